Source: an optimization exercise on an open RTL-to-GDS flow (aim: small area, a short achievable clock period and few clock cycles per item). Production flows keep margins and buffers that such runs may drop.
Where RTL was checked, it was by simulation tests only, not by an equivalence proof against the original.
The runs stand in the order in which they began. Some may have run side by side, so a run need not build on the results above it, and the first need not be the original design.
Some runs may be left out. An edit can pass the tests and still lose a function that they never use.
Only the layout flow was run in runs 10 and 12; the RTL was not checked for function there.
The flow treats the clock pin as an ideal source, which a real chip does not have.

**flow/config.mk**
```make
export PLATFORM = sky130hd
export DESIGN_NAME = smallest_free_id_allocator
export DESIGN_NICKNAME = smallest_free_id_allocator
export VERILOG_FILES = /design/flow/design.v
export SDC_FILE = /design/flow/constraint.sdc
export NUM_CORES = 4
export LEC_CHECK = 0
export CAP_MARGIN = 20
export CORE_MARGIN = 2
export CORE_UTILIZATION = 40
export SLEW_MARGIN = 20
```
**flow/constraint.sdc**
```tcl
create_clock -name core_clock -period 6.0 [get_ports {clk}]
set_input_delay 1.2000 -clock core_clock [delete_from_list [all_inputs] [get_ports {clk}]]
set_output_delay 1.2000 -clock core_clock [all_outputs]
set_load 0.01 [all_outputs]
```
**flow/design.v**
```verilog
package sfid_pkg;
	localparam int VALUE_W = 11;
	localparam int TDATA_W = 16;
	localparam int WORD_W   = 64;
	localparam int BIT_W    = 6;
	localparam logic OP_TAKE = 1'b0;
	localparam logic OP_GIVE = 1'b1;
	localparam logic ST_IDLE   = 1'b0;
	localparam logic ST_MODIFY = 1'b1;
endpackage
module sfid_ram #(
	parameter int WIDTH = 64,
	parameter int DEPTH = 17,
	localparam int ADDR_W = (DEPTH > 1) ? $clog2(DEPTH) : 1
) (
	input  logic              clk,
	input  logic              wr_en,
	input  logic [ADDR_W-1:0] wr_addr,
	input  logic [WIDTH-1:0]  wr_data,
	input  logic              rd_en,
	input  logic [ADDR_W-1:0] rd_addr,
	output logic [WIDTH-1:0]  rd_data
);
	logic [WIDTH-1:0] mem [DEPTH];
	always_ff @(posedge clk) begin
		if (wr_en) begin
			mem[wr_addr] <= wr_data;
		end
	end
	always_ff @(posedge clk) begin
		if (rd_en) begin
			rd_data <= mem[rd_addr];
		end
	end
endmodule
import sfid_pkg::*;
module smallest_free_id_allocator #(
	parameter int VALUE_MAX = 1024
) (
	input  logic               clk,
	input  logic               arst_n,
	input  logic               s_tvalid,
	output logic               s_tready,
	input  logic [TDATA_W-1:0] s_tdata,    
	input  logic               s_tuser,    
	output logic               m_tvalid,
	input  logic               m_tready,
	output logic [TDATA_W-1:0] m_tdata,    
	output logic               m_tuser     
);
	localparam int NWORDS  = (VALUE_MAX + WORD_W) / WORD_W;
	localparam int WIDX_W  = (NWORDS > 1) ? $clog2(NWORDS) : 1;
	localparam int FRESH_W = $clog2(VALUE_MAX + 2);
	function automatic logic [BIT_W-1:0] lowest_bit(input logic [WORD_W-1:0] w);
		logic [BIT_W-1:0] idx;
		idx = '0;
		for (int i = WORD_W - 1; i >= 0; i--) begin
			if (w[i]) begin
				idx = BIT_W'(i);
			end
		end
		lowest_bit = idx;
	endfunction
	logic               state_q, state_d;
	logic [FRESH_W-1:0] fresh_q;
	logic [NWORDS-1:0]  summary_q;
	logic               op_s1;
	logic               hit_s1;
	logic               give_ok_s1;
	logic [WIDX_W-1:0]  widx_s1;
	logic [BIT_W-1:0]   bit_s1;
	logic               m_tvalid_q;
	logic [VALUE_W-1:0] m_value_q;
	logic               m_exh_q;
	logic               accept;
	logic               sum_any;
	logic [WIDX_W-1:0]  sum_idx;
	logic [31:0]        value_ext;
	logic [WIDX_W-1:0]  give_widx;
	logic               give_ok;
	logic               rd_en;
	logic [WIDX_W-1:0]  rd_addr;
	logic [WORD_W-1:0]  rd_data;
	logic [WORD_W-1:0]  base_word;
	logic [BIT_W-1:0]   take_bit;
	logic [WORD_W-1:0]  new_word;
	logic               wr_en;
	logic               out_free;
	logic               load_out;
	logic [VALUE_W-1:0] out_value;
	logic               out_exh;
	logic               fresh_inc;
	logic               sum_wr;
	assign s_tready = (state_q == ST_IDLE);
	assign accept   = s_tvalid && s_tready;
	always_comb begin
		sum_idx = '0;
		for (int i = NWORDS - 1; i >= 0; i--) begin
			if (summary_q[i]) begin
				sum_idx = WIDX_W'(i);
			end
		end
	end
	assign sum_any = |summary_q;
	assign value_ext = 32'(s_tdata[VALUE_W-1:0]);
	assign give_widx = WIDX_W'(value_ext >> BIT_W);
	assign give_ok   = (value_ext != 32'd0) && (value_ext < 32'(fresh_q));
	always_comb begin
		rd_en   = 1'b0;
		rd_addr = sum_idx;
		if (accept) begin
			if (s_tuser == OP_GIVE) begin
				rd_en   = give_ok;
				rd_addr = give_widx;
			end else begin
				rd_en   = sum_any;
				rd_addr = sum_idx;
			end
		end
	end
	sfid_ram #(
		.WIDTH (WORD_W),
		.DEPTH (NWORDS)
	) u_map_ram (
		.clk     (clk),
		.wr_en   (wr_en),
		.wr_addr (widx_s1),
		.wr_data (new_word),
		.rd_en   (rd_en),
		.rd_addr (rd_addr),
		.rd_data (rd_data)
	);
	assign base_word = summary_q[widx_s1] ? rd_data : '0;
	assign take_bit  = lowest_bit(base_word);
	assign out_free  = !m_tvalid_q || m_tready;
	always_comb begin
		state_d   = state_q;
		wr_en     = 1'b0;
		new_word  = base_word;
		load_out  = 1'b0;
		out_value = '0;
		out_exh   = 1'b0;
		fresh_inc = 1'b0;
		sum_wr    = 1'b0;
		case (state_q)
			ST_IDLE: begin
				if (accept) begin
					state_d = ST_MODIFY;
				end
			end
			ST_MODIFY: begin
				if (op_s1 == OP_GIVE) begin
					state_d  = ST_IDLE;
					new_word = base_word | (WORD_W'(1) << bit_s1);
					wr_en    = give_ok_s1;
					sum_wr   = give_ok_s1;
				end else if (out_free) begin
					state_d  = ST_IDLE;
					load_out = 1'b1;
					if (hit_s1) begin
						new_word  = base_word & ~(WORD_W'(1) << take_bit);
						wr_en     = 1'b1;
						sum_wr    = 1'b1;
						out_value = VALUE_W'((32'(widx_s1) << BIT_W) | 32'(take_bit));
					end else if (fresh_q <= FRESH_W'(VALUE_MAX)) begin
						fresh_inc = 1'b1;
						out_value = VALUE_W'(32'(fresh_q));
					end else begin
						out_exh = 1'b1;
					end
				end
			end
			default: begin
				state_d = ST_IDLE;
			end
		endcase
	end
	always_ff @(posedge clk or negedge arst_n) begin
		if (!arst_n) begin
			state_q <= ST_IDLE;
		end else begin
			state_q <= state_d;
		end
	end
	always_ff @(posedge clk or negedge arst_n) begin
		if (!arst_n) begin
			fresh_q   <= FRESH_W'(1);
			summary_q <= '0;
		end else begin
			if (fresh_inc) begin
				fresh_q <= fresh_q + FRESH_W'(1);
			end
			if (sum_wr) begin
				summary_q[widx_s1] <= |new_word;
			end
		end
	end
	always_ff @(posedge clk) begin
		if (accept) begin
			op_s1      <= s_tuser;
			hit_s1     <= sum_any;
			give_ok_s1 <= give_ok;
			widx_s1    <= (s_tuser == OP_GIVE) ? give_widx : sum_idx;
			bit_s1     <= s_tdata[BIT_W-1:0];
		end
	end
	always_ff @(posedge clk or negedge arst_n) begin
		if (!arst_n) begin
			m_tvalid_q <= 1'b0;
		end else if (load_out) begin
			m_tvalid_q <= 1'b1;
		end else if (m_tready) begin
			m_tvalid_q <= 1'b0;
		end
	end
	always_ff @(posedge clk) begin
		if (load_out) begin
			m_value_q <= out_value;
			m_exh_q   <= out_exh;
		end
	end
	assign m_tvalid = m_tvalid_q;
	assign m_tdata  = TDATA_W'(m_value_q);
	assign m_tuser  = m_exh_q;
endmodule
```
**flow/run.sh**
```bash
#!/bin/bash
# synth_recipe.tcl (not shown) runs the flow's synth.tcl, then flattens the netlist and writes it again
# the make line also repeats each setting of config.mk as NAME=value (left out here)
make -C /OpenROAD-flow-scripts/flow DESIGN_CONFIG=/design/flow/config.mk WORK_HOME=/design/flow/orfs CLKGATE_MAP_FILE= SYNTH_SCRIPT=/design/flow/synth_recipe.tcl finish
```
==> results of run 1 <==
stage by stage:
step           utilization  cell area (sq um)  std cells  hold slack, ps
6_report             0.466              57800       5298             527
5_1_grt              0.466              57800       5298             565
4_1_cts              0.466              57800       5298             532
3_5_place_dp         0.434              53900       5073             516
3_3_place_gp         0.434              53900       5073             511
2_1_floorplan            -              50200       3412             484
per-layer routing:
metal / vias up / wire (um) / GRT usage / part of all wire
met4: 2 / 4580 / 0.0788 / 0.030
met3: 248 / 11900 / 0.0366 / 0.079
met5: - / 7 / 0 / 0.000046
li1: 13700 / - / - / -
met1: 16100 / 64800 / 0.333 / 0.43
met2: 1427 / 69900 / 0.368 / 0.46
synth_stat cells, drive strengths merged (44+ instances only):
library cell	count	area [sq um]
edfxtp	1178	35400
and3	76	475
a211oi	132	996
inv	45	169
nor2	171	644
clkbuf	169	634
a22oi	44	330
mux4	65	1460
nand2	443	1660
a311o	64	641
nand3	152	761
a2bb2oi	64	561
mux2	75	845
mux2i	69	691
a21oi	202	1010
state kept, by name, indices dropped and copies added (netlist names), 5 cells and up:
register           flops
bit_s1                 6
widx_s1                5
m_value_q             11
u_map_ram.mem       1088
summary_q             17
u_map_ram.rd_data     64
fresh_q               11
worst register-to-register path, cell delays in order (launching register included):
cell      delay (ps)
edfxtp_1         510
buf_4            240
or3b_2           620
o22a_1           280
a22o_1           310
a21oi_1          330
nand3_1          460
nor2_1           630
a21oi_1          310
nor4_1           350
nand4_1          120
or4_1            490
buf_4            230
mux2_2           300
layout make-up:
class,instances,area [sq um],area share
Clock inverter,78,776,0.0134
Inverter,45,169,0.00292
Sequential cell,1208,36100,0.624
Timing Repair Buffer,226,2180,0.0377
Clock buffer,147,3190,0.0551
Multi-Input combinational cell,1957,13400,0.231
Tap cell,1637,2050,0.0354
final timing paths:
| check | from | slack, ps | cells past startpoint | endpoint |
|---|---|---|---|---|
| setup / recovery | widx_s1[2]$_DFFE_PP_ | 710 | 13 | summary_q[8]$_DFFE_PN0P_ |
| max in group asynchronous | arst_n | 4800 | 2 | fresh_q[0]$_DFFE_PN1P_ |
| hold / removal | m_tvalid_q$_DFFE_PN0P_ | 530 | 2 | m_tvalid_q$_DFFE_PN0P_ |
| min in group asynchronous | arst_n | 850 | 2 | fresh_q[8]$_DFFE_PN0P_ |
| setup reg to reg | widx_s1[2]$_DFFE_PP_ | 710 | 13 | summary_q[8]$_DFFE_PN0P_ |
| hold reg to reg | m_tvalid_q$_DFFE_PN0P_ | 530 | 2 | m_tvalid_q$_DFFE_PN0P_ |
cells by family (layout without fill, tap and decap cells):
logic type	Yosys count	in the layout	share of synthesized area
flip-flops	1208	1208	0.720
buffers and inverters	247	496	0.0195
AO/OA/AOI/OAI	696	696	0.100
adder cells (fa/ha/maj)	16	16	0.00399
other	1	5	0.0000748
XOR/XNOR	12	12	0.00210
multiplexers	209	209	0.0598
AND/OR/NAND/NOR	1019	1019	0.0937
==> impl_metrics.tcl, run 1 <==
set metrics [dict create \
    hold_buffers 0 \
    first_global_vias 30300 \
    fin_nets 3596 \
    post-place-ws_ps 554 \
    async_flop_share 0.0248 \
    slowest_stage "nor2_1" \
    area.growth.synth_to_final_pct 15.4 \
    hold_violations 0 \
    yosysWarnings 2 \
    synth_seq_cells 1208 \
    critPathKind "flop to flop" \
    fp.dieH_um 358 \
    maxCapViolations 0 \
    layout_common_cells "1178 x edfxtp_1, 438 x nand2_1, 200 x a21oi_1, 164 x buf_4, 152 x nor2_1" \
    portBuffers 29 \
    cts-resized-gates 0 \
    die_w_um 358 \
    ys.flop_type "edfxtp_1" \
    cts.sink_count 1208 \
    cts_tree "built" \
    fin_tns_setup_ps 0 \
    fp.coreArea_sq_um 124000 \
    cts_buffers 121 \
    critical_path.endpoint_type "flop" \
    diodes 0 \
    synth.yosys.seq_area_share 0.720 \
    finalSetupViolations 0 \
    rows 129 \
    grt_usage 0.234 \
    cts.path.max_buffers 3 \
    post_drt_wl_per_cell_um 28.5 \
    setup_ws_ps 707 \
    grt_max_degree 97 \
    htreeDepth 3 \
    postCtsSetupBuffers 0 \
    syn_inst 3408 \
    layout_commonest_cell "edfxtp_1" \
    rsz0062_at_grt "no" \
    timing.fmax_mhz 189 \
    clk_pin_slew_ps 60 \
    dieArea_sq_um 128000 \
    critical_path_required_ps 6640 \
    critPathLaunchType "flop" \
    drive_gt1_frac 0.157 \
    hpwl_um 89900 \
    antenna_left 0 \
    via_count 31400 \
    antenna_found_initial 4 \
    relSlewSlack 0.184 \
    drt_iter0_markers 4043 \
    nFillCells 10600 \
    cp.arrival_ps 5940 \
    overflow 0 \
    start_util 0.404 \
    synth_area_per_cell_sq_um 14.7 \
    root_buffer "clkbuf_16" \
    min_path_type "flop to flop" \
    crit_buf_inv 2 \
    max_stage_delay_ps 630 \
    cp_top_family "simple AND/OR/NAND/NOR gates" \
    drcViolationCount 0 \
    drv_slew 0 \
    gp_congestion 1.03 \
    boundaryPins 40 \
    clock_skew_ps 45.2 \
    outcome "timing/DRC/antenna clean" \
    cp_cell_sequence "buf_4 > or3b_2 > o22a_1 > a22o_1 > a21oi_1 > nand3_1 > nor2_1 > a21oi_1 > nor4_1 > nand4_1 > or4_1 > buf_4 > mux2_2" \
    routed_via_density 5.93 \
    grt_first_pass_wirelength_um 217000 \
    period_needed_ps 5290 \
    totalWireLength_um 151000 \
    worstMarginPinSlew_ps 1220 \
    period_share 0.882 \
    synth_edf_count 1178 \
    netlist_area_sq_um 50100 \
    dr.pass1.iters 5 \
    ys_types 92 \
    insertion_delay_ps 760 \
    crit_fanout 17 \
]
Testbench counts, summed over its fixed seeds: cycles 38,536, items 19,264.
Power of run 1 is not shown: the default activity estimate is doubtful for this run.
==> run 2: changes to the inputs <==
==> flow/design.v (replaced) <==
package sfid_pkg;
	localparam int VALUE_W = 11;
	localparam int TDATA_W = 16;
	localparam int WORD_W   = 64;
	localparam int BIT_W    = 6;
	localparam logic OP_TAKE = 1'b0;
	localparam logic OP_GIVE = 1'b1;
	localparam logic ST_IDLE   = 1'b0;
	localparam logic ST_MODIFY = 1'b1;
endpackage
import sfid_pkg::*;
module smallest_free_id_allocator #(
	parameter int VALUE_MAX = 1024
) (
	input  logic               clk,
	input  logic               arst_n,
	input  logic               s_tvalid,
	output logic               s_tready,
	input  logic [TDATA_W-1:0] s_tdata,    
	input  logic               s_tuser,    
	output logic               m_tvalid,
	input  logic               m_tready,
	output logic [TDATA_W-1:0] m_tdata,    
	output logic               m_tuser     
);
	localparam int NWORDS  = (VALUE_MAX + WORD_W) / WORD_W;
	localparam int WIDX_W  = (NWORDS > 1) ? $clog2(NWORDS) : 1;
	localparam int FRESH_W = $clog2(VALUE_MAX + 2);
	logic               in_v_q;
	logic               in_op_q;
	logic [VALUE_W-1:0] in_val_q;
	logic               hd_v_q, sk_v_q;
	logic [VALUE_W-1:0] hd_val_q, sk_val_q;
	logic               hd_exh_q, sk_exh_q;
	logic [FRESH_W-1:0] fresh_q;
	logic [NWORDS-1:0]  flag_q;              
	logic [NWORDS-1:0]  low_q;               
	logic [WORD_W-1:0]  hot_q;               
	logic [NWORDS*WORD_W-1:0] mem_q;       
	logic               go, take, give;
	logic               any;
	logic [NWORDS-1:0]  low2;                
	logic [WIDX_W-1:0]  gv_w;
	logic [BIT_W-1:0]   gv_b;
	logic [NWORDS-1:0]  gv_dec;
	logic [WORD_W-1:0]  gv_bit;
	logic               give_ok;
	logic               give_low;
	logic [NWORDS-1:0]  rd_sel;
	logic [WORD_W-1:0]  rd_word;
	logic               gv_flag;
	logic [WORD_W-1:0]  below;               
	logic [WORD_W-1:0]  hot_rest;            
	logic [WORD_W-1:0]  hot_low;             
	logic               two;                 
	logic [BIT_W-1:0]   hot_idx;
	logic [WIDX_W-1:0]  low_idx;
	logic               fresh_ok;
	logic [VALUE_W-1:0] res_val;
	logic               res_exh;
	logic [NWORDS-1:0]  wr_en;
	logic [WORD_W-1:0]  wr_data;
	logic               push, pop;
	assign go   = in_v_q && (in_op_q == OP_GIVE || !sk_v_q);
	assign take = go && (in_op_q == OP_TAKE);
	assign give = go && (in_op_q == OP_GIVE);
	assign s_tready = !in_v_q || go;
	always_ff @(posedge clk or negedge arst_n) begin
		if (!arst_n) begin
			in_v_q <= 1'b0;
		end else begin
			in_v_q <= (s_tvalid && s_tready) || (in_v_q && !go);
		end
	end
	always_ff @(posedge clk) begin
		if (s_tvalid && s_tready) begin
			in_op_q  <= s_tuser;
			in_val_q <= s_tdata[VALUE_W-1:0];
		end
	end
	always_comb begin
		below[0] = 1'b0;
		for (int i = 1; i < WORD_W; i++) begin
			below[i] = below[i-1] | hot_q[i-1];
		end
	end
	assign hot_rest = hot_q & below;
	assign hot_low  = hot_q & ~below;
	assign two      = |hot_rest;
	always_comb begin
		hot_idx = '0;
		for (int i = 0; i < WORD_W; i++) begin
			if (hot_low[i]) begin
				hot_idx = hot_idx | BIT_W'(i);
			end
		end
		low_idx = '0;
		for (int i = 0; i < NWORDS; i++) begin
			if (low_q[i]) begin
				low_idx = low_idx | WIDX_W'(i);
			end
		end
	end
	always_comb begin
		logic seen;
		seen = 1'b0;
		for (int i = 0; i < NWORDS; i++) begin
			low2[i] = flag_q[i] && !low_q[i] && !seen;
			seen    = seen | (flag_q[i] && !low_q[i]);
		end
	end
	assign any = |flag_q;
	assign gv_w    = WIDX_W'(in_val_q >> BIT_W);
	assign gv_b    = in_val_q[BIT_W-1:0];
	assign give_ok = (in_val_q != '0) && (32'(in_val_q) < 32'(fresh_q));
	always_comb begin
		for (int i = 0; i < NWORDS; i++) begin
			gv_dec[i] = (32'(in_val_q >> BIT_W) == i);
		end
		for (int i = 0; i < WORD_W; i++) begin
			gv_bit[i] = (gv_b == BIT_W'(i));
		end
	end
	assign gv_flag = |(flag_q & gv_dec);
	always_comb begin
		logic lower;
		lower = 1'b0;
		for (int i = 0; i < NWORDS; i++) begin
			if (32'(gv_w) > i && flag_q[i]) begin
				lower = 1'b1;
			end
		end
		give_low = !lower;
	end
	assign rd_sel = (in_op_q == OP_GIVE) ? gv_dec : low2;
	always_comb begin
		rd_word = '0;
		for (int i = 0; i < NWORDS; i++) begin
			rd_word = rd_word | (rd_sel[i] ? mem_q[i*WORD_W +: WORD_W] : '0);
		end
	end
	assign wr_en   = take ? (any ? low_q : '0) : (give && give_ok ? gv_dec : '0);
	assign wr_data = take ? hot_rest : ((gv_flag ? rd_word : '0) | gv_bit);
	generate
		for (genvar w = 0; w < NWORDS; w++) begin : g_word
			for (genvar b = 0; b < WORD_W; b++) begin : g_bit
				if (w * WORD_W + b >= 1 && w * WORD_W + b <= VALUE_MAX) begin : g_used
					always_ff @(posedge clk) begin
						if (wr_en[w]) begin
							mem_q[w*WORD_W+b] <= wr_data[b];
						end
					end
				end else begin : g_unused
					assign mem_q[w*WORD_W+b] = 1'b0;
				end
			end
		end
	endgenerate
	assign fresh_ok = (32'(fresh_q) <= VALUE_MAX);
	always_ff @(posedge clk or negedge arst_n) begin
		if (!arst_n) begin
			fresh_q <= FRESH_W'(1);
			flag_q  <= '0;
			low_q   <= '0;
		end else begin
			if (take) begin
				if (any) begin
					flag_q <= (flag_q & ~low_q) | (two ? low_q : '0);
					if (!two) begin
						low_q <= low2;
					end
				end else if (fresh_ok) begin
					fresh_q <= fresh_q + FRESH_W'(1);
				end
			end
			if (give && give_ok) begin
				flag_q <= flag_q | gv_dec;
				if (give_low) begin
					low_q <= gv_dec;
				end
			end
		end
	end
	always_ff @(posedge clk) begin
		if (take && any) begin
			hot_q <= two ? hot_rest : rd_word;
		end else if (give && give_ok && give_low) begin
			hot_q <= (gv_flag ? hot_q : '0) | gv_bit;
		end
	end
	assign res_val = any ? VALUE_W'((32'(low_idx) << BIT_W) | 32'(hot_idx))
	                     : (fresh_ok ? VALUE_W'(fresh_q) : '0);
	assign res_exh = !any && !fresh_ok;
	assign push    = take;
	assign pop     = hd_v_q && m_tready;
	always_ff @(posedge clk or negedge arst_n) begin
		if (!arst_n) begin
			hd_v_q <= 1'b0;
			sk_v_q <= 1'b0;
		end else begin
			if (!hd_v_q || pop) begin
				hd_v_q <= push || sk_v_q;
				sk_v_q <= 1'b0;
			end else if (push) begin
				sk_v_q <= 1'b1;
			end
		end
	end
	always_ff @(posedge clk) begin
		if (!hd_v_q || pop) begin
			if (sk_v_q) begin
				hd_val_q <= sk_val_q;
				hd_exh_q <= sk_exh_q;
			end else begin
				hd_val_q <= res_val;
				hd_exh_q <= res_exh;
			end
		end
		if (push) begin
			sk_val_q <= res_val;
			sk_exh_q <= res_exh;
		end
	end
	assign m_tvalid = hd_v_q;
	assign m_tdata  = TDATA_W'(hd_val_q);
	assign m_tuser  = hd_exh_q;
endmodule
==> impl_metrics.tcl, run 2 <==
set metrics [dict create \
    outcome "timing/DRC/antenna clean" \
    placed_cells 5386 \
    drt_iter0_markers 5697 \
    layout_commonest_cell "edfxtp_1" \
    dr.pass1.iters 9 \
    ys.flop_type "edfxtp_1" \
    critical_path_required_ps 6570 \
    reg_top3 "mem_q x1024, hot_q x64, low_q x17" \
    synth_area_per_cell_sq_um 13.4 \
    period_needed_ps 4820 \
    dieArea_sq_um 131000 \
    yosysTopAreaCell "edfxtp_1" \
    cp.arrival_ps 5390 \
    netlist_top_cells_area "edfxtp_1 66%, a222oi_1 2.6%, a21oi_1 2.4%" \
    worstMarginPinSlew_ps 1150 \
    grt_first_pass_wirelength_um 250000 \
    finalInstanceArea_sq_um 58000 \
    synth_edf_count 1124 \
    rows 131 \
    hpwl_um 101000 \
    portBuffers 29 \
    boundaryPins 40 \
    first_global_vias 35200 \
    overflow 0 \
    relSlewSlack 0.226 \
    post_drt_wl_per_cell_um 31.1 \
    hold_violations 0 \
    dpl_cell_area_sq_um 54500 \
    cts.path.max_buffers 3 \
    postCtsSetupBuffers 0 \
    fin_util 0.456 \
    antenna_left 0 \
    finalSetupViolations 0 \
    min_path_type "flop to flop" \
    area.growth.synth_to_final_pct 13.4 \
    insertion_delay_ps 790 \
    drive_gt1_frac 0.108 \
    finalNonFillerCells 5604 \
    via_count 37000 \
    cts.sink_count 1172 \
    r2r_start "in_val_q[7]$_DFFE_PP_" \
    maxCapViolations 0 \
    start_util 0.402 \
    yosysWarnings 64 \
    fin_nets 3877 \
    timing.fmax_mhz 208 \
    crit_fanout 78 \
    cts_buffers 118 \
    cp-startpoint "in_val_q[7]$_DFFE_PP_" \
    fin_tns_setup_ps 0 \
    hold_buffers 0 \
    netlist.area_leader.share 0.660 \
    cts-resized-gates 0 \
    use_met3 0.0514 \
    yosys-top-cells-count "1124 x edfxtp_1, 275 x nand2_1, 260 x clkbuf_1, 250 x a21oi_1, 197 x nand3_1" \
    grt.met2_usage 0.392 \
    async_flop_share 0.0410 \
    totalWireLength_um 174000 \
    ys_types 88 \
    synth.yosys.seq_area_share 0.683 \
    grt_max_degree 118 \
    grt_usage 0.261 \
    yosys.cell_count.top_type "edfxtp_1" \
    hp-start "fresh_q[2]$_DFFE_PN0P_" \
    gp_congestion 1.01 \
    critPathLaunchType "flop" \
    die_w_um 362 \
    rsz0062_at_grt "no" \
    antenna_found_initial 2 \
    fp.coreArea_sq_um 127000 \
    syn_inst 3815 \
    synth_seq_cells 1172 \
    largest-register "mem_q" \
    root_buffer "clkbuf_16" \
    netlist_area_sq_um 51200 \
    period_share 0.803 \
    grt_busiest_layer "met2" \
    cts_tree "built" \
    routed_via_density 6.61 \
    layout_common_cells "1124 x edfxtp_1, 271 x nand2_1, 250 x a21oi_1, 197 x nand3_1, 161 x a22oi_1" \
    critPathKind "flop to flop" \
    drv_slew 0 \
    drcViolationCount 0 \
    fp.dieH_um 362 \
    largest_reg_flops 1024 \
    critical_path.endpoint_type "flop" \
    clk_pin_slew_ps 60 \
    htreeDepth 3 \
    clock_skew_ps 64.5 \
    met1_usage 0.377 \
]
## run 2: cell types whose count changed after synthesis, sizes merged, moves of 50 or more
cell,delta
nand4,+100
mux4,-65
a2111oi,+50
mux2,-65
clkbuf,+92
a222oi,+134
nand2,-168
a311o,-64
a22oi,+117
edfxtp,-54
a2bb2oi,-62
## run 2: final timing paths
kind / end / slack [ps] / depth (start not counted)
setup / recovery: mem_q[72]$_DFFE_PP_ / 1180 / 12
hold / removal: fresh_q[2]$_DFFE_PN0P_ / 500 / 1
setup reg to reg: mem_q[72]$_DFFE_PP_ / 1180 / 12
hold reg to reg: fresh_q[2]$_DFFE_PN0P_ / 500 / 1
max in group asynchronous: low_q[4]$_DFF_PN0_ / 4960 / 2
min in group asynchronous: fresh_q[8]$_DFFE_PN0P_ / 560 / 2
## run 2: routing by layer
| metal | wire length (um) | vias up | part of all wire |
|---|---|---|---|
| met5 | 21 | - | 0.00012 |
| met4 | 5890 | 4 | 0.034 |
| met3 | 19800 | 333 | 0.11 |
| met2 | 76000 | 2317 | 0.44 |
| met1 | 72400 | 18700 | 0.42 |
| li1 | - | 15600 | - |
## run 2: stage by stage
stage / worst slack [ps] / hold WS, ps
6_report: 1180 / 497
5_1_grt: 1080 / 518
4_1_cts: 1320 / 499
3_5_place_dp: 1380 / 490
3_3_place_gp: 1420 / 489
2_1_floorplan: 1580 / 465
## run 2: cells by family after synthesis
logic type | share of synthesized area
buffers and inverters | 0.0266
flip-flops | 0.683
AO/OA/AOI/OAI | 0.162
multiplexers | 0.00611
other | 0.0000733
XOR/XNOR | 0.00154
AND/OR/NAND/NOR | 0.117
adder cells (fa/ha/maj) | 0.00313
## run 2: layout make-up
| cell class | instances | area, sq um |
|---|---|---|
| fill | 11300 | 69100 |
| sequential | 1172 | 35000 |
| multi-input combinational | 2304 | 15300 |
| clock buffer | 149 | 3120 |
| tap | 1662 | 2080 |
| timing repair buffer | 203 | 1970 |
| clock inverter | 68 | 467 |
| inverter | 45 | 171 |
| antenna | 1 | 2.50 |
## run 2: critical path, stage by stage, from the launching register on
cell,delay [ps]
edfxtp_1,770
nor4b_2,520
buf_12,470
and2_1,810
buf_4,450
a222oi_1,160
a21boi_0,190
and4_1,210
and3_1,170
nand4_1,190
a211oi_1,110
a21oi_1,230
buf_4,270
Testbench counts for the RTL of run 2, summed over its fixed seeds: cycles 19,280, items 19,264.
Power of run 2 is not shown: the default activity estimate is doubtful for this run.
==> run 3: changes to the inputs <==
==> flow/design.v (replaced) <==
package sfid_pkg;
	localparam int VALUE_W = 11;
	localparam int TDATA_W = 16;
	localparam int WORD_W   = 64;
	localparam int BIT_W    = 6;
	localparam logic OP_TAKE = 1'b0;
	localparam logic OP_GIVE = 1'b1;
	localparam logic ST_IDLE   = 1'b0;
	localparam logic ST_MODIFY = 1'b1;
endpackage
import sfid_pkg::*;
module smallest_free_id_allocator #(
	parameter int VALUE_MAX = 1024
) (
	input  logic               clk,
	input  logic               arst_n,
	input  logic               s_tvalid,
	output logic               s_tready,
	input  logic [TDATA_W-1:0] s_tdata,    
	input  logic               s_tuser,    
	output logic               m_tvalid,
	input  logic               m_tready,
	output logic [TDATA_W-1:0] m_tdata,    
	output logic               m_tuser     
);
	localparam int NWORDS  = (VALUE_MAX + WORD_W) / WORD_W;
	localparam int WIDX_W  = (NWORDS > 1) ? $clog2(NWORDS) : 1;
	localparam int FRESH_W = $clog2(VALUE_MAX + 2);
	function automatic logic [NWORDS-1:0] lowest_w(input logic [NWORDS-1:0] v);
		logic              seen;
		logic [NWORDS-1:0] r;
		seen = 1'b0;
		for (int i = 0; i < NWORDS; i++) begin
			r[i] = v[i] && !seen;
			seen = seen | v[i];
		end
		lowest_w = r;
	endfunction
	logic               clr_q;               
	logic               s_tready_q;
	logic               in_v_q;
	logic               in_op_q;
	logic [BIT_W-1:0]   in_bit_q;            
	logic [NWORDS-1:0]  in_dec_q;            
	logic               in_ok_q;             
	logic [NWORDS-1:0]  rsel_q;              
	logic               hd_v_q, sk_v_q;
	logic [VALUE_W-1:0] hd_val_q, sk_val_q;
	logic               hd_exh_q, sk_exh_q;
	logic [FRESH_W-1:0] fresh_q;
	logic [NWORDS-1:0]  flag_q;              
	logic [NWORDS-1:0]  low_q;               
	logic               any_q;               
	logic [WORD_W-1:0]  hot_q;               
	logic [NWORDS*WORD_W-1:0] mem_q;         
	logic               take, give, tk_hit, gv_hit, accept;
	logic               fresh_ok, fresh_inc;
	logic [FRESH_W-1:0] fresh_d;
	logic [NWORDS-1:0]  low2, low3;
	logic [NWORDS-1:0]  gv_above;            
	logic               give_low;
	logic [WORD_W-1:0]  gv_bit;
	logic [WORD_W-1:0]  rd_word;
	logic [WORD_W-1:0]  below;
	logic [WORD_W-1:0]  hot_rest;
	logic [WORD_W-1:0]  hot_low;
	logic               two;
	logic [BIT_W-1:0]   hot_idx;
	logic [WIDX_W-1:0]  low_idx;
	logic [NWORDS-1:0]  wr_en;
	logic [WORD_W-1:0]  wr_data;
	logic [NWORDS-1:0]  flag_d, low_d, low2_d;
	logic               any_d;
	logic               in_v_d, in_op_d, sk_v_d;
	logic [VALUE_W-1:0] s_val;
	logic [NWORDS-1:0]  s_dec;
	logic               s_ok;
	logic [VALUE_W-1:0] res_val;
	logic               res_exh;
	logic               push, pop;
	assign take     = in_v_q && (in_op_q == OP_TAKE) && !sk_v_q;
	assign give     = in_v_q && (in_op_q == OP_GIVE);
	assign tk_hit   = take && any_q;
	assign gv_hit   = give && in_ok_q;
	assign s_tready = s_tready_q;
	assign accept   = s_tvalid && s_tready_q;
	assign in_v_d  = accept || (in_v_q && !take && !give);
	assign in_op_d = accept ? s_tuser : in_op_q;
	assign fresh_ok  = (32'(fresh_q) <= VALUE_MAX);
	assign fresh_inc = take && !any_q && fresh_ok;
	assign fresh_d   = fresh_inc ? fresh_q + FRESH_W'(1) : fresh_q;
	assign s_val = s_tdata[VALUE_W-1:0];
	assign s_ok  = (s_val != '0) && (32'(s_val) < 32'(fresh_d));
	always_comb begin
		for (int i = 0; i < NWORDS; i++) begin
			s_dec[i] = (32'(s_val >> BIT_W) == i);
		end
	end
	always_ff @(posedge clk or negedge arst_n) begin
		if (!arst_n) begin
			clr_q      <= 1'b1;
			s_tready_q <= 1'b0;
			in_v_q     <= 1'b0;
		end else begin
			clr_q      <= 1'b0;
			s_tready_q <= !in_v_d || in_op_d || !sk_v_d;
			in_v_q     <= in_v_d;
		end
	end
	always_ff @(posedge clk) begin
		if (accept) begin
			in_op_q  <= s_tuser;
			in_bit_q <= s_val[BIT_W-1:0];
			in_dec_q <= s_dec;
			in_ok_q  <= s_ok;
		end
		rsel_q <= (in_op_d == OP_GIVE) ? (accept ? s_dec : in_dec_q) : low2_d;
	end
	always_comb begin
		below[0] = 1'b0;
		for (int i = 1; i < WORD_W; i++) begin
			below[i] = below[i-1] | hot_q[i-1];
		end
	end
	assign hot_rest = hot_q & below;
	assign hot_low  = hot_q & ~below;
	logic [WORD_W-1:0] tr_a, tr_t;
	always_comb begin
		tr_a = hot_q;
		tr_t = '0;
		for (int n = WORD_W / 2; n >= 1; n = n / 2) begin
			for (int i = 0; i < n; i++) begin
				tr_t[i] = tr_t[2*i] | tr_t[2*i+1] | (tr_a[2*i] & tr_a[2*i+1]);
				tr_a[i] = tr_a[2*i] | tr_a[2*i+1];
			end
		end
		two = tr_t[0];
	end
	always_comb begin
		hot_idx = '0;
		for (int i = 0; i < WORD_W; i++) begin
			if (hot_low[i]) begin
				hot_idx = hot_idx | BIT_W'(i);
			end
		end
		low_idx = '0;
		for (int i = 0; i < NWORDS; i++) begin
			if (low_q[i]) begin
				low_idx = low_idx | WIDX_W'(i);
			end
		end
	end
	assign low2 = lowest_w(flag_q & ~low_q);
	assign low3 = lowest_w(flag_q & ~low_q & ~low2);
	always_comb begin
		logic seen;
		seen = 1'b0;
		for (int i = 0; i < NWORDS; i++) begin
			gv_above[i] = seen;
			seen        = seen | in_dec_q[i];
		end
		for (int i = 0; i < WORD_W; i++) begin
			gv_bit[i] = (in_bit_q == BIT_W'(i));
		end
	end
	assign give_low = !(|(flag_q & ~gv_above & ~in_dec_q));    
	always_comb begin
		rd_word = '0;
		for (int i = 0; i < NWORDS; i++) begin
			rd_word = rd_word | (rsel_q[i] ? mem_q[i*WORD_W +: WORD_W] : '0);
		end
	end
	assign wr_en   = (tk_hit ? low_q : '0) | (gv_hit ? in_dec_q : '0) | {NWORDS{clr_q}};
	assign wr_data = clr_q ? '0 : (give ? (rd_word | gv_bit) : hot_rest);
	generate
		for (genvar w = 0; w < NWORDS; w++) begin : g_word
			for (genvar b = 0; b < WORD_W; b++) begin : g_bit
				if (w * WORD_W + b >= 1 && w * WORD_W + b <= VALUE_MAX) begin : g_used
					always_ff @(posedge clk) begin
						if (wr_en[w]) begin
							mem_q[w*WORD_W+b] <= wr_data[b];
						end
					end
				end else begin : g_unused
					assign mem_q[w*WORD_W+b] = 1'b0;
				end
			end
		end
	endgenerate
	always_comb begin
		flag_d = flag_q;
		low_d  = low_q;
		any_d  = any_q;
		low2_d = low2;
		if (tk_hit && !two) begin
			flag_d = flag_q & ~low_q;
			low_d  = low2;
			any_d  = |low2;
			low2_d = low3;
		end
		if (gv_hit) begin
			flag_d = flag_q | in_dec_q;
			any_d  = 1'b1;
			if (give_low) begin
				low_d  = in_dec_q;
				low2_d = lowest_w((flag_q | in_dec_q) & ~in_dec_q);
			end else begin
				low2_d = lowest_w((flag_q | in_dec_q) & ~low_q);
			end
		end
	end
	always_ff @(posedge clk or negedge arst_n) begin
		if (!arst_n) begin
			fresh_q <= FRESH_W'(1);
			flag_q  <= '0;
			low_q   <= '0;
			any_q   <= 1'b0;
		end else begin
			fresh_q <= fresh_d;
			flag_q  <= flag_d;
			low_q   <= low_d;
			any_q   <= any_d;
		end
	end
	always_ff @(posedge clk) begin
		if (tk_hit) begin
			hot_q <= two ? hot_rest : rd_word;
		end else if (gv_hit && give_low) begin
			hot_q <= (|(low_q & in_dec_q) ? hot_q : '0) | gv_bit;
		end
	end
	assign res_val = any_q ? VALUE_W'((32'(low_idx) << BIT_W) | 32'(hot_idx))
	                       : (fresh_ok ? VALUE_W'(fresh_q) : '0);
	assign res_exh = !any_q && !fresh_ok;
	assign push    = take;
	assign pop     = hd_v_q && m_tready;
	assign sk_v_d  = (!hd_v_q || pop) ? 1'b0 : (sk_v_q || push);
	always_ff @(posedge clk or negedge arst_n) begin
		if (!arst_n) begin
			hd_v_q <= 1'b0;
			sk_v_q <= 1'b0;
		end else begin
			if (!hd_v_q || pop) begin
				hd_v_q <= push || sk_v_q;
			end
			sk_v_q <= sk_v_d;
		end
	end
	always_ff @(posedge clk) begin
		if (!hd_v_q || pop) begin
			if (sk_v_q) begin
				hd_val_q <= sk_val_q;
				hd_exh_q <= sk_exh_q;
			end else begin
				hd_val_q <= res_val;
				hd_exh_q <= res_exh;
			end
		end
		if (push) begin
			sk_val_q <= res_val;
			sk_exh_q <= res_exh;
		end
	end
	assign m_tvalid = hd_v_q;
	assign m_tdata  = TDATA_W'(hd_val_q);
	assign m_tuser  = hd_exh_q;
endmodule
--- a/flow/config.mk
+++ b/flow/config.mk
@@ -8,4 +8,5 @@
 export CAP_MARGIN = 20
 export CORE_MARGIN = 2
-export CORE_UTILIZATION = 40
+export CORE_UTILIZATION = 55
+export SETUP_SLACK_MARGIN = 3.0
 export SLEW_MARGIN = 20
==> impl_metrics.tcl, run 3 <==
set metrics [dict create \
    whs_path_depth 2 \
    via_count 37000 \
    dpl_cell_area_sq_um 52200 \
    cts_tree "built" \
    post_drt_wl_per_cell_um 36.1 \
    cts_buffers 117 \
    fin_tns_setup_ps 0 \
    hpwl_um 97600 \
    dr.pass1.iters 7 \
    r2r-end "hd_val_q[0]$_DFFE_PP_" \
    grt_max_degree 62 \
    drive_gt1_frac 0.223 \
    finalNonFillerCells 5134 \
    drv_slew 0 \
    finalInstanceArea_sq_um 60100 \
    boundaryPins 40 \
    critPathLaunchType "flop" \
    maxCapViolations 0 \
    htreeDepth 3 \
    placed_cells 4658 \
    clock_skew_ps 28.1 \
    cts.path.max_buffers 3 \
    layout_commonest_cell "edfxtp_1" \
    root_buffer "clkbuf_16" \
    fp.dieH_um 306 \
    rows 110 \
    diodes 0 \
    critical_path_required_ps 6460 \
    period_needed_ps 3290 \
    async_flop_share 0.0423 \
    grt_usage 0.385 \
    fin_nets 3896 \
    hp-start "sk_val_q[5]$_DFFE_PP_" \
    rrSetupSlack_ps 2710 \
    relSlewSlack 0.252 \
    whs_endpoint "hd_val_q[5]$_DFFE_PP_" \
    drt_iter0_markers 5769 \
    critical_path.endpoint_type "flop" \
    rr_worst_depth 10 \
    synth_area_per_cell_sq_um 14.0 \
    netlist.area_leader.share 0.671 \
    cts.sink_count 1205 \
    totalWireLength_um 185000 \
    gp_congestion 1.01 \
    dieArea_sq_um 93500 \
    yosys-top-cells-count "1119 x edfxtp_1, 387 x a22oi_1, 244 x nor2_1, 197 x clkbuf_1, 164 x nand2_1" \
    yosysTopAreaCell "edfxtp_1" \
    min_path_type "flop to flop" \
    clk_pin_slew_ps 70 \
    synth_edf_count 1119 \
    first_global_vias 34900 \
    r2r_start "hot_q[1]$_DFFE_PP_" \
    setup_ws_ps 2710 \
    hold_buffers 0 \
    syn_inst 3587 \
    area.growth.synth_to_final_pct 19.9 \
    synth_seq_cells 1205 \
    nFillCells 6371 \
    critPathKind "flop to flop" \
    cp.arrival_ps 3750 \
    overflow 0 \
    ys.flop_type "edfxtp_1" \
    largest-register "mem_q" \
    largest_reg_flops 1024 \
    finalSetupViolations 0 \
    worstMarginPinSlew_ps 1120 \
    reg_top3 "mem_q x1024, hot_q x64" \
    routed_via_density 7.21 \
    portBuffers 29 \
    layout_common_cells "1119 x edfxtp_1, 384 x a22oi_1, 308 x buf_4, 226 x nor2_1, 150 x nand2_1" \
    crit_fanout 7 \
    antenna_left 0 \
    drcViolationCount 0 \
    fp.coreArea_sq_um 90100 \
    ys_types 85 \
    yosysWarnings 64 \
    antenna_found_initial 4 \
    hold_violations 0 \
    grt_first_pass_wirelength_um 255000 \
    start_util 0.555 \
    rsz0062_at_grt "yes" \
    netlist_area_sq_um 50100 \
    outcome "timing/DRC/antenna clean" \
    insertion_delay_ps 740 \
    period_share 0.548 \
    timing.fmax_mhz 304 \
    netlist_top_cells_area "edfxtp_1 67%, a22oi_1 5.8%, a221oi_1 2.5%" \
    yosys.cell_count.top_type "edfxtp_1" \
    synth.yosys.seq_area_share 0.711 \
    post-place-ws_ps 1680 \
    die_w_um 306 \
]
## run 3: how the worst max path moves through the flow
stage | from | end | slack [ps]
finish | hot_q[1]$_DFFE_PP_ | hd_val_q[0]$_DFFE_PP_ | 2710
global route | hot_q[1]$_DFFE_PP_ | hot_q[47]$_DFFE_PP_ | 2700
CTS | hot_q[11]$_DFFE_PP_ | rsel_q[8]$_DFF_P_ | 2860
detailed placement | hot_q[16]$_DFFE_PP_ | hot_q[2]$_DFFE_PP_ | 1680
global placement | hot_q[16]$_DFFE_PP_ | hot_q[15]$_DFFE_PP_ | 1680
floorplan | hot_q[6]$_DFFE_PP_ | mem_q[1015]$_DFFE_PP_ | 2910
## run 3: logic make-up after synthesis
kind of cell / count (synthesis) / share of synthesized area
AND/OR/NAND/NOR: 882 / 0.0903
XOR/XNOR: 11 / 0.00192
buffers and inverters: 316 / 0.0254
flip-flops: 1205 / 0.711
other: 1 / 0.0000749
AO/OA/AOI/OAI: 1138 / 0.164
multiplexers: 21 / 0.00442
adder cells (fa/ha/maj): 13 / 0.00320
## run 3: critical path, cell delays in order, from the launching register on
cell and delay [ps]:
edfxtp_1 650, buf_6 170, nor4_4 40, buf_4 160, nand3_1 370, nor3_1 170, a32oi_2 370, nand4_1 240
nor4_2 410, a21oi_2 120, mux2_4 300
## run 3: through the flow
step	hold slack [ps]	util
global route	571	0.666
CTS	552	0.650
floorplan	495	-
global placement	522	0.579
finish	550	0.666
detailed placement	533	0.579
## run 3: cell type report
class | instances | area, sq um | share of cell area
clock buffers | 140 | 3090 | 0.0514
clock inverters | 74 | 788 | 0.0131
inverters | 38 | 146 | 0.00244
multi-input cells | 2092 | 15300 | 0.254
flip-flops and latches | 1205 | 35700 | 0.594
well taps | 1176 | 1470 | 0.0245
repair buffers | 409 | 3640 | 0.0605
## run 3: repair_timing
action	in CTS	in global routing
pin swaps	73	82
setup endpoints to repair	1806	708
setup buffers	181	42
gates resized for setup	187	247
cloned	24	15
## run 3: per-layer routing
layer,vias to the layer above,part of all wire,track usage
li1,15100,-,-
met1,18600,0.37,0.528
met3,557,0.13,0.0978
met4,2,0.054,0.186
met5,-,0.000059,0
met2,2773,0.44,0.579
Testbench counts for the RTL of run 3, summed over its fixed seeds: cycles 19,280, items 19,264.
Power of run 3 is not shown: the default activity estimate is doubtful for this run.
==> run 4: changes to the inputs <==
--- a/flow/config.mk
+++ b/flow/config.mk
@@ -9,4 +9,6 @@
 export CORE_MARGIN = 2
 export CORE_UTILIZATION = 55
+export CTS_BUF_LIST = sky130_fd_sc_hd__clkbuf_4 sky130_fd_sc_hd__clkbuf_8
+export CTS_CLUSTER_SIZE = 20
 export SETUP_SLACK_MARGIN = 3.0
 export SLEW_MARGIN = 20
==> impl_metrics.tcl, run 4 <==
set metrics [dict create \
    outcome "timing/DRC/antenna clean" \
    cts.path.max_buffers 3 \
    largest-register "mem_q" \
    netlist_top_cells_area "edfxtp_1 67%, a22oi_1 5.8%, a221oi_1 2.5%" \
    largest_reg_flops 1024 \
    cp_cell_sequence "buf_4 > a22oi_1 > nand4_1 > nor3_4 > nand3_2 > or4_4 > o21ai_0 > nor2_1 > a21oi_1" \
    synth.yosys.seq_area_share 0.711 \
    grt_first_pass_wirelength_um 259000 \
    antenna_found_initial 7 \
    yosys.cell_count.top_type "edfxtp_1" \
    synth_seq_cells 1205 \
    crit_buf_inv 1 \
    dieArea_sq_um 93500 \
    synth_edf_count 1119 \
    max_stage_delay_ps 820 \
    fin_tns_setup_ps 0 \
    layout_commonest_cell "edfxtp_1" \
    first_global_vias 35600 \
    hold_buffers 0 \
    fin_nets 3993 \
    critical_path.endpoint_type "flop" \
    ys_types 85 \
    fp.coreArea_sq_um 90100 \
    area.growth.synth_to_final_pct 19.9 \
    use_met3 0.110 \
    netlist.area_leader.share 0.671 \
    post_drt_wl_per_cell_um 35.6 \
    cts_buffers 188 \
    synth_area_per_cell_sq_um 14.0 \
    dpl_cell_area_sq_um 52200 \
    htreeDepth 4 \
    cp_top_family "simple AND/OR/NAND/NOR gates" \
    period_needed_ps 3310 \
    hold_violations 0 \
    netlist_area_sq_um 50100 \
    layout_common_cells "1119 x edfxtp_1, 383 x a22oi_1, 327 x buf_4, 229 x nor2_1, 193 x clkbuf_8" \
    finalInstanceArea_sq_um 60000 \
    yosys-top-cells-count "1119 x edfxtp_1, 387 x a22oi_1, 244 x nor2_1, 197 x clkbuf_1, 164 x nand2_1" \
    drv_slew 0 \
    finalNonFillerCells 5286 \
    root_buffer "clkbuf_8" \
    grt.met2_usage 0.587 \
    ys.flop_type "edfxtp_1" \
    critPathLaunchType "flop" \
    dr.pass1.iters 5 \
    portBuffers 29 \
    routed_via_density 7.13 \
    critPathKind "flop to flop" \
    boundaryPins 40 \
    cts.sink_count 1205 \
    cp.arrival_ps 4040 \
    syn_inst 3587 \
    maxCapViolations 0 \
    min_path_type "input pin to asynchronous set/reset pin" \
    rsz0062_at_grt "yes" \
    grt_busiest_layer "met2" \
    hpwl_um 97600 \
    antenna_left 0 \
    met1_usage 0.531 \
    die_w_um 306 \
    fp.dieH_um 306 \
    yosysTopAreaCell "edfxtp_1" \
    relSlewSlack 0.188 \
    overflow 0 \
    timing.fmax_mhz 302 \
    drt_iter0_markers 5309 \
    finalSetupViolations 0 \
    grt_usage 0.393 \
    via_count 37700 \
    rows 110 \
    grt_max_degree 64 \
    placed_cells 4658 \
    yosysWarnings 64 \
    clock_skew_ps 56.0 \
    start_util 0.555 \
    critical_path_required_ps 6740 \
    clk_pin_slew_ps 70 \
    crit_fanout 23 \
    drive_gt1_frac 0.247 \
    worstMarginPinSlew_ps 1220 \
    async_flop_share 0.0423 \
    reg_top3 "mem_q x1024, hot_q x64" \
    gp_congestion 1.01 \
    insertion_delay_ps 930 \
    totalWireLength_um 188000 \
    drcViolationCount 0 \
    cts_tree "built" \
    period_share 0.551 \
    slowest_stage "or4_4" \
]
-- run 4: cell counts after synthesis --
Identical to the previous run, type by type.
-- run 4: path summary, 6_finish.rpt --
check / startpoint / endpoint / slack [ps] / cells past startpoint
hold reg to reg: sk_val_q[6]$_DFFE_PP_ / hd_val_q[6]$_DFFE_PP_ / 540 / 1
setup / recovery: hot_q[1]$_DFFE_PP_ / hot_q[31]$_DFFE_PP_ / 2690 / 9
hold / removal: arst_n / flag_q[10]$_DFFE_PN0P_ / 430 / 2
min in group core_clock: sk_val_q[6]$_DFFE_PP_ / hd_val_q[6]$_DFFE_PP_ / 540 / 1
max in group asynchronous: arst_n / sk_v_q$_DFF_PN0_ / 5010 / 2
setup reg to reg: hot_q[1]$_DFFE_PP_ / hot_q[31]$_DFFE_PP_ / 2690 / 9
-- run 4: what timing repair did --
action                     in CTS  in global routing
gates resized for setup       192                253
setup endpoints to repair    1824                613
pin swaps                      67                 78
setup buffers                 183                 60
gates cloned                   25                 19
-- run 4: layout make-up --
class / instances / area [sq um]
Clock buffer: 247 / 3060
Fill cell: 6381 / 30100
Timing Repair Buffer: 435 / 3860
Clock inverter: 88 / 617
Sequential cell: 1205 / 35700
Tap cell: 1176 / 1470
Multi-Input combinational cell: 2092 / 15200
Inverter: 38 / 149
Antenna cell: 5 / 12.5
-- run 4: cells by family (layout without fill, tap and decap cells) --
family | after synthesis | count (layout) | share of synthesized area
multiplexers | 21 | 21 | 0.00442
buffers and inverters | 316 | 808 | 0.0254
AO/OA/AOI/OAI | 1138 | 1150 | 0.164
other | 1 | 11 | 0.0000749
flip-flops | 1205 | 1205 | 0.711
AND/OR/NAND/NOR | 882 | 891 | 0.0903
adder cells (fa/ha/maj) | 13 | 13 | 0.00320
XOR/XNOR | 11 | 11 | 0.00192
-- run 4: routing by layer --
layer	vias to the layer above	share of wire
li1	15400	-
met1	18900	0.37
met2	2894	0.44
met3	553	0.13
met4	4	0.056
met5	-	0.00014
-- run 4: through the flow --
step / utilization / hold slack (ps) / worst slack (ps)
2_1_floorplan: - / 495 / 2910
3_3_place_gp: 0.579 / 522 / 1680
3_5_place_dp: 0.579 / 533 / 1680
4_1_cts: 0.648 / 399 / 2870
5_1_grt: 0.666 / 479 / 2710
6_report: 0.666 / 427 / 2690
Power of run 4 is not shown: the default activity estimate is doubtful for this run.
==> run 5: changes to the inputs <==
--- a/flow/config.mk
+++ b/flow/config.mk
@@ -9,6 +9,4 @@
 export CORE_MARGIN = 2
 export CORE_UTILIZATION = 55
-export CTS_BUF_LIST = sky130_fd_sc_hd__clkbuf_4 sky130_fd_sc_hd__clkbuf_8
-export CTS_CLUSTER_SIZE = 20
-export SETUP_SLACK_MARGIN = 3.0
+export SETUP_SLACK_MARGIN = 2.6
 export SLEW_MARGIN = 20
==> impl_metrics.tcl, run 5 <==
set metrics [dict create \
    timing.fmax_mhz 291 \
    grt_max_degree 65 \
    async_flop_share 0.0423 \
    portBuffers 29 \
    hold_buffers 0 \
    period_needed_ps 3440 \
    rows 110 \
    synth_compound_area_frac 0.164 \
    netlist_area_sq_um 50100 \
    rsz0062_at_grt "yes" \
    drcViolationCount 0 \
    relSlewSlack 0.201 \
    finalSetupViolations 0 \
    root_buffer "clkbuf_16" \
    drive_gt1_frac 0.143 \
    antenna_found_initial 2 \
    synthMuxAreaShare 0.00442 \
    synth_comb_area_leader "compound AO/OA/AOI/OAI gates" \
    netlist.area_leader.share 0.671 \
    yosys-top-cells-count "1119 x edfxtp_1, 387 x a22oi_1, 244 x nor2_1, 197 x clkbuf_1, 164 x nand2_1" \
    cts.path.max_buffers 3 \
    hold_violations 0 \
    grt_first_pass_wirelength_um 240000 \
    max_stage_delay_ps 650 \
    area.growth.synth_to_final_pct 14.2 \
    drv_slew 0 \
    syn_inst 3587 \
    totalWireLength_um 169000 \
    dieArea_sq_um 93500 \
    cp.arrival_ps 4020 \
    synth_edf_count 1119 \
    post_drt_wl_per_cell_um 34.0 \
    overflow 0 \
    ys.flop_type "edfxtp_1" \
    cts.sink_count 1205 \
    grt_usage 0.358 \
    start_util 0.555 \
    cts_buffers 116 \
    period_share 0.573 \
    crit_buf_inv 2 \
    largest_reg_flops 1024 \
    cts_tree "built" \
    cpMostUsedCell "nor4_4" \
    critPathLaunchType "flop" \
    layout_common_cells "1119 x edfxtp_1, 387 x a22oi_1, 242 x nor2_1, 219 x buf_4, 159 x nand2_1" \
    routed_via_density 7.11 \
    boundaryPins 40 \
    dr.pass1.iters 8 \
    yosysTopAreaCell "edfxtp_1" \
    via_count 35400 \
    maxCapViolations 0 \
    slowest_stage "or4_4" \
    antenna_left 0 \
    ys_types 85 \
    fp.coreArea_sq_um 90100 \
    first_global_vias 33700 \
    cp_cell_sequence "or4_4 > nor4_4 > buf_6 > nand4_1 > buf_4 > o32ai_4 > a2111o_1 > nor4_4 > a21oi_1 > mux2_2" \
    critPathKind "flop to flop" \
    hpwl_um 96800 \
    synth_xor_area_frac 0.00192 \
    yosys.cell_count.top_type "edfxtp_1" \
    synth.yosys.seq_area_share 0.711 \
    synth_seq_cells 1205 \
    die_w_um 306 \
    outcome "timing/DRC/antenna clean" \
    synth_area_per_cell_sq_um 14.0 \
    synth-simple-area-share 0.0903 \
    netlist_top_cells_area "edfxtp_1 67%, a22oi_1 5.8%, a221oi_1 2.5%" \
    largest-register "mem_q" \
    min_path_type "flop to flop" \
    drt_iter0_markers 4910 \
    fp.dieH_um 306 \
    synthAdderAreaFrac 0.00320 \
    crit_fanout 8 \
    layout_commonest_cell "edfxtp_1" \
    worstMarginPinSlew_ps 1190 \
    fin_tns_setup_ps 0 \
    yosysWarnings 64 \
    critical_path_required_ps 6590 \
    critical_path.endpoint_type "flop" \
    gp_congestion 1.02 \
    clock_skew_ps 32.2 \
    insertion_delay_ps 730 \
    cp_top_family "simple AND/OR/NAND/NOR gates" \
    clk_pin_slew_ps 70 \
    fin_nets 3735 \
    reg_top3 "mem_q x1024, hot_q x64" \
    htreeDepth 3 \
]
## run 5: cell counts after synthesis
No cell type changed its count.
## run 5: final timing paths
kind                                     from               endpoint  slack [ps]  cells after the start
min                        sk_exh_q$_DFFE_PP_     hd_exh_q$_DFFE_PP_         540                      2
max                        hot_q[2]$_DFFE_PP_  hd_val_q[0]$_DFFE_PP_        2560                     10
max reg2reg                hot_q[2]$_DFFE_PP_  hd_val_q[0]$_DFFE_PP_        2560                     10
min in group asynchronous              arst_n       in_v_q$_DFF_PN0_         630                      2
max in group asynchronous              arst_n       sk_v_q$_DFF_PN0_        4830                      2
min reg2reg                sk_exh_q$_DFFE_PP_     hd_exh_q$_DFFE_PP_         540                      2
## run 5: worst min-delay path, cell delays in order, from the launching register on
cell and delay [ps]:
edfxtp_1 330, nand2_1 50, o31ai_1 60
## run 5: cells by family after synthesis
family | after synthesis
compound gates | 1138
fa+ha+maj | 13
buf+inv | 316
mux | 21
flops | 1205
simple gates | 882
other cells | 1
xor+xnor | 11
## run 5: area by class of cell
| cell class | count | area (sq um) |
|---|---|---|
| fillers | 6647 | 33000 |
| clock buffers | 137 | 3070 |
| clock inverters | 76 | 659 |
| flip-flops and latches | 1205 | 35600 |
| diodes | 2 | 5.00 |
| inverters | 38 | 146 |
| multi-input cells | 2071 | 13900 |
| repair buffers | 270 | 2330 |
| well taps | 1176 | 1470 |
## run 5: what timing repair did
item	CTS	global route
setup buffers	45	48
resized for setup	32	39
endpoints found under the setup margin	411	298
pin swaps	8	20
cloned	1	2
## run 5: layer usage
metal	vias to the layer above	wire length [um]	GRT usage
li1	14700	-	-
met1	18100	66400	0.505
met2	2220	79300	0.573
met3	378	17100	0.0512
met4	0	6280	0.129
met5	-	0	0
## run 5: per-stage QoR
stage | hold WS [ps] | instance area [sq um] | utilization | cells | setup slack (ps)
after floorplan | 495 | 50100 | - | 3592 | 2600
after global placement | 536 | 52300 | 0.580 | 4664 | 1720
after detailed placement | 529 | 52300 | 0.580 | 4664 | 1750
after CTS | 544 | 56600 | 0.628 | 4923 | 2440
after global routing | 573 | 57200 | 0.634 | 4974 | 2530
final | 543 | 57200 | 0.634 | 4975 | 2560
Power of run 5 is not shown: the default activity estimate is doubtful for this run.
==> run 6: changes to the inputs <==
--- a/flow/design.v
+++ b/flow/design.v
@@ -37,5 +37,4 @@
 		lowest_w = r;
 	endfunction
-	logic               clr_q;               
 	logic               s_tready_q;
 	logic               in_v_q;
@@ -43,5 +42,10 @@
 	logic [BIT_W-1:0]   in_bit_q;            
 	logic [NWORDS-1:0]  in_dec_q;            
+	logic [WIDX_W-1:0]  in_val_w_q;          
 	logic               in_ok_q;             
+	logic               in_low_q;            
+	logic               in_same_q;           
+	logic [NWORDS-1:0]  wen_q;               
+	logic               wbh_q;               
 	logic [NWORDS-1:0]  rsel_q;              
 	logic               hd_v_q, sk_v_q;
@@ -53,11 +57,14 @@
 	logic               any_q;               
 	logic [WORD_W-1:0]  hot_q;               
+	logic               two_q;               
+	logic [NWORDS-1:0]  f2_q;                
+	logic               pend_v_q;
+	logic [WIDX_W-1:0]  pend_w_q;
+	logic [7:0]         pend_g_q;
 	logic [NWORDS*WORD_W-1:0] mem_q;         
-	logic               take, give, tk_hit, gv_hit, accept;
+	logic               take, give, tk_hit, gv_hit, drain, accept;
 	logic               fresh_ok, fresh_inc;
 	logic [FRESH_W-1:0] fresh_d;
 	logic [NWORDS-1:0]  low2, low3;
-	logic [NWORDS-1:0]  gv_above;            
-	logic               give_low;
 	logic [WORD_W-1:0]  gv_bit;
 	logic [WORD_W-1:0]  rd_word;
@@ -65,15 +72,17 @@
 	logic [WORD_W-1:0]  hot_rest;
 	logic [WORD_W-1:0]  hot_low;
-	logic               two;
+	logic               hot_three;           
+	logic [NWORDS-1:0]  f2_d, f2;
+	logic [NWORDS-1:0]  pend_dec;
+	logic [7:0]         gv_g;
 	logic [BIT_W-1:0]   hot_idx;
 	logic [WIDX_W-1:0]  low_idx;
-	logic [NWORDS-1:0]  wr_en;
 	logic [WORD_W-1:0]  wr_data;
 	logic [NWORDS-1:0]  flag_d, low_d, low2_d;
-	logic               any_d;
+	logic               any_d, two_d;
 	logic               in_v_d, in_op_d, sk_v_d;
 	logic [VALUE_W-1:0] s_val;
-	logic [NWORDS-1:0]  s_dec;
-	logic               s_ok;
+	logic [NWORDS-1:0]  s_dec, s_below;
+	logic               s_ok, s_low, s_same, s_give;
 	logic [VALUE_W-1:0] res_val;
 	logic               res_exh;
@@ -83,4 +92,5 @@
 	assign tk_hit   = take && any_q;
 	assign gv_hit   = give && in_ok_q;
+	assign drain    = tk_hit && !two_q;
 	assign s_tready = s_tready_q;
 	assign accept   = s_tvalid && s_tready_q;
@@ -90,18 +100,21 @@
 	assign fresh_inc = take && !any_q && fresh_ok;
 	assign fresh_d   = fresh_inc ? fresh_q + FRESH_W'(1) : fresh_q;
-	assign s_val = s_tdata[VALUE_W-1:0];
-	assign s_ok  = (s_val != '0) && (32'(s_val) < 32'(fresh_d));
-	always_comb begin
-		for (int i = 0; i < NWORDS; i++) begin
-			s_dec[i] = (32'(s_val >> BIT_W) == i);
-		end
-	end
+	assign s_val  = s_tdata[VALUE_W-1:0];
+	assign s_give = accept && (s_tuser == OP_GIVE);
+	assign s_ok   = (s_val != '0) && (fresh_inc ? (32'(s_val) <= 32'(fresh_q))
+	                                            : (32'(s_val) < 32'(fresh_q)));
+	always_comb begin
+		for (int i = 0; i < NWORDS; i++) begin
+			s_dec[i]   = (32'(s_val >> BIT_W) == i);
+			s_below[i] = (32'(s_val >> BIT_W) > i);
+		end
+	end
+	assign s_low  = !(|(flag_d & s_below));
+	assign s_same = |(low_d & s_dec);
 	always_ff @(posedge clk or negedge arst_n) begin
 		if (!arst_n) begin
-			clr_q      <= 1'b1;
 			s_tready_q <= 1'b0;
 			in_v_q     <= 1'b0;
 		end else begin
-			clr_q      <= 1'b0;
 			s_tready_q <= !in_v_d || in_op_d || !sk_v_d;
 			in_v_q     <= in_v_d;
@@ -113,35 +126,56 @@
 			in_bit_q <= s_val[BIT_W-1:0];
 			in_dec_q <= s_dec;
+			in_val_w_q <= WIDX_W'(s_val >> BIT_W);
 			in_ok_q  <= s_ok;
 		end
-		rsel_q <= (in_op_d == OP_GIVE) ? (accept ? s_dec : in_dec_q) : low2_d;
-	end
-	always_comb begin
-		below[0] = 1'b0;
-		for (int i = 1; i < WORD_W; i++) begin
-			below[i] = below[i-1] | hot_q[i-1];
-		end
+		in_low_q  <= s_low;
+		in_same_q <= s_same;
+		wen_q     <= (s_give && s_ok) ? (s_low ? (s_same ? '0 : low_d) : s_dec) : '0;
+		wbh_q     <= s_low;
+		rsel_q    <= (in_op_d == OP_GIVE) ? (s_dec & flag_d) : low2_d;
+	end
+	logic [WORD_W-1:0] pre;
+	always_comb begin
+		pre = hot_q;
+		for (int k = 1; k < WORD_W; k = k * 2) begin
+			for (int i = 0; i < WORD_W; i++) begin
+				if ((i / k) % 2 == 1) begin
+					pre[i] = pre[i] | pre[(i / k) * k - 1];
+				end
+			end
+		end
+		below = {pre[WORD_W-2:0], 1'b0};
 	end
 	assign hot_rest = hot_q & below;
 	assign hot_low  = hot_q & ~below;
-	logic [WORD_W-1:0] tr_a, tr_t;
-	always_comb begin
-		tr_a = hot_q;
-		tr_t = '0;
+	logic [WORD_W-1:0] ha, ht, hh;
+	always_comb begin
+		ha = hot_q;
+		ht = '0;
+		hh = '0;
 		for (int n = WORD_W / 2; n >= 1; n = n / 2) begin
 			for (int i = 0; i < n; i++) begin
-				tr_t[i] = tr_t[2*i] | tr_t[2*i+1] | (tr_a[2*i] & tr_a[2*i+1]);
-				tr_a[i] = tr_a[2*i] | tr_a[2*i+1];
-			end
-		end
-		two = tr_t[0];
-	end
-	always_comb begin
-		hot_idx = '0;
-		for (int i = 0; i < WORD_W; i++) begin
-			if (hot_low[i]) begin
-				hot_idx = hot_idx | BIT_W'(i);
-			end
-		end
+				hh[i] = hh[2*i] | hh[2*i+1] | (ht[2*i] & ha[2*i+1]) | (ha[2*i] & ht[2*i+1]);
+				ht[i] = ht[2*i] | ht[2*i+1] | (ha[2*i] & ha[2*i+1]);
+				ha[i] = ha[2*i] | ha[2*i+1];
+			end
+		end
+		hot_three = hh[0];
+	end
+	logic [WORD_W-1:0]       ia;
+	logic [WORD_W*BIT_W-1:0] ix;
+	always_comb begin
+		ia = hot_q;
+		ix = '0;
+		for (int l = 0; l < BIT_W; l++) begin
+			for (int i = 0; i < (WORD_W >> (l + 1)); i++) begin
+				ix[i*BIT_W +: BIT_W] = ia[2*i] ? ix[2*i*BIT_W +: BIT_W]
+				                               : (ix[(2*i+1)*BIT_W +: BIT_W] | BIT_W'(1 << l));
+				ia[i] = ia[2*i] | ia[2*i+1];
+			end
+		end
+		hot_idx = ix[BIT_W-1:0];
+	end
+	always_comb begin
 		low_idx = '0;
 		for (int i = 0; i < NWORDS; i++) begin
@@ -150,19 +184,19 @@
 			end
 		end
+		for (int i = 0; i < WORD_W; i++) begin
+			gv_bit[i] = (in_bit_q == BIT_W'(i));
+		end
 	end
 	assign low2 = lowest_w(flag_q & ~low_q);
 	assign low3 = lowest_w(flag_q & ~low_q & ~low2);
 	always_comb begin
-		logic seen;
-		seen = 1'b0;
-		for (int i = 0; i < NWORDS; i++) begin
-			gv_above[i] = seen;
-			seen        = seen | in_dec_q[i];
-		end
-		for (int i = 0; i < WORD_W; i++) begin
-			gv_bit[i] = (in_bit_q == BIT_W'(i));
-		end
-	end
-	assign give_low = !(|(flag_q & ~gv_above & ~in_dec_q));    
+		for (int g = 0; g < 8; g++) begin
+			gv_g[g] = |(rd_word[g*8 +: 8] & ~gv_bit[g*8 +: 8]);
+		end
+		for (int i = 0; i < NWORDS; i++) begin
+			pend_dec[i] = pend_v_q && (32'(pend_w_q) == i);
+		end
+	end
+	assign f2 = (f2_q & ~pend_dec) | ((|pend_g_q) ? pend_dec : '0);
 	always_comb begin
 		rd_word = '0;
@@ -171,6 +205,5 @@
 		end
 	end
-	assign wr_en   = (tk_hit ? low_q : '0) | (gv_hit ? in_dec_q : '0) | {NWORDS{clr_q}};
-	assign wr_data = clr_q ? '0 : (give ? (rd_word | gv_bit) : hot_rest);
+	assign wr_data = wbh_q ? hot_q : (rd_word | gv_bit);
 	generate
 		for (genvar w = 0; w < NWORDS; w++) begin : g_word
@@ -178,5 +211,5 @@
 				if (w * WORD_W + b >= 1 && w * WORD_W + b <= VALUE_MAX) begin : g_used
 					always_ff @(posedge clk) begin
-						if (wr_en[w]) begin
+						if (wen_q[w]) begin
 							mem_q[w*WORD_W+b] <= wr_data[b];
 						end
@@ -193,16 +226,25 @@
 		any_d  = any_q;
 		low2_d = low2;
-		if (tk_hit && !two) begin
-			flag_d = flag_q & ~low_q;
-			low_d  = low2;
-			any_d  = |low2;
-			low2_d = low3;
+		two_d  = two_q;
+		f2_d   = f2;
+		if (tk_hit) begin
+			if (two_q) begin
+				two_d  = hot_three;
+			end else begin
+				flag_d = flag_q & ~low_q;
+				low_d  = low2;
+				any_d  = |low2;
+				low2_d = low3;
+				two_d  = |(f2 & low2);
+			end
 		end
 		if (gv_hit) begin
 			flag_d = flag_q | in_dec_q;
 			any_d  = 1'b1;
-			if (give_low) begin
+			if (in_low_q) begin
+				f2_d   = (f2 & ~low_q) | (two_q ? low_q : '0);
 				low_d  = in_dec_q;
 				low2_d = lowest_w((flag_q | in_dec_q) & ~in_dec_q);
+				two_d  = in_same_q && |(hot_q & ~gv_bit);
 			end else begin
 				low2_d = lowest_w((flag_q | in_dec_q) & ~low_q);
@@ -216,4 +258,6 @@
 			low_q   <= '0;
 			any_q   <= 1'b0;
+			two_q   <= 1'b0;
+			f2_q    <= '0;
 		end else begin
 			fresh_q <= fresh_d;
@@ -221,11 +265,26 @@
 			low_q   <= low_d;
 			any_q   <= any_d;
-		end
+			two_q   <= two_d;
+			f2_q    <= f2_d;
+		end
+	end
+	always_ff @(posedge clk or negedge arst_n) begin
+		if (!arst_n) begin
+			pend_v_q <= 1'b0;
+		end else begin
+			pend_v_q <= gv_hit && !in_low_q;
+		end
+	end
+	always_ff @(posedge clk) begin
+		pend_w_q <= WIDX_W'(in_val_w_q);
+		pend_g_q <= gv_g;
 	end
 	always_ff @(posedge clk) begin
 		if (tk_hit) begin
-			hot_q <= two ? hot_rest : rd_word;
-		end else if (gv_hit && give_low) begin
-			hot_q <= (|(low_q & in_dec_q) ? hot_q : '0) | gv_bit;
+			hot_q <= two_q ? hot_rest : rd_word;
+		end else if (gv_hit && in_low_q && !in_same_q) begin
+			hot_q <= gv_bit;
+		end else begin
+			hot_q <= hot_q | ((gv_hit && in_same_q) ? gv_bit : '0);
 		end
 	end
--- a/flow/config.mk
+++ b/flow/config.mk
@@ -9,4 +9,4 @@
 export CORE_MARGIN = 2
 export CORE_UTILIZATION = 55
-export SETUP_SLACK_MARGIN = 2.6
+export SETUP_SLACK_MARGIN = 3.0
 export SLEW_MARGIN = 20
==> impl_metrics.tcl, run 6 <==
set metrics [dict create \
    yosysWarnings 64 \
    grt_first_pass_wirelength_um 273000 \
    outcome "timing/DRC/antenna clean" \
    cts.sink_count 1260 \
    totalWireLength_um 200000 \
    area.growth.synth_to_final_pct 16.4 \
    critical_path_required_ps 6600 \
    dr.pass1.iters 6 \
    layout_commonest_cell "edfxtp_1" \
    rows 113 \
    dpl_cell_area_sq_um 54200 \
    syn_inst 3944 \
    ys_types 95 \
    die_w_um 313 \
    synth_edf_count 1077 \
    relSlewSlack 0.237 \
    post_drt_wl_per_cell_um 36.9 \
    cts_tree "built" \
    drt_iter0_markers 6237 \
    grt_usage 0.393 \
    cp_top_family "simple AND/OR/NAND/NOR gates" \
    cp.arrival_ps 3680 \
    fin_tns_setup_ps 0 \
    hold_violations 0 \
    via_count 39300 \
    crit_fanout 7 \
    fp.dieH_um 313 \
    dieArea_sq_um 97800 \
    fin_util 0.644 \
    routed_via_density 7.27 \
    grt_max_degree 70 \
    clk_pin_slew_ps 60 \
    fin_nets 4063 \
    period_needed_ps 3080 \
    antenna_left 0 \
    drv_slew 0 \
    critPathKind "flop to flop" \
    cts.path.max_buffers 3 \
    hold_buffers 0 \
    yosysTopAreaCell "edfxtp_1" \
    synth_seq_cells 1260 \
    timing.fmax_mhz 325 \
    cts_buffers 121 \
    largest_reg_flops 1024 \
    netlist.area_leader.share 0.617 \
    reg_top3 "mem_q x1024, hot_q x64" \
    synth.yosys.seq_area_share 0.694 \
    async_flop_share 0.0548 \
    portBuffers 29 \
    start_util 0.553 \
    fp.coreArea_sq_um 94700 \
    drive_gt1_frac 0.184 \
    antenna_found_initial 4 \
    netlist_top_cells_area "edfxtp_1 62%, a22oi_1 5.1%, dfxtp_1 4.4%" \
    drcViolationCount 0 \
    rrSetupSlack_ps 2920 \
    root_buffer "clkbuf_16" \
    critPathLaunchType "flop" \
    yosys-top-cells-count "1077 x edfxtp_1, 358 x a22oi_1, 306 x nor2_1, 223 x clkbuf_1, 209 x nand2_1" \
    netlist_area_sq_um 52400 \
    min_path_type "flop to flop" \
    overflow 0 \
    slowest_stage "or3_4" \
    largest-register "mem_q" \
    boundaryPins 40 \
    period_share 0.513 \
    hpwl_um 116000 \
    htreeDepth 3 \
    rsz0062_at_grt "yes" \
    first_global_vias 37400 \
    maxCapViolations 0 \
    cp_cell_sequence "buf_12 > buf_4 > nor2b_2 > nand3_4 > o31ai_2 > nand4_1 > or3_4 > nor4_4 > a21oi_2 > o31a_1" \
    max_stage_delay_ps 460 \
    clock_skew_ps 55.3 \
    worstMarginPinSlew_ps 1140 \
    crit_buf_inv 2 \
    insertion_delay_ps 760 \
    finalSetupViolations 0 \
    synth_area_per_cell_sq_um 13.3 \
    layout_common_cells "1077 x edfxtp_1, 353 x a22oi_1, 267 x nor2_1, 201 x nand2_1, 170 x buf_4" \
    yosys.cell_count.top_type "edfxtp_1" \
    finalInstanceArea_sq_um 61000 \
    ys.flop_type "edfxtp_1" \
    gp_congestion 1.07 \
    critical_path.endpoint_type "flop" \
]
run 6: repair_timing:
item | CTS | global route
resized for setup | 220 | 166
cloned | 8 | 1
hold endpoints to repair | 0 | 0
setup buffers | 48 | 48
endpoints found under the setup margin | 675 | 339
pin swaps | 37 | 48
run 6: worst paths after layout:
| check | to | startpoint | depth (start not counted) |
|---|---|---|---|
| worst max-delay path | two_q$_DFF_PN0_ | in_bit_q[0]$_DFFE_PP_ | 10 |
| worst min-delay path | pend_w_q[2]$_DFF_P_ | in_val_w_q[2]$_DFFE_PP_ | 0 |
| worst max register to register | two_q$_DFF_PN0_ | in_bit_q[0]$_DFFE_PP_ | 10 |
| worst min register to register | pend_w_q[2]$_DFF_P_ | in_val_w_q[2]$_DFFE_PP_ | 0 |
| max in group asynchronous | sk_v_q$_DFF_PN0_ | arst_n | 2 |
| min in group asynchronous | hd_v_q$_DFFE_PN0P_ | arst_n | 2 |
run 6: through the flow:
stage,setup WS (ps),std cells,hold slack (ps)
finish,2920,5401,342
detailed placement,1330,5066,327
global placement,1340,5066,324
global route,2910,5400,354
floorplan,2810,3948,323
CTS,2730,5351,344
run 6: worst register-to-register path, cell delays in order (launching register included):
cell      delay, ps
edfxtp_1        410
buf_12          170
buf_4           170
nor2b_2         250
nand3_4         180
o31ai_2         280
nand4_1         280
or3_4           460
nor4_4          430
a21oi_2         170
o31a_1          140
run 6: layout make-up:
cell class	count	area [sq um]
sequential	1260	36600
fill	6976	33700
timing repair inverter	1	5.00
clock buffer	154	3220
inverter	74	284
multi-input combinational	2328	16100
clock inverter	75	977
timing repair buffer	243	2320
antenna	1	2.50
tap	1265	1580
run 6: logic make-up (layout without fill, tap and decap cells):
group	after synthesis	count (layout)	synth area share
XOR/XNOR	12	12	0.00201
adder cells (fa/ha/maj)	25	25	0.00539
AO/OA/AOI/OAI	1217	1217	0.166
buffers and inverters	365	547	0.0283
other	1	6	0.0000715
flip-flops	1260	1260	0.694
AND/OR/NAND/NOR	1003	1008	0.0923
multiplexers	61	61	0.0124
run 6: metal layers:
metal,global-route usage,up-vias,routed length [um]
li1,-,15900,-
met1,0.540,19700,73500
met2,0.611,3078,90100
met3,0.0863,568,25600
met4,0.168,2,10200
met5,0,-,13
Testbench counts for the RTL of run 6, summed over its fixed seeds: cycles 19,280, items 19,264.
Power of run 6 is not shown: the default activity estimate is doubtful for this run.
==> run 7: changes to the inputs <==
--- a/flow/config.mk
+++ b/flow/config.mk
@@ -9,4 +9,6 @@
 export CORE_MARGIN = 2
 export CORE_UTILIZATION = 55
+export CTS_CLUSTER_DIAMETER = 90
+export CTS_CLUSTER_SIZE = 24
 export SETUP_SLACK_MARGIN = 3.0
 export SLEW_MARGIN = 20
==> impl_metrics.tcl, run 7 <==
set metrics [dict create \
    cts_tree "built" \
    routed_via_density 7.38 \
    root_buffer "clkbuf_16" \
    layout_commonest_cell "edfxtp_1" \
    maxCapViolations 0 \
    finalSetupViolations 0 \
    layout_common_cells "1077 x edfxtp_1, 356 x a22oi_1, 267 x nor2_1, 201 x nand2_1, 185 x buf_4" \
    hold_buffers 0 \
    dr.pass1.iters 6 \
    hold_violations 0 \
    syn_inst 3944 \
    area.growth.synth_to_final_pct 12.6 \
    yosysTopAreaCell "edfxtp_1" \
    cp.arrival_ps 3690 \
    async_flop_share 0.0548 \
    synthMuxAreaShare 0.0124 \
    nFillCells 7180 \
    gp_congestion 1.07 \
    cts.path.max_buffers 3 \
    ys_types 95 \
    fin_nets 4032 \
    die_w_um 313 \
    overflow 0 \
    fin_util 0.623 \
    grt_usage 0.395 \
    crit_fanout 8 \
    totalWireLength_um 199000 \
    outcome "timing/DRC/antenna clean" \
    first_global_vias 36900 \
    boundaryPins 40 \
    cts_buffers 66 \
    synth_compound_area_frac 0.166 \
    period_share 0.519 \
    antenna_left 0 \
    synth_xor_area_frac 0.00201 \
    fp.coreArea_sq_um 94700 \
    drt_iter0_markers 6375 \
    largest-register "mem_q" \
    synth_edf_count 1077 \
    fin_tns_setup_ps 0 \
    post_drt_wl_per_cell_um 37.6 \
    synth_seq_cells 1260 \
    largest_reg_flops 1024 \
    cts.sink_count 1260 \
    clk_pin_slew_ps 100 \
    relSlewSlack 0.237 \
    synth-simple-area-share 0.0923 \
    critical_path.endpoint_type "flop" \
    drive_gt1_frac 0.169 \
    min_path_type "flop to flop" \
    insertion_delay_ps 690 \
    htreeDepth 3 \
    worstMarginPinSlew_ps 1150 \
    drv_slew 0 \
    drcViolationCount 0 \
    synth.yosys.seq_area_share 0.694 \
    critPathKind "input pin to flop" \
    grt_first_pass_wirelength_um 273000 \
    rows 113 \
    yosysWarnings 64 \
    portBuffers 29 \
    hpwl_um 116000 \
    critPathLaunchType "input pin" \
    fp.dieH_um 313 \
    ys.flop_type "edfxtp_1" \
    netlist_top_cells_area "edfxtp_1 62%, a22oi_1 5.1%, dfxtp_1 4.4%" \
    period_needed_ps 3110 \
    reg_top3 "mem_q x1024, hot_q x64" \
    netlist_area_sq_um 52400 \
    synth_area_per_cell_sq_um 13.3 \
    yosys.cell_count.top_type "edfxtp_1" \
    critical_path_required_ps 6580 \
    timing.fmax_mhz 321 \
    antenna_found_initial 11 \
    dieArea_sq_um 97800 \
    via_count 39100 \
    start_util 0.553 \
    netlist.area_leader.share 0.617 \
    synthAdderAreaFrac 0.00539 \
    yosys-top-cells-count "1077 x edfxtp_1, 358 x a22oi_1, 306 x nor2_1, 223 x clkbuf_1, 209 x nand2_1" \
    clock_skew_ps 40.7 \
    rsz0062_at_grt "yes" \
    grt_max_degree 70 \
    synth_comb_area_leader "compound AO/OA/AOI/OAI gates" \
]
==> run 7: changes by cell type in the layout (fill, tap and decap cells not counted), sizes merged <==
cell           delta
dlymetal6s2s      -1
clkdlybuf4s50     +1
diode             +1
clkbuf           -58
clkinvlp          -3
buf              +22
bufinv           -17
inv               +4
and2              -1
clkinv           -44
clkdlybuf4s18     +1
==> run 7: worst max-delay path, stage by stage <==
cell	delay, ps
clkdlybuf4s50_1	470
ha_1	330
nor2b_1	140
o21a_1	160
o21ai_0	180
a21oi_1	110
o21ba_2	210
o21ai_2	180
and2_4	270
buf_4	150
nand2b_4	130
o32ai_2	150
==> run 7: worst paths after layout <==
kind	startpoint	endpoint	slack (ps)	depth (start not counted)
setup / recovery	s_tdata[1]	wen_q[4]$_SDFF_PN0_	2890	12
hold / removal	in_val_w_q[1]$_DFFE_PP_	pend_w_q[1]$_DFF_P_	350	0
setup reg to reg	hot_q[52]$_DFF_P_	two_q$_DFF_PN0_	2900	10
hold reg to reg	in_val_w_q[1]$_DFFE_PP_	pend_w_q[1]$_DFF_P_	350	0
max in group asynchronous	arst_n	sk_v_q$_DFF_PN0_	4460	2
min in group asynchronous	arst_n	hd_v_q$_DFFE_PN0P_	790	2
==> run 7: area by class of cell <==
class,instances,area [sq um],share of cell area
diodes,2,5.00,0.0000848
clock buffers,94,1820,0.0308
clock inverters,15,215,0.00365
inverters,74,284,0.00481
multi-input cells,2327,16000,0.271
flip-flops and latches,1260,36600,0.619
well taps,1265,1580,0.0268
repair buffers,268,2570,0.0436
repair inverters,1,5.00,0.0000848
==> run 7: layer usage <==
layer / global-route usage / routed length (um) / vias to the layer above
met5: 0 / 87 / -
met1: 0.540 / 73800 / 19700
met4: 0.174 / 10500 / 14
met2: 0.609 / 89200 / 2981
li1: - / - / 15800
met3: 0.0908 / 25800 / 618
==> run 7: kinds of logic after synthesis <==
family / after synthesis
buffers and inverters: 365
and+or+nand+nor: 1003
xor gates and xnor gates: 12
other: 1
AOI/OAI and AO/OA: 1217
muxes: 61
adders and majority gates: 25
DFF: 1260
==> run 7: through the flow <==
step                      setup slack, ps  std cells  area, sq um  hold slack, ps
after floorplan                      2810       3948        52500             323
after global placement               1340       5066        54200             324
after detailed placement             1330       5066        54200             327
after CTS                            2840       5252        58000             347
after global routing                 2810       5304        59000             348
final                                2890       5306        59000             347
==> run 7: repair_timing <==
item / 4_1_cts / 5_1_grt
pin swaps: 35 / 35
cloned: 7 / 1
hold endpoints to repair: 0 / 0
setup endpoints to repair: 690 / 303
resized for setup: 251 / 138
setup buffers: 70 / 51
Power of run 7 is not shown: the default activity estimate is doubtful for this run.
==> run 8: changes to the inputs <==
--- a/flow/config.mk
+++ b/flow/config.mk
@@ -8,7 +8,8 @@
 export CAP_MARGIN = 20
 export CORE_MARGIN = 2
-export CORE_UTILIZATION = 55
+export CORE_UTILIZATION = 65
 export CTS_CLUSTER_DIAMETER = 90
 export CTS_CLUSTER_SIZE = 24
+export PLACE_DENSITY = 0.72
 export SETUP_SLACK_MARGIN = 3.0
 export SLEW_MARGIN = 20
==> impl_metrics.tcl, run 8 <==
set metrics [dict create \
    outcome "timing/DRC/antenna clean" \
    boundaryPins 40 \
    yosysWarnings 64 \
    rows 104 \
    antenna_left 0 \
    critical_path.endpoint_type "flop" \
    layout_commonest_cell "edfxtp_1" \
    cpMostUsedCell "a21oi_1" \
    grt_first_pass_wirelength_um 265000 \
    cts.path.max_buffers 3 \
    period_share 0.530 \
    root_buffer "clkbuf_16" \
    r2r-end "two_q$_DFF_PN0_" \
    start_util 0.654 \
    cp.arrival_ps 3760 \
    dieArea_sq_um 82900 \
    hold_violations 0 \
    drt_iter0_markers 7545 \
    cp-startpoint "in_bit_q[3]$_DFFE_PP_" \
    hold_buffers 0 \
    largest-register "mem_q" \
    synth_edf_count 1077 \
    post_drt_wl_per_cell_um 37.5 \
    yosys-top-cells-count "1077 x edfxtp_1, 358 x a22oi_1, 306 x nor2_1, 223 x clkbuf_1, 209 x nand2_1" \
    critical_path_required_ps 6590 \
    grt_usage 0.451 \
    drcViolationCount 0 \
    syn_inst 3944 \
    relSlewSlack 0.199 \
    rrSetupSlack_ps 2820 \
    cts.sink_count 1260 \
    r2r_start "in_bit_q[3]$_DFFE_PP_" \
    synth.yosys.seq_area_share 0.694 \
    fin_tns_setup_ps 0 \
    rr_worst_depth 9 \
    synth_area_per_cell_sq_um 13.3 \
    clk_pin_slew_ps 100 \
    critPathLaunchType "flop" \
    ys_types 95 \
    timing.fmax_mhz 315 \
    fin_nets 3980 \
    drv_slew 0 \
    crit_fanout 14 \
    largest_reg_flops 1024 \
    htreeDepth 2 \
    cp_cell_sequence "nand4bb_2 > nor3_1 > a21oi_1 > o22ai_1 > nand4_1 > or3_1 > nor4_4 > a21oi_1 > o31a_1" \
    worstMarginPinSlew_ps 1200 \
    finalSetupViolations 0 \
    dr.pass1.iters 6 \
    critPathCapture "two_q$_DFF_PN0_" \
    max_stage_delay_ps 670 \
    nFillCells 4873 \
    routed_via_density 7.85 \
    yosysTopAreaCell "edfxtp_1" \
    synth_seq_cells 1260 \
    overflow 0 \
    grt_max_degree 70 \
    hpwl_um 114000 \
    rsz0062_at_grt "yes" \
    area.growth.synth_to_final_pct 10.3 \
    insertion_delay_ps 730 \
    via_count 39600 \
    maxCapViolations 0 \
    fp.dieH_um 288 \
    netlist_top_cells_area "edfxtp_1 62%, a22oi_1 5.1%, dfxtp_1 4.4%" \
    period_needed_ps 3180 \
    gp_congestion 1.03 \
    cts_tree "built" \
    antenna_found_initial 5 \
    first_global_vias 38200 \
    drive_gt1_frac 0.149 \
    netlist_area_sq_um 52400 \
    netlist.area_leader.share 0.617 \
    layout_common_cells "1077 x edfxtp_1, 356 x a22oi_1, 271 x nor2_1, 204 x nand2_1, 168 x buf_4" \
    fp.coreArea_sq_um 80200 \
    totalWireLength_um 189000 \
    critPathKind "flop to flop" \
    clock_skew_ps 62.7 \
    async_flop_share 0.0548 \
    portBuffers 29 \
    die_w_um 288 \
    min_path_type "flop to flop" \
    cts_buffers 61 \
    reg_top3 "mem_q x1024, hot_q x64" \
    slowest_stage "nand4bb_2" \
    yosys.cell_count.top_type "edfxtp_1" \
    ys.flop_type "edfxtp_1" \
]
run 8: layout make-up:
type                       instances  area [sq um]  share of cell area
clock buffer                      89          1650              0.0286
inverter                          74           283             0.00489
tap                             1060          1330              0.0229
sequential                      1260         36500               0.632
multi-input combinational       2328         15900               0.275
antenna                            3          7.51            0.000130
timing repair buffer             221          1900              0.0328
clock inverter                    14           221             0.00383
run 8: cell families after synthesis:
logic type	after synthesis	synth area share
simple gates	1003	0.0923
compound gates	1217	0.166
mux	61	0.0124
fa+ha+maj	25	0.00539
xor+xnor	12	0.00201
buf+inv	365	0.0283
flops	1260	0.694
other cells	1	0.0000715
run 8: stage by stage:
stage	setup slack, ps	util	hold WS [ps]	cells	cell area, sq um
finish	2820	0.721	350	5049	57800
CTS	2840	0.710	350	5004	56900
global placement	1490	0.674	325	4869	54000
floorplan	2810	-	323	3948	52500
detailed placement	1440	0.674	327	4869	54000
global route	2770	0.721	357	5046	57800
run 8: critical path, delay by kind of cell (launching register included):
family	cells	cell delay, ps
AO/OA/AOI/OAI	4	550
flip-flops	1	590
AND/OR/NAND/NOR	5	1930
run 8: timing repair:
action                     in CTS  in global routing
gates cloned                    3                  5
gates resized for setup       202                127
pin swaps                      14                 32
setup endpoints to repair     620                449
setup buffers                  29                 37
run 8: worst min path at each step:
| stage | start | to | cells after the start |
|---|---|---|---|
| 6_report | in_val_w_q[2]$_DFFE_PP_ | pend_w_q[2]$_DFF_P_ | 0 |
| 5_1_grt | in_val_w_q[2]$_DFFE_PP_ | pend_w_q[2]$_DFF_P_ | 0 |
| 4_1_cts | in_val_w_q[2]$_DFFE_PP_ | pend_w_q[2]$_DFF_P_ | 0 |
| 3_5_place_dp | in_val_w_q[2]$_DFFE_PP_ | pend_w_q[2]$_DFF_P_ | 0 |
| 3_3_place_gp | in_val_w_q[4]$_DFFE_PP_ | pend_w_q[4]$_DFF_P_ | 0 |
| 2_1_floorplan | in_val_w_q[0]$_DFFE_PP_ | pend_w_q[0]$_DFF_P_ | 0 |
run 8: metal layers:
layer  track usage  part of all wire  up-vias
li1              -                 -    15700
met1         0.588              0.33    19100
met2         0.684              0.45     3951
met3         0.133              0.16      851
met4         0.252             0.067        8
met5             0           0.00025        -
Power of run 8 is not shown: the default activity estimate is doubtful for this run.
==> run 9: changes to the inputs <==
==> flow/flow/run.sh (new file) <==
#!/bin/bash
# The standard layout (standard.sh), with two changes to its timing repair:
# the resizer may change a cell's footprint (MATCH_CELL_FOOTPRINT=0), and
# after the cts step's repair, flow/post_cts.tcl runs that repair again
# (POST_CTS_TCL). Detailed placement after each repair legalizes as usual.
set -euo pipefail
hook="$(pwd)/flow/post_cts.tcl"
sed "s|CLKGATE_MAP_FILE= |CLKGATE_MAP_FILE= MATCH_CELL_FOOTPRINT=0 POST_CTS_TCL=$hook |" standard.sh > standard_mod.sh
grep -q 'MATCH_CELL_FOOTPRINT=0 POST_CTS_TCL=' standard_mod.sh
bash standard_mod.sh finish > standard_mod.log 2>&1
test -s out/final.def
==> flow/flow/post_cts.tcl (new file) <==
# Sourced by ORFS's cts step after its own timing repair (POST_CTS_TCL):
# run the same repair twice more from where it stopped, each followed by
# detailed placement to legalize, as the cts step does.
for {set i 0} {$i < 2} {incr i} {
  log_cmd estimate_parasitics -placement
  repair_timing_helper
  set result [catch { detailed_placement } msg]
  if { $result != 0 } {
    error "Detailed placement failed after extra repair: $msg"
  }
  check_placement -verbose
}
log_cmd estimate_parasitics -placement
==> flow/standard.sh (new file) <==
#!/bin/bash
# synth_recipe.tcl (not shown) runs the flow's synth.tcl, then flattens the netlist and writes it again
# the make line also repeats each setting of config.mk as NAME=value (left out here)
make -C /OpenROAD-flow-scripts/flow DESIGN_CONFIG=/design/flow/config.mk WORK_HOME=/design/flow/orfs CLKGATE_MAP_FILE= SYNTH_SCRIPT=/design/flow/synth_recipe.tcl "${@:-finish}"
--- a/flow/config.mk
+++ b/flow/config.mk
@@ -8,8 +8,7 @@
 export CAP_MARGIN = 20
 export CORE_MARGIN = 2
-export CORE_UTILIZATION = 65
+export CORE_UTILIZATION = 55
 export CTS_CLUSTER_DIAMETER = 90
 export CTS_CLUSTER_SIZE = 24
-export PLACE_DENSITY = 0.72
 export SETUP_SLACK_MARGIN = 3.0
 export SLEW_MARGIN = 20
removed: flow/run.sh
==> impl_metrics.tcl, run 9 <==
set metrics [dict create \
    outcome "timing/DRC/antenna clean" \
    yosys-top-cells-count "1077 x edfxtp_1, 358 x a22oi_1, 306 x nor2_1, 223 x clkbuf_1, 209 x nand2_1" \
    antenna_left 0 \
    whs_path_depth 0 \
    first_global_vias 37200 \
    rr_worst_depth 11 \
    antenna_found_initial 6 \
    grt_usage 0.385 \
    clk_pin_slew_ps 100 \
    synth_compound_area_frac 0.166 \
    ys.flop_type "edfxtp_1" \
    dr.pass1.iters 6 \
    yosysWarnings 64 \
    synth.yosys.seq_area_share 0.694 \
    hp-start "in_val_w_q[4]$_DFFE_PP_" \
    insertion_delay_ps 700 \
    synth_seq_cells 1260 \
    boundaryPins 40 \
    hold_violations 0 \
    yosys.cell_count.top_type "edfxtp_1" \
    synth_xor_area_frac 0.00201 \
    rrSetupSlack_ps 2780 \
    r2r-end "two_q$_DFF_PN0_" \
    synth_edf_count 1077 \
    overflow 0 \
    drcViolationCount 0 \
    period_share 0.536 \
    layout_common_cells "1077 x edfxtp_1, 354 x a22oi_1, 258 x nor2_1, 203 x nand2_1, 188 x buf_4" \
    grt_first_pass_wirelength_um 269000 \
    critical_path.endpoint_type "flop" \
    critPathKind "flop to flop" \
    timing.fmax_mhz 311 \
    layout_commonest_cell "edfxtp_1" \
    relSlewSlack 0.282 \
    synth_comb_area_leader "compound AO/OA/AOI/OAI gates" \
    grt_max_degree 70 \
    die_w_um 313 \
    rsz0062_at_grt "yes" \
    nFillCells 7123 \
    worstMarginPinSlew_ps 1070 \
    netlist_top_cells_area "edfxtp_1 62%, a22oi_1 5.1%, dfxtp_1 4.4%" \
    fin_nets 4022 \
    cts_tree "built" \
    portBuffers 29 \
    crit_fanout 6 \
    netlist_area_sq_um 52400 \
    maxCapViolations 0 \
    rows 113 \
    reg_top3 "mem_q x1024, hot_q x64" \
    min_path_type "flop to flop" \
    drt_iter0_markers 5991 \
    cp.arrival_ps 3810 \
    period_needed_ps 3220 \
    clock_skew_ps 24.7 \
    largest-register "mem_q" \
    cts.sink_count 1260 \
    fp.coreArea_sq_um 94700 \
    fp.dieH_um 313 \
    area.growth.synth_to_final_pct 12.0 \
    start_util 0.553 \
    drv_slew 0 \
    totalWireLength_um 195000 \
    dpl_cell_area_sq_um 54400 \
    syn_inst 3944 \
    critical_path_required_ps 6590 \
    synthAdderAreaFrac 0.00539 \
    synth-simple-area-share 0.0923 \
    fin_util 0.620 \
    dieArea_sq_um 97800 \
    largest_reg_flops 1024 \
    finalInstanceArea_sq_um 58700 \
    drive_gt1_frac 0.161 \
    synth_area_per_cell_sq_um 13.3 \
    netlist.area_leader.share 0.617 \
    yosysTopAreaCell "edfxtp_1" \
    async_flop_share 0.0548 \
    gp_congestion 1.08 \
    post_drt_wl_per_cell_um 36.8 \
    synthMuxAreaShare 0.0124 \
    via_count 38800 \
    finalSetupViolations 0 \
    ys_types 95 \
    routed_via_density 7.33 \
    whs_endpoint "pend_w_q[4]$_DFF_P_" \
    critPathLaunchType "flop" \
    fin_tns_setup_ps 0 \
    hpwl_um 116000 \
    r2r_start "in_bit_q[1]$_DFFE_PP_" \
]
run 9: cell counts after synthesis:
Identical to the previous run, type by type.
run 9: layer usage:
layer,global-route usage,part of all wire,routed length [um],up-vias
met3,0.0783,0.12,23800,586
met4,0.187,0.058,11400,6
li1,-,-,-,15800
met1,0.520,0.36,71000,19500
met2,0.601,0.45,88500,2948
met5,0,0.00019,37,-
run 9: area by class of cell:
| type | instances | area (sq um) | share of cell area |
|---|---|---|---|
| Clock buffer | 86 | 1750 | 0.0298 |
| Sequential cell | 1260 | 36500 | 0.622 |
| Timing Repair Buffer | 259 | 2390 | 0.0407 |
| Tap cell | 1265 | 1580 | 0.0270 |
| Multi-Input combinational cell | 2327 | 15900 | 0.271 |
| Inverter | 74 | 282 | 0.00480 |
| Antenna cell | 3 | 7.51 | 0.000128 |
| Clock inverter | 18 | 277 | 0.00471 |
run 9: cells by family after synthesis:
family                   after synthesis
multiplexers                          61
other                                  1
flip-flops                          1260
XOR/XNOR                              12
AO/OA/AOI/OAI                       1217
buffers and inverters                365
AND/OR/NAND/NOR                     1003
adder cells (fa/ha/maj)               25
run 9: through the flow:
step / worst slack, ps / hold slack, ps / std cells
2_1_floorplan: 2850 / 323 / 3948
3_3_place_gp: 1390 / 326 / 5082
3_5_place_dp: 1390 / 328 / 5084
5_1_grt: 2760 / 356 / 5290
6_report: 2780 / 349 / 5292
run 9: worst max path at each step:
stage,endpoint,depth (start not counted),startpoint
6_report,two_q$_DFF_PN0_,11,in_bit_q[1]$_DFFE_PP_
2_1_floorplan,wen_q[10]$_SDFF_PN0_,12,s_tdata[10]
3_3_place_gp,wen_q[4]$_SDFF_PN0_,10,s_tdata[10]
5_1_grt,two_q$_DFF_PN0_,11,in_bit_q[3]$_DFFE_PP_
3_5_place_dp,wen_q[4]$_SDFF_PN0_,10,s_tdata[10]
run 9: critical path, stage by stage (launching register included):
cell and delay (ps):
edfxtp_1 340, buf_4 190, buf_4 140, nand2_1 110, nor2_1 760, nand2_1 360
a22oi_1 310, nand4_1 140, nor4_2 300, buf_4 200, a21oi_1 120, o31a_1 130
Power of run 9 is not shown: the default activity estimate is doubtful for this run.
==> run 10: changes to the inputs <==
--- a/flow/design.v
+++ b/flow/design.v
@@ -131,5 +131,5 @@
 		in_low_q  <= s_low;
 		in_same_q <= s_same;
-		wen_q     <= (s_give && s_ok) ? (s_low ? (s_same ? '0 : low_d) : s_dec) : '0;
+		wen_q     <= s_give ? (s_low ? (s_same ? '0 : low_d) : s_dec) : '0;
 		wbh_q     <= s_low;
 		rsel_q    <= (in_op_d == OP_GIVE) ? (s_dec & flag_d) : low2_d;
@@ -211,5 +211,5 @@
 				if (w * WORD_W + b >= 1 && w * WORD_W + b <= VALUE_MAX) begin : g_used
 					always_ff @(posedge clk) begin
-						if (wen_q[w]) begin
+						if (wen_q[w] && in_ok_q) begin
 							mem_q[w*WORD_W+b] <= wr_data[b];
 						end
==> flow/run.sh (new file) <==
#!/bin/bash
# synth_recipe.tcl (not shown) runs the flow's synth.tcl, then flattens the netlist and writes it again
# the make line also repeats each setting of config.mk as NAME=value (left out here)
make -C /OpenROAD-flow-scripts/flow DESIGN_CONFIG=/design/flow/config.mk WORK_HOME=/design/flow/orfs CLKGATE_MAP_FILE= SYNTH_SCRIPT=/design/flow/synth_recipe.tcl finish
--- a/flow/config.mk
+++ b/flow/config.mk
@@ -8,7 +8,8 @@
 export CAP_MARGIN = 20
 export CORE_MARGIN = 2
-export CORE_UTILIZATION = 55
+export CORE_UTILIZATION = 65
 export CTS_CLUSTER_DIAMETER = 90
 export CTS_CLUSTER_SIZE = 24
+export PLACE_DENSITY = 0.72
 export SETUP_SLACK_MARGIN = 3.0
 export SLEW_MARGIN = 20
removed: flow/flow/run.sh
removed: flow/flow/post_cts.tcl
removed: flow/standard.sh
==> impl_metrics.tcl, run 10 <==
set metrics [dict create \
    insertion_delay_ps 750 \
    first_global_vias 38100 \
    ys.flop_type "edfxtp_1" \
    finalSetupViolations 0 \
    reg_top3 "mem_q x1024, hot_q x64" \
    yosys-top-cells-count "1077 x edfxtp_1, 371 x a22oi_1, 260 x nand2_1, 255 x nor2_1, 230 x clkbuf_1" \
    gp_congestion 1.05 \
    layout_common_cells "1077 x edfxtp_1, 368 x a22oi_1, 256 x nand2_1, 241 x nor2_1" \
    clock_skew_ps 94.7 \
    clk_pin_slew_ps 110 \
    cts_tree "built" \
    grt_usage 0.432 \
    max_stage_delay_ps 570 \
    htreeDepth 2 \
    worstMarginPinSlew_ps 1110 \
    critPathLaunchType "flop" \
    die_w_um 290 \
    diodes 0 \
    maxCapViolations 0 \
    synth_area_per_cell_sq_um 13.2 \
    hold_ws_ps 359 \
    cp.arrival_ps 3710 \
    cp_top_family "simple AND/OR/NAND/NOR gates" \
    slowest_stage "a22oi_1" \
    fp.coreArea_sq_um 80700 \
    yosysWarnings 64 \
    cp_cell_sequence "buf_4 > buf_4 > nor3b_2 > buf_4 > nand2_1 > a22oi_1 > nand4_1 > nor4_1 > and3_1 > a211oi_1" \
    critical_path.endpoint_type "flop" \
    drive_gt1_frac 0.142 \
    netlist.area_leader.share 0.610 \
    grt_first_pass_wirelength_um 260000 \
    synth_seq_cells 1260 \
    setup_ws_ps 2840 \
    rsz0062_at_grt "yes" \
    drcViolationCount 0 \
    largest-register "mem_q" \
    outcome "timing/DRC/antenna clean" \
    antenna_found_initial 6 \
    drv_slew 0 \
    cts.path.max_buffers 3 \
    hold_buffers 0 \
    hpwl_um 109000 \
    fin_nets 4052 \
    layout_commonest_cell "edfxtp_1" \
    ys_types 93 \
    syn_inst 4026 \
    yosys.cell_count.top_type "edfxtp_1" \
    crit_buf_inv 3 \
    hold_violations 0 \
    synth_edf_count 1077 \
    boundaryPins 40 \
    via_count 39800 \
    cts_buffers 61 \
    cts.sink_count 1260 \
    overflow 0 \
    cpMostUsedCell "buf_4" \
    root_buffer "clkbuf_16" \
    min_path_type "flop to flop" \
    crit_fanout 7 \
    relSlewSlack 0.260 \
    async_flop_share 0.0548 \
    period_needed_ps 3160 \
    portBuffers 29 \
    grt_max_degree 59 \
    critPathKind "flop to flop" \
    placed_cells 4914 \
    routed_via_density 7.75 \
    finalNonFillerCells 5131 \
    critical_path_required_ps 6550 \
    antenna_left 0 \
    start_util 0.658 \
    totalWireLength_um 185000 \
    fin_tns_setup_ps 0 \
    drt_iter0_markers 6850 \
    dr.pass1.iters 8 \
    post_drt_wl_per_cell_um 36.1 \
    netlist_area_sq_um 53100 \
    rows 104 \
    largest_reg_flops 1024 \
    fp.dieH_um 290 \
    area.growth.synth_to_final_pct 10.2 \
    period_share 0.527 \
    dieArea_sq_um 83900 \
    synth.yosys.seq_area_share 0.685 \
    post-place-ws_ps 1200 \
    yosysTopAreaCell "edfxtp_1" \
    timing.fmax_mhz 317 \
    netlist_top_cells_area "edfxtp_1 61%, a22oi_1 5.2%, dfxtp_1 4.3%" \
]
## run 10: cell families (layout without fill, tap and decap cells)
logic type                 count (synthesis)  count (layout)  synth area share
xor gates and xnor gates                  11              11           0.00182
buffers and inverters                    378             419            0.0287
muxes                                     76              76            0.0155
DFF                                     1260            1260             0.685
other                                      1               5         0.0000707
and+or+nand+nor                         1056            1056            0.0988
AOI/OAI and AO/OA                       1212            1212             0.163
adders and majority gates                 32              32           0.00665
## run 10: repair_timing
action / CTS / global route
cloned: 2 / 2
gates resized for setup: 249 / 68
pin swaps: 35 / 22
setup buffers: 69 / 22
endpoints found under the setup margin: 431 / 211
## run 10: per-stage QoR
stage,cell area (sq um),util
4_1_cts,57800,0.716
3_3_place_gp,54300,0.673
6_report,58500,0.725
3_5_place_dp,54300,0.673
5_1_grt,58500,0.725
2_1_floorplan,53100,-
## run 10: final cells by class
type,count,area (sq um)
fill,5109,22200
multi-input combinational,2392,16300
clock inverter,9,166
timing repair buffer,228,2160
sequential,1260,36500
tap,1060,1330
clock buffer,107,1710
inverter,75,285
## run 10: final timing paths
kind | start | endpoint | slack, ps | depth (start not counted)
worst max-delay path | in_bit_q[0]$_DFFE_PP_ | two_q$_DFF_PN0_ | 2840 | 10
worst min-delay path | in_val_w_q[2]$_DFFE_PP_ | pend_w_q[2]$_DFF_P_ | 360 | 0
worst max register to register | in_bit_q[0]$_DFFE_PP_ | two_q$_DFF_PN0_ | 2840 | 10
worst min register to register | in_val_w_q[2]$_DFFE_PP_ | pend_w_q[2]$_DFF_P_ | 360 | 0
max in group asynchronous | arst_n | fresh_q[0]$_DFFE_PN1P_ | 4570 | 2
min in group asynchronous | arst_n | f2_q[6]$_DFF_PN0_ | 540 | 1
## run 10: per-layer routing
metal / vias to the layer above / global-route usage / routed length, um
li1: 16000 / - / -
met1: 19400 / 0.595 / 64700
met2: 3683 / 0.650 / 81400
met3: 714 / 0.109 / 27800
met4: 6 / 0.208 / 11200
met5: - / 0 / 45
Power of run 10 is not shown: the default activity estimate is doubtful for this run.
==> run 11: changes to the inputs <==
--- a/flow/design.v
+++ b/flow/design.v
@@ -131,5 +131,5 @@
 		in_low_q  <= s_low;
 		in_same_q <= s_same;
-		wen_q     <= s_give ? (s_low ? (s_same ? '0 : low_d) : s_dec) : '0;
+		wen_q     <= (s_give && s_ok) ? (s_low ? (s_same ? '0 : low_d) : s_dec) : '0;
 		wbh_q     <= s_low;
 		rsel_q    <= (in_op_d == OP_GIVE) ? (s_dec & flag_d) : low2_d;
@@ -211,5 +211,5 @@
 				if (w * WORD_W + b >= 1 && w * WORD_W + b <= VALUE_MAX) begin : g_used
 					always_ff @(posedge clk) begin
-						if (wen_q[w] && in_ok_q) begin
+						if (wen_q[w]) begin
 							mem_q[w*WORD_W+b] <= wr_data[b];
 						end
--- a/flow/config.mk
+++ b/flow/config.mk
@@ -8,8 +8,8 @@
 export CAP_MARGIN = 20
 export CORE_MARGIN = 2
-export CORE_UTILIZATION = 65
+export CORE_UTILIZATION = 60
 export CTS_CLUSTER_DIAMETER = 90
 export CTS_CLUSTER_SIZE = 24
-export PLACE_DENSITY = 0.72
+export PLACE_DENSITY = 0.66
 export SETUP_SLACK_MARGIN = 3.0
 export SLEW_MARGIN = 20
==> impl_metrics.tcl, run 11 <==
set metrics [dict create \
    dr.pass1.iters 8 \
    hold_buffers 0 \
    critPathLaunchType "flop" \
    dieArea_sq_um 89700 \
    grt_usage 0.402 \
    totalWireLength_um 186000 \
    antenna_left 0 \
    drt_iter0_markers 6026 \
    routed_via_density 7.48 \
    critPathKind "flop to flop" \
    fin_nets 3984 \
    overflow 0 \
    netlist_area_sq_um 52400 \
    portBuffers 29 \
    synth_seq_cells 1260 \
    ys_types 95 \
    largest-register "mem_q" \
    synth.yosys.seq_area_share 0.694 \
    async_flop_share 0.0548 \
    reg_top3 "mem_q x1024, hot_q x64" \
    via_count 38600 \
    antenna_found_initial 2 \
    netlist.area_leader.share 0.617 \
    yosysTopAreaCell "edfxtp_1" \
    largest_reg_flops 1024 \
    rows 108 \
    rsz0062_at_grt "yes" \
    cts.path.max_buffers 3 \
    drv_slew 0 \
    synth_area_per_cell_sq_um 13.3 \
    netlist_top_cells_area "edfxtp_1 62%, a22oi_1 5.1%, dfxtp_1 4.4%" \
    first_global_vias 36200 \
    boundaryPins 40 \
    cp.arrival_ps 3720 \
    r2r_start "in_bit_q[5]$_DFFE_PP_" \
    ys.flop_type "edfxtp_1" \
    cp-startpoint "in_bit_q[5]$_DFFE_PP_" \
    gp_congestion 1.12 \
    yosys-top-cells-count "1077 x edfxtp_1, 358 x a22oi_1, 306 x nor2_1, 223 x clkbuf_1, 209 x nand2_1" \
    grt_first_pass_wirelength_um 258000 \
    crit_fanout 18 \
    timing.fmax_mhz 319 \
    synth_edf_count 1077 \
    period_share 0.523 \
    post-place-ws_ps 1300 \
    yosys.cell_count.top_type "edfxtp_1" \
    finalSetupViolations 0 \
    fin_tns_setup_ps 0 \
    maxCapViolations 0 \
    critical_path.endpoint_type "flop" \
    hpwl_um 110000 \
    root_buffer "clkbuf_16" \
    post_drt_wl_per_cell_um 36.0 \
    area.growth.synth_to_final_pct 10.5 \
    insertion_delay_ps 720 \
    setup_ws_ps 2860 \
    layout_commonest_cell "edfxtp_1" \
    outcome "timing/DRC/antenna clean" \
    drive_gt1_frac 0.148 \
    htreeDepth 2 \
    die_w_um 300 \
    cts.sink_count 1260 \
    grt_max_degree 70 \
    period_needed_ps 3140 \
    cts_buffers 61 \
    syn_inst 3944 \
    yosysWarnings 64 \
    hold_violations 0 \
    clk_pin_slew_ps 100 \
    worstMarginPinSlew_ps 1100 \
    cts_tree "built" \
    layout_common_cells "1077 x edfxtp_1, 355 x a22oi_1, 266 x nor2_1, 206 x nand2_1, 165 x buf_4" \
    relSlewSlack 0.265 \
    fp.coreArea_sq_um 86600 \
    clock_skew_ps 42.9 \
    drcViolationCount 0 \
    start_util 0.605 \
    fp.dieH_um 300 \
    hp-start "in_val_w_q[1]$_DFFE_PP_" \
    min_path_type "flop to flop" \
    critical_path_required_ps 6590 \
]
run 11: cell count changes in the layout (fill, tap and decap cells not counted), moves of 13 or more:
cell     before  now
nor2b_1      44   31
buf_4       150  165
a31oi_2       3   21
a22oi_1     368  355
nor2_1      241  266
mux2_2       50   32
nor2_2       11   24
nand2_1     256  206
nand3_1     150  163
run 11: worst paths after layout:
kind / cells past startpoint / slack [ps] / end
setup / recovery: 11 / 2860 / two_q$_DFF_PN0_
hold / removal: 0 / 360 / pend_w_q[1]$_DFF_P_
setup reg to reg: 11 / 2860 / two_q$_DFF_PN0_
hold reg to reg: 0 / 360 / pend_w_q[1]$_DFF_P_
max in group asynchronous: 2 / 4530 / sk_v_q$_DFF_PN0_
min in group asynchronous: 2 / 750 / hd_v_q$_DFFE_PN0P_
run 11: repair_timing:
item / in CTS / in global routing
endpoints found under the setup margin: 714 / 399
hold endpoints to repair: 0 / 0
pin swaps: 18 / 37
cloned: 1 / 4
resized for setup: 181 / 149
setup buffers: 44 / 45
run 11: logic make-up (layout without fill, tap and decap cells):
group	after synthesis	count (layout)	synth area share
compound gates	1217	1217	0.166
xor+xnor	12	12	0.00201
fa+ha+maj	25	25	0.00539
buf+inv	365	416	0.0283
flops	1260	1260	0.694
mux	61	61	0.0124
other cells	1	6	0.0000715
simple gates	1003	1007	0.0923
run 11: metal layers:
layer,vias to the layer above,routed length (um),track usage
li1,15700,-,-
met1,19100,67000,0.556
met2,3129,82900,0.617
met3,620,25700,0.0929
met4,0,10100,0.171
met5,-,0,0
run 11: worst max-delay path: stages, from the launching register on:
cell and delay [ps]:
edfxtp_1 380, buf_4 200, buf_4 230, nor2b_4 200, buf_4 230, nand2_1 140, a21oi_1 250, nand4_1 200
or3_1 440, nor4_4 480, a21oi_2 140, o31a_1 120
run 11: cell type report:
type	instances	area [sq um]
Antenna cell	1	2.50
Clock buffer	106	1710
Clock inverter	10	185
Fill cell	6120	28700
Inverter	74	278
Multi-Input combinational cell	2327	15800
Sequential cell	1260	36500
Tap cell	1155	1450
Timing Repair Buffer	226	1990
run 11: per-stage QoR:
stage	util	hold slack (ps)	instance area (sq um)	instances
floorplan	-	323	52500	3948
global placement	0.623	325	54000	4946
detailed placement	0.624	331	54000	4948
CTS	0.657	360	56900	5109
global route	0.669	364	57900	5158
finish	0.669	359	57900	5159
Testbench counts for the RTL of run 11, summed over its fixed seeds: cycles 19,280, items 19,264.
Power of run 11 is not shown: the default activity estimate is doubtful for this run.
==> run 12: changes to the inputs <==
--- a/flow/design.v
+++ b/flow/design.v
@@ -131,5 +131,5 @@
 		in_low_q  <= s_low;
 		in_same_q <= s_same;
-		wen_q     <= (s_give && s_ok) ? (s_low ? (s_same ? '0 : low_d) : s_dec) : '0;
+		wen_q     <= s_give ? (s_low ? (s_same ? '0 : low_d) : s_dec) : '0;
 		wbh_q     <= s_low;
 		rsel_q    <= (in_op_d == OP_GIVE) ? (s_dec & flag_d) : low2_d;
@@ -211,5 +211,5 @@
 				if (w * WORD_W + b >= 1 && w * WORD_W + b <= VALUE_MAX) begin : g_used
 					always_ff @(posedge clk) begin
-						if (wen_q[w]) begin
+						if (wen_q[w] && in_ok_q) begin
 							mem_q[w*WORD_W+b] <= wr_data[b];
 						end
==> impl_metrics.tcl, run 12 <==
set metrics [dict create \
    antenna_found_initial 7 \
    critPathKind "flop to flop" \
    largest-register "mem_q" \
    cts.sink_count 1260 \
    fin_nets 4055 \
    netlist_area_sq_um 53100 \
    ys_types 93 \
    min_path_type "flop to flop" \
    maxCapViolations 0 \
    rows 109 \
    hold_violations 0 \
    synthAdderAreaFrac 0.00665 \
    insertion_delay_ps 710 \
    worstMarginPinSlew_ps 1240 \
    async_flop_share 0.0548 \
    layout_common_cells "1077 x edfxtp_1, 361 x a22oi_1, 258 x nand2_1, 233 x nor2_1, 152 x buf_4" \
    period_share 0.526 \
    slowest_stage "nor3_1" \
    cts_tree "built" \
    drive_gt1_frac 0.147 \
    post-place-ws_ps 990 \
    fp.coreArea_sq_um 88000 \
    drcViolationCount 0 \
    yosys-top-cells-count "1077 x edfxtp_1, 371 x a22oi_1, 260 x nand2_1, 255 x nor2_1, 230 x clkbuf_1" \
    synth_comb_area_leader "compound AO/OA/AOI/OAI gates" \
    clk_pin_slew_ps 100 \
    synth.yosys.seq_area_share 0.685 \
    critical_path_required_ps 6540 \
    synthMuxAreaShare 0.0155 \
    htreeDepth 2 \
    ys.flop_type "edfxtp_1" \
    synth_xor_area_frac 0.00182 \
    drt_iter0_markers 6527 \
    cts_buffers 61 \
    relSlewSlack 0.175 \
    die_w_um 301 \
    synth_seq_cells 1260 \
    gp_congestion 1.05 \
    dieArea_sq_um 90800 \
    netlist.area_leader.share 0.610 \
    yosys.cell_count.top_type "edfxtp_1" \
    setup_ws_ps 2850 \
    period_needed_ps 3150 \
    cpMostUsedCell "buf_4" \
    root_buffer "clkbuf_16" \
    netlist_top_cells_area "edfxtp_1 61%, a22oi_1 5.2%, dfxtp_1 4.3%" \
    via_count 39400 \
    fp.dieH_um 301 \
    portBuffers 29 \
    dpl_cell_area_sq_um 54600 \
    grt_max_degree 70 \
    fin_tns_setup_ps 0 \
    fin_util 0.668 \
    drv_slew 0 \
    yosysWarnings 64 \
    hpwl_um 111000 \
    timing.fmax_mhz 317 \
    boundaryPins 40 \
    critPathLaunchType "flop" \
    largest_reg_flops 1024 \
    synth_edf_count 1077 \
    post_drt_wl_per_cell_um 36.2 \
    overflow 0 \
    start_util 0.603 \
    antenna_left 0 \
    dr.pass1.iters 7 \
    reg_top3 "mem_q x1024, hot_q x64" \
    routed_via_density 7.51 \
    max_stage_delay_ps 570 \
    synth-simple-area-share 0.0988 \
    grt_usage 0.406 \
    layout_commonest_cell "edfxtp_1" \
    crit_fanout 11 \
    critical_path.endpoint_type "flop" \
    first_global_vias 37200 \
    grt_first_pass_wirelength_um 264000 \
    outcome "timing/DRC/antenna clean" \
    synth_compound_area_frac 0.163 \
    rsz0062_at_grt "yes" \
    clock_skew_ps 52.4 \
    syn_inst 4026 \
    cts.path.max_buffers 3 \
    totalWireLength_um 190000 \
    cp.arrival_ps 3690 \
    finalSetupViolations 0 \
    area.growth.synth_to_final_pct 10.8 \
    cp_cell_sequence "buf_4 > buf_6 > nand2b_1 > nor3_1 > buf_4 > nand2_1 > a21oi_1 > nand4_1 > nor4_1 > and3_2 > a211oi_2" \
    yosysTopAreaCell "edfxtp_1" \
    synth_area_per_cell_sq_um 13.2 \
    finalInstanceArea_sq_um 58800 \
]
-- run 12: cell count changes in the layout (fill, tap and decap cells not counted), sizes merged, moves of 9 or more --
cell / before / now
nor2: 306 / 256
mux2: 32 / 50
and2: 7 / 27
o21ai: 169 / 154
a31oi: 52 / 35
a221oi: 94 / 85
nand3: 166 / 152
o32ai: 16 / 5
a22oi: 358 / 371
o22ai: 49 / 62
nand2: 211 / 260
nor4: 39 / 50
a2bb2oi: 13 / 4
-- run 12: per-stage QoR --
| step | std cells | hold slack [ps] |
|---|---|---|
| floorplan | 4030 | 323 |
| global placement | 5027 | 329 |
| detailed placement | 5027 | 336 |
| CTS | 5223 | 362 |
| global route | 5239 | 364 |
| finish | 5242 | 359 |
-- run 12: cell type report --
cell class | count | area (sq um)
Clock buffer | 104 | 1690
Tap cell | 1165 | 1460
Sequential cell | 1260 | 36500
Inverter | 75 | 285
Clock inverter | 12 | 155
Fill cell | 6244 | 29200
Timing Repair Buffer | 228 | 2210
Multi-Input combinational cell | 2395 | 16500
Antenna cell | 3 | 7.51
-- run 12: final timing paths --
kind                                          from                   to  slack (ps)  depth (start not counted)
setup / recovery             in_bit_q[1]$_DFFE_PP_      two_q$_DFF_PN0_        2850                         11
hold / removal             in_val_w_q[1]$_DFFE_PP_  pend_w_q[1]$_DFF_P_         360                          0
setup reg to reg             in_bit_q[1]$_DFFE_PP_      two_q$_DFF_PN0_        2850                         11
hold reg to reg            in_val_w_q[1]$_DFFE_PP_  pend_w_q[1]$_DFF_P_         360                          0
max in group asynchronous                   arst_n  low_q[10]$_DFF_PN0_        4520                          2
min in group asynchronous                   arst_n   hd_v_q$_DFFE_PN0P_         740                          2
-- run 12: worst max-delay path: cells and delay by family (launching register included) --
| kind | cells | cell delay, ps |
|---|---|---|
| flops | 1 | 380 |
| simple gates | 6 | 1710 |
| compound gates | 2 | 210 |
| buf+inv | 3 | 680 |
-- run 12: kinds of logic after synthesis --
logic type | count (synthesis)
flops | 1260
compound gates | 1212
simple gates | 1056
buf+inv | 378
mux | 76
fa+ha+maj | 32
xor+xnor | 11
other cells | 1
-- run 12: metal layers --
metal  track usage  wire (um)  up-vias
met5             0         11        -
met4         0.168       9750        2
met3        0.0906      25900      560
met2         0.621      84400     3237
met1         0.568      70000    19600
li1              -          -    16000
-- run 12: what timing repair did --
action                     CTS  global route
setup buffers               78             9
setup endpoints to repair  469           298
hold buffers                 0             0
pin swaps                   45            21
gates cloned                 2             6
gates resized for setup    290            55
Power of run 12 is not shown: the default activity estimate is doubtful for this run.
==> run 13: changes to the inputs <==
--- a/flow/design.v
+++ b/flow/design.v
@@ -131,5 +131,5 @@
 		in_low_q  <= s_low;
 		in_same_q <= s_same;
-		wen_q     <= s_give ? (s_low ? (s_same ? '0 : low_d) : s_dec) : '0;
+		wen_q     <= (s_give && s_ok) ? (s_low ? (s_same ? '0 : low_d) : s_dec) : '0;
 		wbh_q     <= s_low;
 		rsel_q    <= (in_op_d == OP_GIVE) ? (s_dec & flag_d) : low2_d;
@@ -211,5 +211,5 @@
 				if (w * WORD_W + b >= 1 && w * WORD_W + b <= VALUE_MAX) begin : g_used
 					always_ff @(posedge clk) begin
-						if (wen_q[w] && in_ok_q) begin
+						if (wen_q[w]) begin
 							mem_q[w*WORD_W+b] <= wr_data[b];
 						end
--- a/flow/config.mk
+++ b/flow/config.mk
@@ -12,4 +12,4 @@
 export CTS_CLUSTER_SIZE = 24
 export PLACE_DENSITY = 0.66
-export SETUP_SLACK_MARGIN = 3.0
+export SETUP_SLACK_MARGIN = 3.2
 export SLEW_MARGIN = 20
==> impl_metrics.tcl, run 13 <==
set metrics [dict create \
    outcome "timing/DRC/antenna clean" \
    max_stage_delay_ps 540 \
    yosys.cell_count.top_type "edfxtp_1" \
    period_share 0.524 \
    cts_tree "built" \
    cp_cell_sequence "nand2b_1 > nor2_2 > nand2_1 > a22oi_1 > nand4_1 > or3_1 > nor4_4 > a21oi_1 > o31a_1" \
    relSlewSlack 0.276 \
    antenna_left 0 \
    largest_reg_flops 1024 \
    timing.fmax_mhz 318 \
    fp.coreArea_sq_um 86600 \
    grt_first_pass_wirelength_um 271000 \
    rsz0062_at_grt "yes" \
    worstMarginPinSlew_ps 1090 \
    cts.sink_count 1260 \
    synth.yosys.seq_area_share 0.694 \
    root_buffer "clkbuf_16" \
    boundaryPins 40 \
    fin_tns_setup_ps 0 \
    drive_gt1_frac 0.195 \
    ys.flop_type "edfxtp_1" \
    ys_types 95 \
    start_util 0.605 \
    first_global_vias 37400 \
    yosysWarnings 64 \
    drv_slew 0 \
    seq_area_sq_um 36600 \
    fin_nets 4095 \
    critPathKind "flop to flop" \
    antenna_found_initial 4 \
    cts.path.max_buffers 3 \
    netlist_area_sq_um 52400 \
    post_drt_wl_per_cell_um 37.5 \
    dieArea_sq_um 89700 \
    totalWireLength_um 197000 \
    synth_seq_cells 1260 \
    largest-register "mem_q" \
    slowest_stage "edfxtp_1" \
    drt_iter0_markers 6589 \
    hold_ws_ps 354 \
    yosys-top-cells-count "1077 x edfxtp_1, 358 x a22oi_1, 306 x nor2_1, 223 x clkbuf_1, 209 x nand2_1" \
    overflow 0 \
    netlist_top_cells_area "edfxtp_1 62%, a22oi_1 5.1%, dfxtp_1 4.4%" \
    routed_via_density 7.60 \
    fp.dieH_um 300 \
    grt_usage 0.426 \
    async_flop_share 0.0548 \
    cp.arrival_ps 3710 \
    insertion_delay_ps 690 \
    critPathLaunchType "flop" \
    layout_common_cells "1077 x edfxtp_1, 355 x a22oi_1, 243 x nor2_1, 228 x buf_4, 197 x nand2_1" \
    maxCapViolations 0 \
    netlist.area_leader.share 0.617 \
    via_count 39800 \
    synth_area_per_cell_sq_um 13.3 \
    grt_max_degree 70 \
    clk_pin_slew_ps 110 \
    rows 108 \
    hpwl_um 115000 \
    multi_input_area_sq_um 16500 \
    cts_buffers 66 \
    crit_fanout 6 \
    min_path_type "flop to flop" \
    htreeDepth 3 \
    layout_commonest_cell "edfxtp_1" \
    clock_skew_ps 47.9 \
    die_w_um 300 \
    synth_edf_count 1077 \
    finalSetupViolations 0 \
    portBuffers 29 \
    hold_buffers 0 \
    yosysTopAreaCell "edfxtp_1" \
    reg_top3 "mem_q x1024, hot_q x64" \
    gp_congestion 1.00 \
    syn_inst 3944 \
    nFillCells 5841 \
    drcViolationCount 0 \
    critical_path_required_ps 6560 \
    critical_path.endpoint_type "flop" \
    area.growth.synth_to_final_pct 14.2 \
    period_needed_ps 3140 \
    dr.pass1.iters 7 \
    hold_violations 0 \
]
==> run 13: cell count changes after synthesis, moves of 11 or more <==
cell     before  now
nand2_1     260  209
nor4_1       50   36
mux2_2       50   32
o32ai_1       5   16
nor2_1      255  306
nand3_1     151  166
a22oi_1     371  358
a31oi_1      35   52
o22ai_1      62   49
and2_1       16    3
o21ai_0     150  166
==> run 13: cell families after synthesis <==
logic type,after synthesis,synth area share
AOI/OAI and AO/OA,1217,0.166
xor gates and xnor gates,12,0.00201
adders and majority gates,25,0.00539
buffers and inverters,365,0.0283
DFF,1260,0.694
muxes,61,0.0124
other,1,0.0000715
and+or+nand+nor,1003,0.0923
==> run 13: layer usage <==
layer	part of all wire	wire length, um	up-vias	GRT usage
li1	-	-	15900	-
met1	0.35	68100	19700	0.577
met2	0.45	88800	3559	0.657
met3	0.14	27200	715	0.0965
met4	0.065	12700	4	0.210
met5	0.00018	36	-	0
==> run 13: layout make-up <==
| cell class | instances | area share |
|---|---|---|
| timing repair buffer | 328 | 0.0524 |
| tap | 1155 | 0.0241 |
| timing repair inverter | 1 | 0.000125 |
| multi-input combinational | 2330 | 0.275 |
| clock buffer | 77 | 0.0288 |
| antenna | 2 | 0.0000836 |
| sequential | 1260 | 0.610 |
| clock inverter | 17 | 0.00414 |
| inverter | 74 | 0.00474 |
==> run 13: final timing paths <==
kind | startpoint | to | slack (ps) | cells after the start
max in group asynchronous | arst_n | sk_v_q$_DFF_PN0_ | 4480 | 2
max reg2reg | in_bit_q[3]$_DFFE_PP_ | two_q$_DFF_PN0_ | 2860 | 9
min | in_val_w_q[0]$_DFFE_PP_ | pend_w_q[0]$_DFF_P_ | 350 | 0
min reg2reg | in_val_w_q[0]$_DFFE_PP_ | pend_w_q[0]$_DFF_P_ | 350 | 0
max | in_bit_q[3]$_DFFE_PP_ | two_q$_DFF_PN0_ | 2860 | 9
min in group asynchronous | arst_n | low_q[5]$_DFF_PN0_ | 770 | 2
==> run 13: repair_timing <==
action,CTS,global route
pin swaps,38,67
endpoints found under the hold margin,0,0
endpoints found under the setup margin,961,472
cloned,8,5
setup buffers,102,67
gates resized for setup,326,221
==> run 13: critical path: cells and delay by family, from the launching register on <==
family           cells  cell delay (ps)
AND/OR/NAND/NOR      6             1980
flip-flops           1              540
AO/OA/AOI/OAI        3              500
==> run 13: stage by stage <==
stage                util  instance area [sq um]  worst slack, ps  std cells
floorplan               -                  52500             2810       3948
global placement    0.625                  54100             1400       4966
detailed placement  0.625                  54100             1290       4966
CTS                 0.673                  58300             2870       5170
global route        0.691                  59900             2790       5242
finish              0.691                  59900             2860       5244
Testbench counts for the RTL of run 13, summed over its fixed seeds: cycles 19,280, items 19,264.
Power of run 13 is not shown: the default activity estimate is doubtful for this run.
==> run 14: changes to the inputs <==
--- a/flow/config.mk
+++ b/flow/config.mk
@@ -8,8 +8,8 @@
 export CAP_MARGIN = 20
 export CORE_MARGIN = 2
-export CORE_UTILIZATION = 60
+export CORE_UTILIZATION = 62
 export CTS_CLUSTER_DIAMETER = 90
 export CTS_CLUSTER_SIZE = 24
-export PLACE_DENSITY = 0.66
-export SETUP_SLACK_MARGIN = 3.2
+export PLACE_DENSITY = 0.68
+export SETUP_SLACK_MARGIN = 3.0
 export SLEW_MARGIN = 20
==> impl_metrics.tcl, run 14 <==
set metrics [dict create \
    portBuffers 29 \
    hold_violations 0 \
    routed_via_density 7.68 \
    cp.arrival_ps 3770 \
    largest-register "mem_q" \
    insertion_delay_ps 700 \
    cpMostUsedCell "nor4_1" \
    boundaryPins 40 \
    crit_fanout 13 \
    largest_reg_flops 1024 \
    grt_usage 0.429 \
    yosysTopAreaCell "edfxtp_1" \
    clk_pin_slew_ps 100 \
    drv_slew 0 \
    finalSetupViolations 0 \
    cts_tree "built" \
    hpwl_um 114000 \
    critPathKind "flop to flop" \
    hold_buffers 0 \
    cp-startpoint "pend_g_q[5]$_DFF_P_" \
    rows 106 \
    netlist_area_sq_um 52400 \
    layout_commonest_cell "edfxtp_1" \
    r2r_start "pend_g_q[5]$_DFF_P_" \
    rsz0062_at_grt "yes" \
    drt_iter0_markers 7307 \
    reg_top3 "mem_q x1024, hot_q x64" \
    critPathLaunchType "flop" \
    post_drt_wl_per_cell_um 37.1 \
    totalWireLength_um 191000 \
    yosysWarnings 64 \
    cp_cell_sequence "nor4_1 > nand2_2 > buf_4 > mux2_2 > a22o_1 > nand2_1 > o21ai_0 > nor4_1 > a21oi_1 > o31a_1" \
    slowest_stage "nor4_1" \
    synth_edf_count 1077 \
    maxCapViolations 0 \
    timing.fmax_mhz 311 \
    critical_path.endpoint_type "flop" \
    ys_types 95 \
    min_path_type "flop to flop" \
    cts.sink_count 1260 \
    grt_first_pass_wirelength_um 264000 \
    drcViolationCount 0 \
    first_global_vias 37500 \
    root_buffer "clkbuf_16" \
    yosys.cell_count.top_type "edfxtp_1" \
    dr.pass1.iters 10 \
    start_util 0.626 \
    synth.yosys.seq_area_share 0.694 \
    syn_inst 3944 \
    fp.dieH_um 295 \
    cts_buffers 66 \
    dieArea_sq_um 86900 \
    fin_nets 4013 \
    period_share 0.536 \
    fp.coreArea_sq_um 83700 \
    cts.path.max_buffers 3 \
    grt_max_degree 86 \
    relSlewSlack 0.201 \
    synth_area_per_cell_sq_um 13.3 \
    synth_seq_cells 1260 \
    area.growth.synth_to_final_pct 11.3 \
    clock_skew_ps 49.3 \
    netlist_top_cells_area "edfxtp_1 62%, a22oi_1 5.1%, dfxtp_1 4.4%" \
    antenna_found_initial 7 \
    overflow 0 \
    outcome "timing/DRC/antenna clean" \
    period_needed_ps 3220 \
    async_flop_share 0.0548 \
    ys.flop_type "edfxtp_1" \
    worstMarginPinSlew_ps 1200 \
    htreeDepth 3 \
    gp_congestion 0.998 \
    yosys-top-cells-count "1077 x edfxtp_1, 358 x a22oi_1, 306 x nor2_1, 223 x clkbuf_1, 209 x nand2_1" \
    max_stage_delay_ps 730 \
    drive_gt1_frac 0.160 \
    hp-start "in_val_w_q[4]$_DFFE_PP_" \
    antenna_left 0 \
    layout_common_cells "1077 x edfxtp_1, 358 x a22oi_1, 260 x nor2_1, 203 x nand2_1, 195 x buf_4" \
    via_count 39500 \
    fin_tns_setup_ps 0 \
    die_w_um 295 \
    netlist.area_leader.share 0.617 \
    critical_path_required_ps 6550 \
]
-- run 14: cell counts after synthesis --
No cell type changed its count.
-- run 14: worst max-delay path: cells and delay by family (launching register included) --
kind / cells / cell delay [ps]
buffers and inverters: 1 / 230
AND/OR/NAND/NOR: 4 / 1330
AO/OA/AOI/OAI: 4 / 870
flip-flops: 1 / 320
multiplexers: 1 / 320
-- run 14: logic make-up (layout without fill, tap and decap cells) --
logic type | after synthesis | count (layout) | share of synthesized area
and+or+nand+nor | 1003 | 1009 | 0.0923
adders and majority gates | 25 | 25 | 0.00539
DFF | 1260 | 1260 | 0.694
muxes | 61 | 61 | 0.0124
other | 1 | 7 | 0.0000715
buffers and inverters | 365 | 421 | 0.0283
xor gates and xnor gates | 12 | 12 | 0.00201
AOI/OAI and AO/OA | 1217 | 1217 | 0.166
-- run 14: path summary, 6_finish.rpt --
check / to / slack [ps] / cells after the start
worst max-delay path: two_q$_DFF_PN0_ / 2780 / 10
worst min-delay path: pend_w_q[4]$_DFF_P_ / 360 / 0
worst max register to register: two_q$_DFF_PN0_ / 2780 / 10
worst min register to register: pend_w_q[4]$_DFF_P_ / 360 / 0
max in group asynchronous: low_q[7]$_DFF_PN0_ / 4320 / 2
min in group asynchronous: s_tready_q$_DFF_PN0_ / 560 / 1
-- run 14: cell type report --
class | instances | area, sq um
diodes | 2 | 5.00
multi-input cells | 2329 | 15900
inverters | 74 | 282
clock buffers | 82 | 1740
repair buffers | 248 | 2130
well taps | 1134 | 1420
flip-flops and latches | 1260 | 36500
clock inverters | 17 | 308
fillers | 5559 | 25400
-- run 14: timing repair --
action	4_1_cts	5_1_grt
setup buffers	24	57
gates cloned	2	6
pin swaps	9	49
resized for setup	148	196
setup endpoints to repair	559	325
hold endpoints to repair	0	0
-- run 14: through the flow --
step | util | instance area (sq um) | cells | worst slack [ps] | hold slack [ps]
6_report | 0.697 | 58300 | 5146 | 2780 | 356
2_1_floorplan | - | 52500 | 3948 | 2810 | 323
3_5_place_dp | 0.648 | 54200 | 4956 | 1190 | 328
5_1_grt | 0.697 | 58300 | 5145 | 2800 | 357
4_1_cts | 0.681 | 57000 | 5081 | 2770 | 350
3_3_place_gp | 0.647 | 54200 | 4955 | 1330 | 324
-- run 14: routing by layer --
| layer | part of all wire | up-vias | track usage |
|---|---|---|---|
| met5 | 0.00043 | - | 0 |
| met4 | 0.066 | 10 | 0.227 |
| met3 | 0.16 | 768 | 0.113 |
| met2 | 0.44 | 3820 | 0.651 |
| met1 | 0.34 | 19200 | 0.571 |
| li1 | - | 15700 | - |
Power of run 14 is not shown: the default activity estimate is doubtful for this run.

==> what the ideal ports hide <==
Ports are ideal in the flow. The routed layouts listed here were re-timed in OpenROAD. Step 1, drivers: a clkbuf_16 drives clk and a buf_2 each remaining input, both assumed. Step 2, shift: input delay + t, output delay - t, t = (earliest + latest rising clock arrival at the registers) / 2. This alone moves slack from input paths to output paths. Slacks: ideal / step 1 / step 2; pairs: ideal / step 1.
run | t, ns | setup WS [ns] | worst setup path after step 2 | latest minus earliest clock arrival (ns) | cell pins on the clock port's net
run 1 | 0.823 | 0.707 / 0.707 / 0.482 | input to register | 0.045 / 0.045 | 1
run 2 | 0.828 | 1.181 / 1.181 / 1.181 | register to register | 0.065 / 0.065 | 1
run 3 | 0.790 | 2.714 / 2.714 / 2.337 | input to register | 0.028 / 0.029 | 1
run 4 | 0.960 | 2.693 / 2.693 / 2.289 | input to register | 0.056 / 0.056 | 1
run 5 | 0.790 | 2.561 / 2.561 / 2.238 | input to register | 0.032 / 0.032 | 1
run 6 | 0.796 | 2.921 / 2.921 / 2.245 | input to register | 0.056 / 0.056 | 1
run 7 | 0.748 | 2.886 / 2.901 / 2.186 | input to register | 0.041 / 0.041 | 1
run 8 | 0.766 | 2.821 / 2.821 / 2.126 | input to register | 0.063 / 0.063 | 1
run 9 | 0.756 | 2.783 / 2.783 / 2.214 | input to register | 0.031 / 0.031 | 1
run 10 | 0.774 | 2.841 / 2.841 / 2.189 | input to register | 0.094 / 0.095 | 1
run 11 | 0.768 | 2.864 / 2.864 / 2.265 | input to register | 0.043 / 0.043 | 1
run 12 | 0.748 | 2.846 / 2.846 / 2.364 | input to register | 0.053 / 0.053 | 1
run 13 | 0.734 | 2.855 / 2.855 / 2.277 | input to register | 0.052 / 0.051 | 1
run 14 | 0.748 | 2.781 / 2.781 / 2.227 | input to register | 0.051 / 0.051 | 1
After both steps setup and hold are still met in every run listed. For run 7, which loses most, drivers alone change the setup slack by +0.015 ns; drivers and shift together by -0.700 ns.
